What follows belongs to an exercise in optimizing a design on an open flow for small area; a production flow would make more cautious choices.
RTL that was checked went through simulation tests only; none was proved equivalent to the original.
The runs stand in the order in which they began. Some may have run side by side, so a run need not build on the results above it, and the first need not be the original design.
The series may have gaps, and a smaller design here may also do less where the tests do not look.
The RTL of runs 3 to 6 was laid out without a check of its function.

### design/flow/config.mk
export PLATFORM = sky130hd
export DESIGN_NAME = text_playback_top
export DESIGN_NICKNAME = text_playback_top
export VERILOG_FILES = /design/flow/design.v
export SDC_FILE = /design/flow/constraint.sdc
export NUM_CORES = 4
export LEC_CHECK = 0
export CAP_MARGIN = 20
export CORE_MARGIN = 2
export CORE_UTILIZATION = 40
export SLEW_MARGIN = 20
### design/flow/constraint.sdc
create_clock -name core_clock -period 10.0 [get_ports {CLK100MHZ}]
set_input_delay 2.0000 -clock core_clock [delete_from_list [all_inputs] [get_ports {CLK100MHZ}]]
set_output_delay 2.0000 -clock core_clock [all_outputs]
set_load 0.01 [all_outputs]
### design/flow/design.v
package playback_pkg;
    localparam int DATA_W       = 8;
    localparam int CLKS_PER_BIT = 16;             
    localparam int CLK_CNT_W    = $clog2(CLKS_PER_BIT);
    localparam int FRAME_BITS   = DATA_W + 2;     
    localparam int MSG_DEPTH = 64;
    localparam int MSG_AW    = 6;
    localparam int CAP_DEPTH = 256;
    localparam int CAP_AW    = 8;
    localparam int CNT_W     = CAP_AW + 1;        
    localparam logic [DATA_W-1:0] STOP_CHAR = 8'h04;
    typedef enum logic [2:0] {
        IDLE,
        MSG_READ,     
        MSG_SEND,     
        CAP_READ,     
        CAP_SEND,     
        DONE
    } ctrl_state_t;
endpackage
`timescale 1ns/1ps
module uart_rx (
    input  logic                              CLK100MHZ,
    input  logic                              rst,
    input  logic                              rxd,
    output logic [playback_pkg::DATA_W-1:0]   rx_byte,
    output logic                              rx_strobe,
    output logic                              rx_busy
);
    logic rx_meta;
    logic rx_sync;
    logic rx_prev;                                           
    logic [playback_pkg::CLK_CNT_W-1:0]        clk_cnt;
    logic [$clog2(playback_pkg::DATA_W+3)-1:0] bit_idx;    
    logic [playback_pkg::DATA_W-1:0]           shift;
    logic                                      bit_end;
    assign bit_end = (clk_cnt == playback_pkg::CLK_CNT_W'(playback_pkg::CLKS_PER_BIT - 1));
    always_ff @(posedge CLK100MHZ) begin
        if (rst) begin
            rx_meta <= 1'b1;   
            rx_sync <= 1'b1;
            rx_prev <= 1'b1;
        end else begin
            rx_meta <= rxd;
            rx_sync <= rx_meta;
            rx_prev <= rx_sync;
        end
    end
    always_ff @(posedge CLK100MHZ) begin
        if (rst) begin
            rx_busy   <= 1'b0;
            rx_strobe <= 1'b0;
            clk_cnt   <= '0;
            bit_idx   <= '0;
        end else begin
            rx_strobe <= 1'b0;
            if (!rx_busy) begin
                if (rx_prev && !rx_sync) begin
                    rx_busy <= 1'b1;
                    bit_idx <= '0;
                    clk_cnt <= playback_pkg::CLK_CNT_W'(playback_pkg::CLKS_PER_BIT / 2);
                end
            end else if (bit_end) begin
                clk_cnt <= '0;
                bit_idx <= bit_idx + 1'b1;
                if (bit_idx == 0 && rx_sync) begin
                    rx_busy <= 1'b0;   
                end else if (bit_idx == playback_pkg::DATA_W + 1) begin
                    rx_strobe <= rx_sync;   
                    clk_cnt   <= playback_pkg::CLK_CNT_W'(playback_pkg::CLKS_PER_BIT / 2);
                end else if (bit_idx == playback_pkg::DATA_W + 2) begin
                    rx_busy <= 1'b0;   
                end
            end else begin
                clk_cnt <= clk_cnt + 1'b1;
            end
        end
    end
    always_ff @(posedge CLK100MHZ) begin
        if (rx_busy && bit_end && bit_idx != 0 && bit_idx <= playback_pkg::DATA_W) begin
            shift <= {rx_sync, shift[playback_pkg::DATA_W-1:1]};
        end
        if (rx_busy && bit_end && bit_idx == playback_pkg::DATA_W + 1) begin
            rx_byte <= shift;
        end
    end
endmodule
`timescale 1ns/1ps
module uart_tx (
    input  logic                              CLK100MHZ,
    input  logic                              rst,
    input  logic                              tx_send,
    input  logic [playback_pkg::DATA_W-1:0]   tx_data,
    output logic                              txd,
    output logic                              tx_busy
);
    logic [playback_pkg::FRAME_BITS-1:0]         frame;     
    logic [playback_pkg::CLK_CNT_W-1:0]          clk_cnt;
    logic [$clog2(playback_pkg::FRAME_BITS)-1:0] bit_cnt;
    logic                                        bit_end;
    assign bit_end = (clk_cnt == playback_pkg::CLK_CNT_W'(playback_pkg::CLKS_PER_BIT - 1));
    always_ff @(posedge CLK100MHZ) begin
        if (rst) begin
            tx_busy <= 1'b0;
            clk_cnt <= '0;
            bit_cnt <= '0;
        end else if (!tx_busy) begin
            clk_cnt <= '0;
            bit_cnt <= '0;
            if (tx_send) begin
                tx_busy <= 1'b1;
            end
        end else if (bit_end) begin
            clk_cnt <= '0;
            if (bit_cnt == playback_pkg::FRAME_BITS - 1) begin
                tx_busy <= 1'b0;   
            end else begin
                bit_cnt <= bit_cnt + 1'b1;
            end
        end else begin
            clk_cnt <= clk_cnt + 1'b1;
        end
    end
    always_ff @(posedge CLK100MHZ) begin
        if (tx_send && !tx_busy) begin
            frame <= {1'b1, tx_data, 1'b0};
        end else if (tx_busy && bit_end) begin
            frame <= {1'b1, frame[playback_pkg::FRAME_BITS-1:1]};
        end
    end
    assign txd = tx_busy ? frame[0] : 1'b1;   
endmodule
`timescale 1ns/1ps
module message_rom (
    input  logic                              CLK100MHZ,
    input  logic [playback_pkg::MSG_AW-1:0]   msg_addr,
    output logic [playback_pkg::DATA_W-1:0]   msg_byte
);
    logic [playback_pkg::DATA_W-1:0] mem [playback_pkg::MSG_DEPTH];
    initial begin
        $readmemh("message.hex", mem);
    end
    always_ff @(posedge CLK100MHZ) begin
        msg_byte <= mem[msg_addr];   
    end
endmodule
`timescale 1ns/1ps
module capture_buffer (
    input  logic                              CLK100MHZ,
    input  logic                              rst,
    input  logic                              rxd,
    input  logic [playback_pkg::CAP_AW-1:0]   cap_addr,
    input  logic                              cap_clear,
    output logic [playback_pkg::DATA_W-1:0]   cap_byte,
    output logic [playback_pkg::CNT_W-1:0]    cap_count,
    output logic                              rx_busy
);
    logic [playback_pkg::DATA_W-1:0] mem [playback_pkg::CAP_DEPTH];
    logic [playback_pkg::DATA_W-1:0] rx_byte;
    logic                            rx_strobe;
    logic [playback_pkg::CAP_AW-1:0] wr_ptr;
    logic                            full;
    logic                            wr_en;
    uart_rx u_rx (
        .CLK100MHZ (CLK100MHZ),
        .rst       (rst),
        .rxd       (rxd),
        .rx_byte   (rx_byte),
        .rx_strobe (rx_strobe),
        .rx_busy   (rx_busy)
    );
    assign full  = (cap_count == playback_pkg::CNT_W'(playback_pkg::CAP_DEPTH));
    assign wr_en = rx_strobe && !full && !cap_clear;   
    always_ff @(posedge CLK100MHZ) begin
        if (rst || cap_clear) begin
            wr_ptr    <= '0;
            cap_count <= '0;
        end else if (wr_en) begin
            wr_ptr    <= wr_ptr + 1'b1;
            cap_count <= cap_count + 1'b1;
        end
    end
    always_ff @(posedge CLK100MHZ) begin
        if (wr_en) begin
            mem[wr_ptr] <= rx_byte;
        end
        if (wr_en && (wr_ptr == cap_addr)) begin
            cap_byte <= rx_byte;
        end else begin
            cap_byte <= mem[cap_addr];
        end
    end
endmodule
`timescale 1ns/1ps
module playback_ctrl (
    input  logic                              CLK100MHZ,
    input  logic                              rst,
    input  logic                              play_msg,
    input  logic                              play_capture,
    input  logic [playback_pkg::DATA_W-1:0]   msg_byte,
    input  logic [playback_pkg::DATA_W-1:0]   cap_byte,
    input  logic [playback_pkg::CNT_W-1:0]    cap_count,
    output logic [playback_pkg::MSG_AW-1:0]   msg_addr,
    output logic [playback_pkg::CAP_AW-1:0]   cap_addr,
    output logic                              cap_clear,
    output logic                              txd,
    output logic                              tx_busy
);
    playback_pkg::ctrl_state_t state;
    playback_pkg::ctrl_state_t state_nxt;
    logic [playback_pkg::MSG_AW:0]   msg_ptr;   
    logic [playback_pkg::CNT_W-1:0]  cap_ptr;
    logic                            tx_send;
    logic [playback_pkg::DATA_W-1:0] tx_data;
    logic                            msg_end;
    assign msg_addr = msg_ptr[playback_pkg::MSG_AW-1:0];
    assign cap_addr = cap_ptr[playback_pkg::CAP_AW-1:0];
    assign msg_end  = (msg_ptr == (playback_pkg::MSG_AW + 1)'(playback_pkg::MSG_DEPTH));
    assign tx_data  = (state == playback_pkg::CAP_READ) ? cap_byte : msg_byte;
    uart_tx u_tx (
        .CLK100MHZ (CLK100MHZ),
        .rst       (rst),
        .tx_send   (tx_send),
        .tx_data   (tx_data),
        .txd       (txd),
        .tx_busy   (tx_busy)
    );
    always_comb begin
        state_nxt = state;
        tx_send   = 1'b0;
        case (state)
            playback_pkg::IDLE: begin
                if (play_msg) begin
                    state_nxt = playback_pkg::MSG_READ;   
                end else if (play_capture) begin
                    state_nxt = playback_pkg::CAP_READ;
                end
            end
            playback_pkg::MSG_READ: begin
                if (msg_byte == playback_pkg::STOP_CHAR) begin
                    state_nxt = playback_pkg::DONE;
                end else if (!tx_busy) begin
                    tx_send   = 1'b1;
                    state_nxt = playback_pkg::MSG_SEND;
                end
            end
            playback_pkg::MSG_SEND: begin
                if (!tx_busy) begin
                    state_nxt = msg_end ? playback_pkg::DONE : playback_pkg::MSG_READ;
                end
            end
            playback_pkg::CAP_READ: begin
                if (cap_ptr == cap_count) begin
                    state_nxt = playback_pkg::DONE;   
                end else if (!tx_busy) begin
                    tx_send   = 1'b1;
                    state_nxt = playback_pkg::CAP_SEND;
                end
            end
            playback_pkg::CAP_SEND: begin
                if (!tx_busy) begin
                    state_nxt = playback_pkg::CAP_READ;
                end
            end
            playback_pkg::DONE: state_nxt = playback_pkg::IDLE;
            default:            state_nxt = playback_pkg::IDLE;
        endcase
    end
    always_ff @(posedge CLK100MHZ) begin
        if (rst) begin
            state     <= playback_pkg::IDLE;
            msg_ptr   <= '0;
            cap_ptr   <= '0;
            cap_clear <= 1'b0;
        end else begin
            state <= state_nxt;
            cap_clear <= (state == playback_pkg::CAP_READ) && (state_nxt == playback_pkg::DONE);
            if (state == playback_pkg::DONE) begin
                msg_ptr <= '0;
                cap_ptr <= '0;
            end else if (tx_send && state == playback_pkg::MSG_READ) begin
                msg_ptr <= msg_ptr + 1'b1;   
            end else if (tx_send && state == playback_pkg::CAP_READ) begin
                cap_ptr <= cap_ptr + 1'b1;
            end
        end
    end
endmodule
`timescale 1ns/1ps
module text_playback_top (
    input  logic                              CLK100MHZ,
    input  logic                              rst,
    input  logic                              rxd,
    input  logic                              play_msg,
    input  logic                              play_capture,
    output logic                              txd,
    output logic                              tx_busy,
    output logic                              rx_busy,
    output logic [playback_pkg::CNT_W-1:0]    bytes_loaded
);
    logic [playback_pkg::MSG_AW-1:0] msg_addr;
    logic [playback_pkg::DATA_W-1:0] msg_byte;
    logic [playback_pkg::CAP_AW-1:0] cap_addr;
    logic [playback_pkg::DATA_W-1:0] cap_byte;
    logic                            cap_clear;
    message_rom u_msg_rom (
        .CLK100MHZ (CLK100MHZ),
        .msg_addr  (msg_addr),
        .msg_byte  (msg_byte)
    );
    capture_buffer u_cap_buf (
        .CLK100MHZ (CLK100MHZ),
        .rst       (rst),
        .rxd       (rxd),
        .cap_addr  (cap_addr),
        .cap_clear (cap_clear),
        .cap_byte  (cap_byte),
        .cap_count (bytes_loaded),   
        .rx_busy   (rx_busy)
    );
    playback_ctrl u_ctrl (
        .CLK100MHZ    (CLK100MHZ),
        .rst          (rst),
        .play_msg     (play_msg),
        .play_capture (play_capture),
        .msg_byte     (msg_byte),
        .cap_byte     (cap_byte),
        .cap_count    (bytes_loaded),
        .msg_addr     (msg_addr),
        .cap_addr     (cap_addr),
        .cap_clear    (cap_clear),
        .txd          (txd),
        .tx_busy      (tx_busy)
    );
endmodule
### design/flow/message.hex
// one character per line in hex, 04 ends the message; all 64 entries listed
48
69
20
74
68
65
72
65
04
04
04
04
04
04
04
04
04
04
04
04
04
04
04
04
04
04
04
04
04
04
04
04
04
04
04
04
04
04
04
04
04
04
04
04
04
04
04
04
04
04
04
04
04
04
04
04
04
04
04
04
04
04
04
04
### design/flow/run.sh
#!/bin/bash
# synth_recipe.tcl (not shown) runs the flow's synth.tcl, then flattens the netlist and writes it again
# the make line also repeats each setting of config.mk as NAME=value (left out here)
make -C /OpenROAD-flow-scripts/flow DESIGN_CONFIG=/design/flow/config.mk WORK_HOME=/design/flow/orfs CLKGATE_MAP_FILE= SYNTH_SCRIPT=/design/flow/synth_recipe.tcl finish
==> results.toml, run 1 <==
[run_status]
status = "timing/DRC/antenna clean"

[sta]
worst_pin_slew_ns = 1.24
max_freq_mhz = 208
setup_tns_ns = 0
period_share = 0.481
maxSlewHeadroom = 0.172
slew_violations = 0
hold_viol_final = 0
skew_ns = 0.0320
finalCriticalPeriod_ns = 4.81
hold_ws_ns = 0.412
rsz0062_at_grt = "no"
setup_violations = 0

[route]
route.vias.total = 42100
drtIter0Drc = 5495
wl_met1_um = 91500
routed_wl_um = 220000
drc = 0
dr.pass1.iters = 5
wl_met2_um = 104000
wl_per_cell_um = 30.6
postRouteAntennaNets = 0
top_layer = "met4"
vias_per_cell = 5.86
wl_met3_um = 18300

[layout]
multi_input_area_mm2 = 0.0186
drive_gt1_frac = 0.207
seqCellArea_mm2 = 0.0637
fin_util = 0.452
area_delta_synth_final_pct = 12.0
num-fill-cells = 17400
layout.nets = 4235
stdcell_count = 7186

[worst_setup_path]
crit_buf_inv = 2
worst_r2r_endpoint = "u_ctrl.u_tx.frame[3]"
cp.arrival_ns = 5.39
critPathTopFamily = "buffers and inverters"
path_cells = "buf_4, buf_4, mux4_2, a22o_1, a221oi_1, o2111ai_1, nor3_1, o41ai_1"
reg2reg_depth = 8
critPathRequiredTime_ns = 10.58
worst_path_max_delay_cell = "dfxtp_4"
r2r_setup_slack_ns = 5.19
crit_top_cell = "buf_4"
path_class = "reg -> reg"
startpoint_type = "flip-flop"
end_kind = "flip-flop"
cp_slowest_stage_delay_ns = 0.89
critPathMaxFanout = 42

[placement]
hpwlAfterDp_um = 131000
gp_congestion = 0.857
place_inst = 6788
numPortBuffers = 16

[die]
dieArea_mm2 = 0.213
io_pins = 17
coreArea_mm2 = 0.207
die_y_um = 461
start_util = 0.403
placementRows = 167
die_w_um = 461

[cts]
cts-root-buf = "clkbuf_16"
hold_buffers = 0
clkTransAtPathRegs_ns = 0.06
clock_sinks = 2147
cts_buffers = 206
cts_setup_buffers = 0
clock_latency_ns = 0.86
cts_tree = "built"
cts-resized-gates = 0
htreeDepth = 4
clock_path_buffers = 3

[synthesis]
ys_warn_count = 5
syn_area_mm2 = 0.0837
syn_avg_cell_area_um2 = 20.2
yosys-mux-area-fraction = 0.148
synth_compound_area_frac = 0.0288
syn_inst = 4135
synth_comb_area_leader = "multiplexers"
syn-num-nets = 4160
synth_edf_count = 2072
synth_ff_type = "edfxtp_1"
synthAdderAreaFrac = 0.00299
synth_cell_types = 75
yosys.area_share.simple = 0.0376
ys_async_sr_fraction = 0
seq_area_frac_synth = 0.761
synth_seq_cells = 2147
synth_xor_area_frac = 0.00419

[min_path]
hold_path_depth = 1
hp-class = "reg -> reg"
hp-start = "u_cap_buf.u_rx.rx_meta"
whs_endpoint = "u_cap_buf.u_rx.rx_sync"

[grt]
grt_use_total = 0.206
grt-ovfl-total = 0
grt_pass1_wl_um = 313000
grt_pass1_vias = 41500
antenna_found_initial = 5
grt_start_max_net_pins = 242

[flow_run]
max_cap_viol_count = 0
worst max path at each step:
stage	from	to	slack, ns	cells after the start
after detailed placement	flip-flop	u_ctrl.u_tx.frame[3]	5.14	8
after global placement	flip-flop	u_ctrl.u_tx.frame[3]	5.16	8
after CTS	flip-flop	u_ctrl.u_tx.frame[3]	5.14	8
after global routing	flip-flop	u_ctrl.u_tx.frame[3]	4.88	8
after floorplan	u_cap_buf.u_rx.rx_byte[0]	u_cap_buf.mem[0][0]	5.95	0
final	flip-flop	u_ctrl.u_tx.frame[3]	5.19	8
cell type report:
type	instances	share of cell area
diodes	5	0.000134
repair buffers	104	0.0104
clock inverters	143	0.0155
multi-input cells	1728	0.198
well taps	2788	0.0372
clock buffers	248	0.0576
inverters	23	0.000921
flip-flops and latches	2147	0.680
kinds of logic (layout without fill, tap and decap cells):
group	count (synthesis)	count (layout)
flops	2147	2147
compound gates	344	344
xor+xnor	40	40
mux	606	606
other cells	0	5
simple gates	718	718
fa+ha+maj	20	20
buf+inv	260	518
metrics by stage:
step                worst slack, ns  cell area, um^2
floorplan                      5.95            83700
global placement               5.16            86800
detailed placement             5.14            86800
CTS                            5.14            93700
global route                   4.88            93700
finish                         5.19            93700
registers in the layout (all words and copies together) (netlist names), 3 cells and up, named ones only:
signal                  cells
u_ctrl.msg_ptr              7
u_cap_buf.u_rx.shift        8
u_ctrl.u_tx.clk_cnt         4
u_ctrl.state                3
u_ctrl.u_tx.frame           9
u_cap_buf.mem            2048
u_msg_rom.msg_byte          7
u_ctrl.u_tx.bit_cnt         4
u_cap_buf.u_rx.bit_idx      4
u_cap_buf.u_rx.clk_cnt      4
u_ctrl.cap_ptr              9
u_cap_buf.u_rx.rx_byte      8
u_cap_buf.wr_ptr            8
u_cap_buf.cap_count         9
cell usage in the layout, fill, tap and decap left out, types with 14 or more instances in the layout:
cell / n
a21oi_1: 75
a221oi_1: 20
a22oi_1: 75
and3_1: 16
buf_4: 74
bufinv_16: 25
clkbuf_1: 38
clkbuf_16: 210
clkdlybuf4s50_1: 16
clkinv_1: 54
clkinv_2: 32
clkinvlp_4: 16
dfxtp_1: 70
edfxtp_1: 2072
ha_1: 20
inv_1: 21
mux2i_1: 99
mux4_1: 15
mux4_2: 483
nand2_1: 126
nand2b_1: 14
nand3_1: 70
nand4_1: 17
nor2_1: 373
nor2b_1: 23
nor3_1: 26
o21ai_0: 28
o221ai_1: 15
o22ai_1: 31
xnor2_1: 21
xor2_1: 19
cells in the mapped netlist, drive strengths merged, types with 4 or more instances:
cell type | count | area share
clkbuf | 101 | 0.0046
or3 | 6 | 0.00045
nand3 | 70 | 0.0042
a311oi | 4 | 0.00042
o211ai | 7 | 0.00063
or2 | 6 | 0.00045
edfxtp | 2072 | 0.74
a211oi | 11 | 0.00099
nor2b | 27 | 0.0020
nor3 | 26 | 0.0016
inv | 23 | 0.0010
nand2 | 126 | 0.0057
nor2 | 377 | 0.017
mux2i | 99 | 0.012
a21oi | 75 | 0.0045
dfxtp | 75 | 0.018
o221ai | 15 | 0.0016
ha | 20 | 0.0030
xnor2 | 21 | 0.0022
nand2b | 14 | 0.0010
a22o | 11 | 0.0012
nand4 | 17 | 0.0013
xor2 | 19 | 0.0020
a2111oi | 8 | 0.00084
o31ai | 10 | 0.00090
a22oi | 75 | 0.0067
mux4 | 498 | 0.13
and3 | 16 | 0.0012
mux2 | 9 | 0.0012
buf | 136 | 0.012
and2 | 11 | 0.00082
a221oi | 22 | 0.0025
nor4 | 9 | 0.00067
o21ai | 28 | 0.0017
o22ai | 31 | 0.0023
o2111ai | 7 | 0.00073
a31oi | 12 | 0.00090
metal layers:
layer	GRT usage	vias up
met2	0.322	1991
met5	0	-
li1	-	17200
met3	0.0380	345
met4	0.0657	0
met1	0.293	22600
Power of run 1 is not shown: the default activity estimate is doubtful for this run.
==> inputs of run 2 (changes only) <==
--- a/design/flow/design.v
+++ b/design/flow/design.v
@@ -10,2 +10,3 @@
     localparam int CNT_W     = CAP_AW + 1;        
+    localparam int RING_LW   = 1;                 
     localparam logic [DATA_W-1:0] STOP_CHAR = 8'h04;
@@ -142,5 +143,3 @@
     end
-    always_ff @(posedge CLK100MHZ) begin
-        msg_byte <= mem[msg_addr];   
-    end
+    assign msg_byte = mem[msg_addr];
 endmodule
@@ -157,4 +156,9 @@
 );
-    logic [playback_pkg::DATA_W-1:0] mem [playback_pkg::CAP_DEPTH];
-    logic [playback_pkg::DATA_W-1:0] rx_byte;
+    localparam int W    = playback_pkg::DATA_W;
+    localparam int LW   = playback_pkg::RING_LW;             
+    localparam int LN   = 1 << LW;                           
+    localparam int GW   = playback_pkg::CAP_AW - LW;         
+    localparam int S    = 1 << GW;                           
+    localparam int SW   = W * LN;                            
+    logic [W-1:0]                    rx_byte;
     logic                            rx_strobe;
@@ -163,2 +167,9 @@
     logic                            wr_en;
+    logic [SW*S-1:0]                 ring;        
+    logic [SW-1:0]                   ring_in;     
+    logic [GW-1:0]                   phase;       
+    logic                            pend;        
+    logic [playback_pkg::CAP_AW-1:0] pend_addr;
+    logic                            pend_go;
+    logic [W-1:0]                    rd_byte;
     uart_rx u_rx (
@@ -171,10 +182,9 @@
     );
-    assign full  = (cap_count == playback_pkg::CNT_W'(playback_pkg::CAP_DEPTH));
-    assign wr_en = rx_strobe && !full && !cap_clear;   
+    assign wr_ptr = cap_count[playback_pkg::CAP_AW-1:0];
+    assign full   = cap_count[playback_pkg::CAP_AW];
+    assign wr_en  = rx_strobe && !full && !cap_clear;   
     always_ff @(posedge CLK100MHZ) begin
         if (rst || cap_clear) begin
-            wr_ptr    <= '0;
             cap_count <= '0;
         end else if (wr_en) begin
-            wr_ptr    <= wr_ptr + 1'b1;
             cap_count <= cap_count + 1'b1;
@@ -183,11 +193,38 @@
     always_ff @(posedge CLK100MHZ) begin
+        if (rst) begin
+            phase <= '0;
+        end else begin
+            phase <= phase + 1'b1;
+        end
+    end
+    assign pend_go = pend && (phase == pend_addr[playback_pkg::CAP_AW-1:LW]);
+    always_comb begin
+        ring_in = ring[SW*(S-1) +: SW];
+        for (int l = 0; l < LN; l++) begin
+            if (pend_go && pend_addr[LW-1:0] == LW'(l)) begin
+                ring_in[W*l +: W] = rx_byte;
+            end
+        end
+    end
+    always_ff @(posedge CLK100MHZ) begin
+        ring <= {ring[SW*(S-1)-1:0], ring_in};
+    end
+    always_ff @(posedge CLK100MHZ) begin
+        if (rst) begin
+            pend <= 1'b0;
+        end else if (wr_en) begin
+            pend <= 1'b1;
+        end else if (pend_go) begin
+            pend <= 1'b0;
+        end
         if (wr_en) begin
-            mem[wr_ptr] <= rx_byte;
+            pend_addr <= wr_ptr;
         end
-        if (wr_en && (wr_ptr == cap_addr)) begin
-            cap_byte <= rx_byte;
-        end else begin
-            cap_byte <= mem[cap_addr];
+    end
+    always_ff @(posedge CLK100MHZ) begin
+        if (phase == cap_addr[playback_pkg::CAP_AW-1:LW]) begin
+            rd_byte <= ring_in[W*cap_addr[LW-1:0] +: W];
         end
     end
+    assign cap_byte = (pend && pend_addr == cap_addr) ? rx_byte : rd_byte;
 endmodule
==> run 2 against run 1 <==
  * Cell count shrank 38%
  * Die area down 44%
  * Register-to-register slack better by 2.0 ns
  * Synthesized cell count decreased by 37%
  * Largest cell class unchanged
  * Via count decreased by 60%
  * Count of clock-buffer cells in the layout rose by 18
  * Highest routed layer unchanged
  * Global-route usage decreased by 12 points
  * First-iteration DRC count decreased by 86%
  * Critical path depth decreased by 7
  * Area after synthesis shrank 44%
  * Utilization up 1.8 points
==> results.toml, run 2 <==
[cts]
cts_buffers = 177
cts-resized-gates = 0
clock_path_buffers = 3
htreeDepth = 4
clkTransAtPathRegs_ns = 0.06
cts_tree = "built"
cts_setup_buffers = 0
clock_latency_ns = 0.74
clock_sinks = 2155
hold_buffers = 0
cts-root-buf = "clkbuf_16"

[die]
die_y_um = 345
coreArea_mm2 = 0.116
io_pins = 17
start_util = 0.402
die_w_um = 345
placementRows = 125
dieArea_mm2 = 0.119

[route]
dr.pass1.iters = 4
wl_per_cell_um = 11.4
postRouteAntennaNets = 0
vias_per_cell = 3.82
route.vias.total = 16900
routed_wl_um = 50200
drc = 0
drtIter0Drc = 748

[layout]
layout.cells.most_common_list = "dfxtp_1 (2115), clkbuf_16 (180), nor2_1 (58)"
layout_commonest_cell = "dfxtp_1"
area_delta_synth_final_pct = 16.9
n_antenna_cell = 0
regMostFlops = "u_cap_buf.ring"
largest_register_ffs = 2048
layout.nets = 2773
fin_util = 0.469
drive_gt1_frac = 0.108
num-fill-cells = 9694
stdcell_count = 4420

[synthesis]
ys_top_cells_by_area = "dfxtp_1 (91%), edfxtp_1 (2.6%), xor2_1 (0.56%), nor2_1 (0.47%), xnor2_1 (0.38%)"
synth.top_cells.by_count = "dfxtp_1 (2115), nor2_1 (58), edfxtp_1 (40)"
synth_top_area_share = 0.909
synth_cell_types = 66
yosys.area.top_type = "dfxtp_1"
synth_seq_cells = 2155
yosysMostFrequentCell = "dfxtp_1"
syn_avg_cell_area_um2 = 18.0
syn-num-nets = 2610
ys_warn_count = 5
syn_inst = 2592
seq_area_frac_synth = 0.935
ys_async_sr_fraction = 0
synth_ff_type = "dfxtp_1"
synth_edf_count = 40
syn_area_mm2 = 0.0466

[flow_run]
max_cap_viol_count = 0

[grt]
grt_pass1_vias = 16800
grt_start_max_net_pins = 31
antenna_found_initial = 1
grt-ovfl-total = 0
grt_pass1_wl_um = 85800
grt_use_total = 0.0872

[placement]
numPortBuffers = 16
gp_congestion = 0.725
hpwlAfterDp_um = 24400
place_inst = 4100

[worst_setup_path]
cp.arrival_ns = 1.91
r2r_setup_slack_ns = 7.18
worst_path_max_delay_cell = "clkdlybuf4s50_1"
path_cells = "clkdlybuf4s50_1"
crit_buf_inv = 1
end_kind = "output port"
cp_num_cells = 1
crit_path_start = "u_ctrl.u_tx.tx_busy"
cp_slowest_stage_delay_ns = 0.61
worst_r2r_endpoint = "u_ctrl.u_tx.frame[6]"
path_class = "reg -> out"
startpoint_type = "flip-flop"
reg2reg_depth = 5
critPathTopFamily = "buffers and inverters"
critPathRequiredTime_ns = 8.00
r2r-start = "u_ctrl.cap_ptr[0]"
cp-endpoint = "tx_busy"
critPathMaxFanout = 11

[sta]
setup_violations = 0
period_share = 0.391
max_freq_mhz = 256
rsz0062_at_grt = "no"
setup_tns_ns = 0
slew_violations = 0
maxSlewHeadroom = 0.446
finalCriticalPeriod_ns = 3.91
hold_viol_final = 0
worst_pin_slew_ns = 0.829
skew_ns = 0.0207

[min_path]
hp-class = "reg -> reg"
hold_path_depth = 0

[run_status]
status = "timing/DRC/antenna clean"
-- run 2: worst min path at each step --
stage,start,to,slack [ns]
global route,u_cap_buf.ring[413],u_cap_buf.ring[429],0.31
finish,u_cap_buf.ring[1338],u_cap_buf.ring[1354],0.31
global placement,u_cap_buf.ring[608],u_cap_buf.ring[624],0.31
floorplan,u_cap_buf.ring[984],u_cap_buf.ring[1000],0.31
CTS,u_cap_buf.ring[425],u_cap_buf.ring[441],0.31
detailed placement,u_cap_buf.ring[1183],u_cap_buf.ring[1199],0.31
-- run 2: kinds of logic (layout without fill, tap and decap cells) --
group | count (synthesis) | count (layout) | synth area share
xor gates and xnor gates | 54 | 54 | 0.0118
adders and majority gates | 13 | 13 | 0.00349
and+or+nand+nor | 190 | 190 | 0.0221
AOI/OAI and AO/OA | 105 | 105 | 0.0156
muxes | 27 | 27 | 0.00691
buffers and inverters | 48 | 352 | 0.00497
DFF | 2155 | 2155 | 0.935
-- run 2: metal layers --
metal	part of all wire	routed length [um]	vias to the layer above	global-route usage
met3	0.048	2430	140	0.0250
li1	-	-	8637	-
met5	0	0	-	0
met1	0.56	28000	7887	0.134
met2	0.36	18100	218	0.107
met4	0.032	1630	0	0.0488
-- run 2: cell type report --
class | instances | area (um^2) | share of cell area
well taps | 1524 | 1910 | 0.0350
flip-flops and latches | 2155 | 43500 | 0.800
clock inverters | 54 | 704 | 0.0129
repair buffers | 19 | 183 | 0.00336
multi-input cells | 389 | 2790 | 0.0513
inverters | 13 | 48.8 | 0.000897
clock buffers | 266 | 5240 | 0.0963
-- run 2: per-stage QoR --
step | hold WS, ns | instance area [um^2] | setup WS, ns
5_1_grt | 0.314 | 54400 | 5.97
3_5_place_dp | 0.312 | 48500 | 6.06
4_1_cts | 0.307 | 54400 | 6.00
3_3_place_gp | 0.310 | 48500 | 6.08
6_report | 0.310 | 54400 | 6.09
2_1_floorplan | 0.310 | 46600 | 7.08
Power of run 2 is not shown: the default activity estimate is doubtful for this run.
==> inputs of run 3 (changes only) <==
--- a/design/flow/design.v
+++ b/design/flow/design.v
@@ -18,3 +18,4 @@
         CAP_SEND,     
-        DONE
+        MSG_DONE,
+        CAP_DONE      
     } ctrl_state_t;
@@ -97,5 +98,4 @@
 );
-    logic [playback_pkg::FRAME_BITS-1:0]         frame;     
+    logic [playback_pkg::FRAME_BITS-1:0]         frame;
     logic [playback_pkg::CLK_CNT_W-1:0]          clk_cnt;
-    logic [$clog2(playback_pkg::FRAME_BITS)-1:0] bit_cnt;
     logic                                        bit_end;
@@ -105,17 +105,11 @@
             tx_busy <= 1'b0;
-            clk_cnt <= '0;
-            bit_cnt <= '0;
         end else if (!tx_busy) begin
+            tx_busy <= tx_send;
+        end else if (bit_end && frame[playback_pkg::FRAME_BITS-1:1] == '0) begin
+            tx_busy <= 1'b0;   
+        end
+    end
+    always_ff @(posedge CLK100MHZ) begin
+        if (rst || !tx_busy) begin
             clk_cnt <= '0;
-            bit_cnt <= '0;
-            if (tx_send) begin
-                tx_busy <= 1'b1;
-            end
-        end else if (bit_end) begin
-            clk_cnt <= '0;
-            if (bit_cnt == playback_pkg::FRAME_BITS - 1) begin
-                tx_busy <= 1'b0;   
-            end else begin
-                bit_cnt <= bit_cnt + 1'b1;
-            end
         end else begin
@@ -128,6 +122,6 @@
         end else if (tx_busy && bit_end) begin
-            frame <= {1'b1, frame[playback_pkg::FRAME_BITS-1:1]};
+            frame <= {1'b0, frame[playback_pkg::FRAME_BITS-1:1]};
         end
     end
-    assign txd = tx_busy ? frame[0] : 1'b1;   
+    assign txd = frame[0] || !tx_busy;   
 endmodule
@@ -151,2 +145,3 @@
     input  logic [playback_pkg::CAP_AW-1:0]   cap_addr,
+    input  logic                              cap_last,    
     input  logic                              cap_clear,
@@ -165,2 +160,3 @@
     logic [playback_pkg::CAP_AW-1:0] wr_ptr;
+    logic [playback_pkg::CAP_AW-1:0] wr_last;    
     logic                            full;
@@ -171,3 +167,2 @@
     logic                            pend;        
-    logic [playback_pkg::CAP_AW-1:0] pend_addr;
     logic                            pend_go;
@@ -182,5 +177,6 @@
     );
-    assign wr_ptr = cap_count[playback_pkg::CAP_AW-1:0];
-    assign full   = cap_count[playback_pkg::CAP_AW];
-    assign wr_en  = rx_strobe && !full && !cap_clear;   
+    assign wr_ptr  = cap_count[playback_pkg::CAP_AW-1:0];
+    assign wr_last = wr_ptr - 1'b1;
+    assign full    = cap_count[playback_pkg::CAP_AW];
+    assign wr_en   = rx_strobe && !full && !cap_clear;   
     always_ff @(posedge CLK100MHZ) begin
@@ -199,3 +195,3 @@
     end
-    assign pend_go = pend && (phase == pend_addr[playback_pkg::CAP_AW-1:LW]);
+    assign pend_go = pend && (phase == wr_last[GW-1:0]);
     always_comb begin
@@ -203,3 +199,3 @@
         for (int l = 0; l < LN; l++) begin
-            if (pend_go && pend_addr[LW-1:0] == LW'(l)) begin
+            if (pend_go && wr_last[playback_pkg::CAP_AW-1:GW] == LW'(l)) begin
                 ring_in[W*l +: W] = rx_byte;
@@ -212,3 +208,3 @@
     always_ff @(posedge CLK100MHZ) begin
-        if (rst) begin
+        if (rst || cap_clear) begin
             pend <= 1'b0;
@@ -219,12 +215,9 @@
         end
-        if (wr_en) begin
-            pend_addr <= wr_ptr;
-        end
     end
     always_ff @(posedge CLK100MHZ) begin
-        if (phase == cap_addr[playback_pkg::CAP_AW-1:LW]) begin
-            rd_byte <= ring_in[W*cap_addr[LW-1:0] +: W];
+        if (phase == cap_addr[GW-1:0]) begin
+            rd_byte <= ring_in[W*cap_addr[playback_pkg::CAP_AW-1:GW] +: W];
         end
     end
-    assign cap_byte = (pend && pend_addr == cap_addr) ? rx_byte : rd_byte;
+    assign cap_byte = (pend && cap_last) ? rx_byte : rd_byte;
 endmodule
@@ -241,2 +234,3 @@
     output logic [playback_pkg::CAP_AW-1:0]   cap_addr,
+    output logic                              cap_last,
     output logic                              cap_clear,
@@ -247,4 +241,5 @@
     playback_pkg::ctrl_state_t state_nxt;
-    logic [playback_pkg::MSG_AW:0]   msg_ptr;   
-    logic [playback_pkg::CNT_W-1:0]  cap_ptr;
+    logic [playback_pkg::CNT_W-1:0]  ptr;
+    logic [playback_pkg::CNT_W-1:0]  ptr_inc;
+    logic                            cap_mode;
     logic                            tx_send;
@@ -252,6 +247,10 @@
     logic                            msg_end;
-    assign msg_addr = msg_ptr[playback_pkg::MSG_AW-1:0];
-    assign cap_addr = cap_ptr[playback_pkg::CAP_AW-1:0];
-    assign msg_end  = (msg_ptr == (playback_pkg::MSG_AW + 1)'(playback_pkg::MSG_DEPTH));
+    assign ptr_inc  = ptr + 1'b1;
+    assign cap_mode = (state == playback_pkg::CAP_READ) || (state == playback_pkg::CAP_SEND);
+    assign msg_addr = ptr[playback_pkg::MSG_AW-1:0];
+    assign cap_addr = cap_mode ? ptr[playback_pkg::CAP_AW-1:0] : '0;
+    assign cap_last = (ptr_inc[playback_pkg::CAP_AW-1:0] == cap_count[playback_pkg::CAP_AW-1:0]);
+    assign msg_end  = ptr[playback_pkg::MSG_AW];   
     assign tx_data  = (state == playback_pkg::CAP_READ) ? cap_byte : msg_byte;
+    assign cap_clear = (state == playback_pkg::CAP_DONE);
     uart_tx u_tx (
@@ -277,3 +276,3 @@
                 if (msg_byte == playback_pkg::STOP_CHAR) begin
-                    state_nxt = playback_pkg::DONE;
+                    state_nxt = playback_pkg::MSG_DONE;
                 end else if (!tx_busy) begin
@@ -285,3 +284,3 @@
                 if (!tx_busy) begin
-                    state_nxt = msg_end ? playback_pkg::DONE : playback_pkg::MSG_READ;
+                    state_nxt = msg_end ? playback_pkg::MSG_DONE : playback_pkg::MSG_READ;
                 end
@@ -289,4 +288,4 @@
             playback_pkg::CAP_READ: begin
-                if (cap_ptr == cap_count) begin
-                    state_nxt = playback_pkg::DONE;   
+                if (ptr == cap_count) begin
+                    state_nxt = playback_pkg::CAP_DONE;   
                 end else if (!tx_busy) begin
@@ -301,4 +300,3 @@
             end
-            playback_pkg::DONE: state_nxt = playback_pkg::IDLE;
-            default:            state_nxt = playback_pkg::IDLE;
+            default: state_nxt = playback_pkg::IDLE;   
         endcase
@@ -307,16 +305,10 @@
         if (rst) begin
-            state     <= playback_pkg::IDLE;
-            msg_ptr   <= '0;
-            cap_ptr   <= '0;
-            cap_clear <= 1'b0;
+            state <= playback_pkg::IDLE;
+            ptr   <= '0;
         end else begin
             state <= state_nxt;
-            cap_clear <= (state == playback_pkg::CAP_READ) && (state_nxt == playback_pkg::DONE);
-            if (state == playback_pkg::DONE) begin
-                msg_ptr <= '0;
-                cap_ptr <= '0;
-            end else if (tx_send && state == playback_pkg::MSG_READ) begin
-                msg_ptr <= msg_ptr + 1'b1;   
-            end else if (tx_send && state == playback_pkg::CAP_READ) begin
-                cap_ptr <= cap_ptr + 1'b1;
+            if (state == playback_pkg::MSG_DONE || state == playback_pkg::CAP_DONE) begin
+                ptr <= '0;
+            end else if (tx_send) begin
+                ptr <= ptr_inc;   
             end
@@ -341,2 +333,3 @@
     logic [playback_pkg::DATA_W-1:0] cap_byte;
+    logic                            cap_last;
     logic                            cap_clear;
@@ -352,2 +345,3 @@
         .cap_addr  (cap_addr),
+        .cap_last  (cap_last),
         .cap_clear (cap_clear),
@@ -367,2 +361,3 @@
         .cap_addr     (cap_addr),
+        .cap_last     (cap_last),
         .cap_clear    (cap_clear),
--- a/design/flow/config.mk
+++ b/design/flow/config.mk
@@ -9,3 +9,6 @@
 export CORE_MARGIN = 2
-export CORE_UTILIZATION = 40
+export CORE_UTILIZATION = 60
+export CTS_BUF_LIST = sky130_fd_sc_hd__clkbuf_8
+export CTS_CLUSTER_DIAMETER = 40
+export CTS_CLUSTER_SIZE = 20
 export SLEW_MARGIN = 20
==> run 3 against run 2 <==
  * Via count grew 0.59%
  * Synthesized cell count is 0.42% higher
  * Clock skew up 0.032 ns
  * Area after synthesis fell by 0.95%
  * First-iteration DRC count grew 6.3%
==> results.toml, run 3 <==
[layout]
layout.nets = 2750
area_delta_synth_final_pct = 10.1
layout.cells.most_common_list = "dfxtp_1 (2104), clkbuf_8 (170), nor2_1 (61)"
regMostFlops = "u_cap_buf.ring"
fin_area_mm2 = 0.0508
reg_top3 = "u_cap_buf.ring: 2048 flops, u_ctrl.u_tx.frame: 10 flops"
largest_register_ffs = 2048
layout_commonest_cell = "dfxtp_1"
drive_gt1_frac = 0.106
num-fill-cells = 5162

[grt]
grt_pass1_wl_um = 83800
grt_pass1_vias = 16800
grt-ovfl-total = 0
antenna_found_initial = 1
grt_start_max_net_pins = 29
grt_use_total = 0.131

[sta]
period_share = 0.424
hold_viol_final = 0
setup_tns_ns = 0
worst_pin_slew_ns = 1.05
setup_violations = 0
maxSlewHeadroom = 0.298
rsz0062_at_grt = "no"
finalCriticalPeriod_ns = 4.24
max_freq_mhz = 236
skew_ns = 0.0529
slew_violations = 0

[die]
io_pins = 17
coreArea_mm2 = 0.0761
dieArea_mm2 = 0.0791
die_w_um = 281
placementRows = 101
start_util = 0.606
die_y_um = 281

[synthesis]
ys_async_sr_fraction = 0
yosysMostFrequentCell = "dfxtp_1"
ys_top_cells_by_area = "dfxtp_1 (91%), edfxtp_1 (2.1%), nor2_1 (0.50%), xor2_1 (0.46%), xnor2_1 (0.40%)"
synth_cell_types = 68
synth_ff_type = "dfxtp_1"
seq_area_frac_synth = 0.934
ys_warn_count = 5
syn_avg_cell_area_um2 = 17.7
synth.top_cells.by_count = "dfxtp_1 (2104), nor2_1 (61), a21oi_1 (34)"
syn-num-nets = 2618
syn_area_mm2 = 0.0461
synth_edf_count = 32
synth_top_area_share = 0.913
syn_inst = 2603
synth_seq_cells = 2136
yosys.area.top_type = "dfxtp_1"

[worst_setup_path]
worst_path_max_delay_cell = "dfxtp_1"
crit_buf_inv = 1
cp-endpoint = "bytes_loaded[3]"
crit_path_start = "u_cap_buf.cap_count[3]"
reg2reg_depth = 6
path_cells = "clkdlybuf4s50_1"
critPathTopFamily = "flip-flops"
cp_slowest_stage_delay_ns = 0.77
worst_r2r_endpoint = "u_cap_buf.rd_byte[7]"
r2r-start = "u_cap_buf.cap_count[2]"
path_class = "reg -> out"
startpoint_type = "flip-flop"
cp.arrival_ns = 2.24
critPathRequiredTime_ns = 8.00
end_kind = "output port"
r2r_setup_slack_ns = 6.65
critPathMaxFanout = 17
cp_num_cells = 1

[cts]
cts_setup_buffers = 0
cts-root-buf = "clkbuf_8"
hold_buffers = 0
clock_path_buffers = 3
clkTransAtPathRegs_ns = 0.10
clock_latency_ns = 0.81
cts-resized-gates = 0
cts_buffers = 157
clock_sinks = 2136
htreeDepth = 4
cts_tree = "built"

[placement]
gp_congestion = 0.767
hpwlAfterDp_um = 25900
numPortBuffers = 16
place_area_mm2 = 0.0474

[route]
top_layer = "met4"
wl_per_cell_um = 12.9
vias_per_cell = 4.38
postRouteAntennaNets = 0
routed_wl_um = 50000
drtIter0Drc = 795
dr.pass1.iters = 5
drc = 0
wl_met3_um = 2240
wl_met2_um = 19200
wl_met1_um = 27000
route.vias.total = 17000

[min_path]
hp-class = "reg -> reg"
hp-start = "u_cap_buf.ring[1803]"

[run_status]
status = "timing/DRC/antenna clean"

[flow_run]
max_cap_viol_count = 0
run 3: cell count changes in the layout (fill, tap and decap cells not counted), sizes merged, moves of 6 or more:
cell	before	now
clkbuf	266	170
inv	25	66
clkinvlp	2	15
dfxtp	2115	2104
a21oi	26	34
edfxtp	40	32
a2bb2oi	0	7
o21ai	17	10
o32ai	9	3
xor2	30	24
run 3: kinds of logic after synthesis:
| kind of cell | synth area share |
|---|---|
| and+or+nand+nor | 0.0249 |
| muxes | 0.00705 |
| buffers and inverters | 0.00570 |
| adders and majority gates | 0.00271 |
| xor gates and xnor gates | 0.00855 |
| DFF | 0.934 |
| AOI/OAI and AO/OA | 0.0169 |
run 3: how the worst min path moves through the flow:
stage / end / slack, ns / depth (start not counted)
4_1_cts: u_cap_buf.ring[1819] / 0.26 / 0
2_1_floorplan: u_cap_buf.ring[1000] / 0.31 / 0
3_5_place_dp: u_cap_buf.ring[1003] / 0.31 / 0
3_3_place_gp: u_cap_buf.ring[1187] / 0.31 / 0
6_report: u_cap_buf.ring[1819] / 0.28 / 0
5_1_grt: u_cap_buf.ring[1976] / 0.27 / 0
run 3: through the flow:
| stage | util | setup WS [ns] | hold slack, ns | instances |
|---|---|---|---|---|
| floorplan | - | 6.74 | 0.310 | 2603 |
| global placement | 0.623 | 5.94 | 0.311 | 3606 |
| detailed placement | 0.623 | 5.94 | 0.312 | 3606 |
| CTS | 0.668 | 5.65 | 0.259 | 3878 |
| global route | 0.668 | 5.62 | 0.267 | 3879 |
| finish | 0.668 | 5.76 | 0.279 | 3879 |
run 3: layout make-up:
type	instances	area (um^2)	area share
flip-flops and latches	2136	43100	0.848
well taps	1030	1290	0.0254
diodes	1	2.50	0.0000493
multi-input cells	404	2770	0.0546
repair buffers	17	168	0.00330
clock inverters	102	1070	0.0210
inverters	19	71.3	0.00140
clock buffers	170	2340	0.0461
run 3: routing by layer:
layer / vias up / track usage
li1: 8575 / -
met3: 122 / 0.0326
met4: 0 / 0.0683
met2: 268 / 0.172
met1: 8016 / 0.200
met5: - / 0
Power of run 3 is not shown: the default activity estimate is doubtful for this run.
==> inputs of run 4 (changes only) <==
--- a/design/flow/config.mk
+++ b/design/flow/config.mk
@@ -10,5 +10,5 @@
 export CORE_UTILIZATION = 60
-export CTS_BUF_LIST = sky130_fd_sc_hd__clkbuf_8
+export CTS_BUF_LIST = sky130_fd_sc_hd__clkbuf_4
 export CTS_CLUSTER_DIAMETER = 40
-export CTS_CLUSTER_SIZE = 20
+export CTS_CLUSTER_SIZE = 10
 export SLEW_MARGIN = 20
==> run 4 against run 3 <==
  * Die area unchanged
  * Sequential cell count unchanged
  * Cell area decreased by 2.6%
  * Critical path type unchanged
  * Critical endpoint unchanged
  * Largest cell class unchanged
==> results.toml, run 4 <==
[placement]
numPortBuffers = 16
gp_congestion = 0.767
place_inst = 3606
hpwlAfterDp_um = 25900

[route]
drtIter0Drc = 781
dr.pass1.iters = 7
postRouteAntennaNets = 0
wl_per_cell_um = 12.9
routed_wl_um = 50200
vias_per_cell = 4.45
route.vias.total = 17300
drc = 0

[grt]
grt_use_met3 = 0.0398
grt-ovfl-total = 0
antenna_found_initial = 3
grt_pass1_vias = 17700
gr-usage-met2 = 0.177
grt-busiest-layer = "met1"
grt_start_max_net_pins = 29
use_met1 = 0.200
grt_pass1_wl_um = 86000
grt_use_total = 0.134

[synthesis]
ys_warn_count = 5
syn_inst = 2603
syn_area_mm2 = 0.0461
yosys-mux-area-fraction = 0.00705
synth_compound_area_frac = 0.0169
synth.top_cells.by_count = "dfxtp_1 (2104), nor2_1 (61), a21oi_1 (34)"
synthAdderAreaFrac = 0.00271
yosys.area.top_type = "dfxtp_1"
seq_area_frac_synth = 0.934
syn_avg_cell_area_um2 = 17.7
synth_seq_cells = 2136
synth_ff_type = "dfxtp_1"
syn-num-nets = 2618
synth_cell_types = 68
synth_xor_area_frac = 0.00855
synth_top_area_share = 0.913
ys_async_sr_fraction = 0
yosys.area_share.simple = 0.0249
synth_comb_area_leader = "simple AND/OR/NAND/NOR gates"
ys_top_cells_by_area = "dfxtp_1 (91%), edfxtp_1 (2.1%), nor2_1 (0.50%), xor2_1 (0.46%), xnor2_1 (0.40%)"
yosysMostFrequentCell = "dfxtp_1"
synth_edf_count = 32

[sta]
skew_ns = 0.0785
setup_tns_ns = 0
setup_violations = 0
slew_violations = 0
rsz0062_at_grt = "no"
hold_viol_final = 0
finalCriticalPeriod_ns = 4.47
period_share = 0.447
maxSlewHeadroom = 0.304
max_freq_mhz = 224
worst_pin_slew_ns = 1.04

[layout]
layout.cells.most_common_list = "dfxtp_1 (2104), clkbuf_4 (248), nor2_1 (61)"
fin_util = 0.650
drive_gt1_frac = 0.108
area_delta_synth_final_pct = 7.28
reg_top3 = "u_cap_buf.ring: 2048 flops, u_ctrl.u_tx.frame: 10 flops"
largest_register_ffs = 2048
regMostFlops = "u_cap_buf.ring"
stdcell_count = 3884
layout_commonest_cell = "dfxtp_1"
num-fill-cells = 5431
layout.nets = 2830

[worst_setup_path]
path_class = "reg -> out"
cp_slowest_stage_delay_ns = 0.78
worst_path_max_delay_cell = "dfxtp_1"
crit_buf_inv = 1
critPathRequiredTime_ns = 8.00
critPathTopFamily = "flip-flops"
critPathMaxFanout = 17
startpoint_type = "flip-flop"
cp.arrival_ns = 2.47
end_kind = "output port"
path_cells = "clkdlybuf4s50_1"

[cts]
cts-resized-gates = 0
clock_sinks = 2136
hold_buffers = 0
cts_tree = "built"
cts_setup_buffers = 0
htreeDepth = 4
cts_buffers = 237
cts-root-buf = "clkbuf_4"
clkTransAtPathRegs_ns = 0.11
clock_path_buffers = 3
clock_latency_ns = 1.07

[run_status]
status = "timing/DRC/antenna clean"

[die]
io_pins = 17
die_w_um = 281
dieArea_mm2 = 0.0791
start_util = 0.606
die_y_um = 281
coreArea_mm2 = 0.0761
placementRows = 101

[flow_run]
max_cap_viol_count = 0

[min_path]
hp-class = "reg -> reg"
==> run 4: worst paths after layout <==
path                     startpoint                    to  slack [ns]  depth (start not counted)
max reg2reg  u_cap_buf.cap_count[2]  u_cap_buf.rd_byte[0]        6.66                          6
max          u_cap_buf.cap_count[3]       bytes_loaded[3]        5.53                          1
min            u_cap_buf.ring[2004]  u_cap_buf.ring[2020]        0.26                          0
min reg2reg    u_cap_buf.ring[2004]  u_cap_buf.ring[2020]        0.26                          0
==> run 4: cells by family after synthesis <==
group / Yosys count
DFF: 2136
and+or+nand+nor: 210
AOI/OAI and AO/OA: 109
buffers and inverters: 63
xor gates and xnor gates: 45
muxes: 30
adders and majority gates: 10
==> run 4: layout make-up <==
| class | instances | area (um^2) | share of cell area |
|---|---|---|---|
| Multi-Input combinational cell | 404 | 2770 | 0.0561 |
| Inverter | 19 | 71.3 | 0.00144 |
| Timing Repair Buffer | 17 | 168 | 0.00339 |
| Clock buffer | 248 | 1860 | 0.0376 |
| Sequential cell | 2136 | 43100 | 0.871 |
| Tap cell | 1030 | 1290 | 0.0260 |
| Antenna cell | 5 | 12.5 | 0.000253 |
| Clock inverter | 25 | 220 | 0.00445 |
==> run 4: per-layer routing <==
layer | vias up | routed length (um)
met2 | 301 | 19700
met4 | 0 | 1300
met1 | 8162 | 26900
met3 | 117 | 2330
met5 | - | 0
li1 | 8718 | -
==> run 4: per-stage QoR <==
step | worst slack, ns | cell area [um^2] | hold WS, ns
final | 5.53 | 49500 | 0.260
after global routing | 5.33 | 49500 | 0.270
after CTS | 5.36 | 49500 | 0.260
after detailed placement | 5.94 | 47400 | 0.312
after global placement | 5.94 | 47400 | 0.311
after floorplan | 6.74 | 46100 | 0.310
Power of run 4 is not shown: the default activity estimate is doubtful for this run.
==> inputs of run 5 (changes only) <==
==> design/flow/flow/run.sh (new file) <==
#!/bin/bash
# Standard layout with a leaner clock tree: no dummy loads for balancing,
# mid-size clock buffers, and single-drive buffers on the ports.
cp standard.sh standard_sh.txt 2>/dev/null
export CTS_ARGS="-sink_clustering_enable -repair_clock_nets -dont_use_dummy_load -buf_list sky130_fd_sc_hd__clkbuf_8 -sink_clustering_size 20 -sink_clustering_max_diameter 40"
export BUFFER_PORTS_ARGS="-buffer_cell sky130_fd_sc_hd__buf_1"
bash standard.sh > standard.log 2>&1
==> design/flow/standard.sh (new file) <==
#!/bin/bash
# synth_recipe.tcl (not shown) runs the flow's synth.tcl, then flattens the netlist and writes it again
# the make line also repeats each setting of config.mk as NAME=value (left out here)
make -C /OpenROAD-flow-scripts/flow DESIGN_CONFIG=/design/flow/config.mk WORK_HOME=/design/flow/orfs CLKGATE_MAP_FILE= SYNTH_SCRIPT=/design/flow/synth_recipe.tcl "${@:-finish}"
--- a/design/flow/config.mk
+++ b/design/flow/config.mk
@@ -10,5 +10,2 @@
 export CORE_UTILIZATION = 60
-export CTS_BUF_LIST = sky130_fd_sc_hd__clkbuf_4
-export CTS_CLUSTER_DIAMETER = 40
-export CTS_CLUSTER_SIZE = 10
 export SLEW_MARGIN = 20
removed: design/flow/run.sh
==> run 5 against run 4 <==
  * Still clean
  * Count of clock-buffer cells in the layout decreased by 93
  * Global-route usage fell by 0.39 points
  * Critical path depth is the same
  * First-iteration DRC count fell by 12%
  * Routed wire length fell by 1.4%
  * Via count is 2.8% lower
  * Setup slack better by 0.82 ns
  * Maximum frequency grew 22%
  * Cell count fell by 3.1%
  * Sequential share of layout area grew 0.10 points
  * Highest routed layer unchanged
==> results.toml, run 5 <==
[sta]
max_freq_mhz = 274
period_share = 0.365
setup_violations = 0
setup_tns_ns = 0
rsz0062_at_grt = "no"
hold_viol_final = 0
skew_ns = 0.0942
finalCriticalPeriod_ns = 3.65
maxSlewHeadroom = 0.322
slew_violations = 0
worst_pin_slew_ns = 1.01
final.setup.worst_slack_ns = 6.35

[synthesis]
syn-num-nets = 2618
ys_warn_count = 5
syn_area_mm2 = 0.0461
synth.top_cells.by_count = "dfxtp_1 (2104), nor2_1 (61), a21oi_1 (34)"
synth_seq_cells = 2136
yosys.area.top_type = "dfxtp_1"
ys_async_sr_fraction = 0
seq_area_frac_synth = 0.934
syn_inst = 2603
yosysMostFrequentCell = "dfxtp_1"
ys_top_cells_by_area = "dfxtp_1 (91%), edfxtp_1 (2.1%), nor2_1 (0.50%), xor2_1 (0.46%), xnor2_1 (0.40%)"
syn_avg_cell_area_um2 = 17.7
synth_ff_type = "dfxtp_1"
synth_edf_count = 32
synth_cell_types = 68
synth_top_area_share = 0.913

[placement]
hpwlAfterDp_um = 26200
gp_congestion = 0.761
place_inst = 3606
numPortBuffers = 16
dp_slack_ns = 6.29

[layout]
drive_gt1_frac = 0.0696
seqCellArea_mm2 = 0.0431
area_delta_synth_final_pct = 7.16
regMostFlops = "u_cap_buf.ring"
stdcell_count = 3762
reg_top3 = "u_cap_buf.ring: 2048 flops, u_ctrl.u_tx.frame: 10 flops"
layout.cells.most_common_list = "dfxtp_1 (2104), clkbuf_8 (155), nor2_1 (61)"
layout.nets = 2748
layout_commonest_cell = "dfxtp_1"
num-fill-cells = 5345
largest_register_ffs = 2048
multi_input_area_mm2 = 0.00277

[route]
route.vias.total = 16800
postRouteAntennaNets = 0
routed_wl_um = 49500
wl_per_cell_um = 13.2
drc = 0
drtIter0Drc = 687
dr.pass1.iters = 5
vias_per_cell = 4.47

[worst_setup_path]
cp_slowest_stage_delay_ns = 0.71
critPathRequiredTime_ns = 8.00
r2r_setup_slack_ns = 6.69
path_cells = "buf_1"
worst_path_max_delay_cell = "dfxtp_1"
path_class = "reg -> out"
worst_r2r_endpoint = "u_cap_buf.rd_byte[3]"
cp.arrival_ns = 1.65
cp_num_cells = 1
critPathMaxFanout = 17
crit_buf_inv = 1
r2r-start = "u_cap_buf.cap_count[2]"
cp-endpoint = "bytes_loaded[3]"
end_kind = "output port"
critPathTopFamily = "flip-flops"
reg2reg_depth = 6
startpoint_type = "flip-flop"
crit_path_start = "u_cap_buf.cap_count[3]"

[run_status]
status = "timing/DRC/antenna clean"

[die]
start_util = 0.606
placementRows = 101
die_w_um = 281
coreArea_mm2 = 0.0761
dieArea_mm2 = 0.0791
die_y_um = 281
io_pins = 17

[grt]
grt-ovfl-total = 0
grt_use_total = 0.130
grt_pass1_wl_um = 83700
grt_pass1_vias = 16900
grt_start_max_net_pins = 29
antenna_found_initial = 2

[cts]
cts_setup_buffers = 0
clock_latency_ns = 0.76
clock_path_buffers = 3
hold_buffers = 0
cts_buffers = 155
cts_tree = "built"
clkTransAtPathRegs_ns = 0.10
clock_sinks = 2136
htreeDepth = 4
cts-resized-gates = 0
cts-root-buf = "clkbuf_8"

[min_path]
hp-class = "reg -> reg"

[flow_run]
max_cap_viol_count = 0
-- run 5: cell counts after synthesis --
Identical to the previous run, type by type.
-- run 5: logic make-up after synthesis --
logic type | synth area share
AO/OA/AOI/OAI | 0.0169
XOR/XNOR | 0.00855
adder cells (fa/ha/maj) | 0.00271
buffers and inverters | 0.00570
flip-flops | 0.934
multiplexers | 0.00705
AND/OR/NAND/NOR | 0.0249
-- run 5: cell type report --
| type | count | area share |
|---|---|---|
| Timing Repair Buffer | 17 | 0.00137 |
| Antenna cell | 1 | 0.0000506 |
| Multi-Input combinational cell | 404 | 0.0561 |
| Sequential cell | 2136 | 0.872 |
| Tap cell | 1030 | 0.0261 |
| Clock buffer | 155 | 0.0432 |
| Inverter | 19 | 0.00144 |
-- run 5: worst min path at each step --
stage                               startpoint                    to  slack, ns  depth (start not counted)
after floorplan            u_cap_buf.ring[984]  u_cap_buf.ring[1000]       0.31                          0
after global placement     u_cap_buf.ring[814]   u_cap_buf.ring[830]       0.31                          0
after detailed placement  u_cap_buf.ring[1061]  u_cap_buf.ring[1077]       0.31                          0
after CTS                 u_cap_buf.ring[1725]  u_cap_buf.ring[1741]       0.26                          0
after global routing      u_cap_buf.ring[1725]  u_cap_buf.ring[1741]       0.26                          0
final                     u_cap_buf.ring[1974]  u_cap_buf.ring[1990]       0.27                          0
-- run 5: per-layer routing --
layer	wire (um)	GRT usage	up-vias
met1	26800	0.198	7987
met3	2310	0.0331	135
met5	0	0	-
met4	1600	0.0641	0
met2	18800	0.173	259
li1	-	-	8429
-- run 5: per-stage QoR --
step	instance area [um^2]	hold WS, ns	util
5_1_grt	49400	0.257	0.650
6_report	49400	0.268	0.650
3_5_place_dp	47300	0.312	0.622
3_3_place_gp	47300	0.310	0.622
2_1_floorplan	46100	0.310	-
4_1_cts	49400	0.258	0.650
Power of run 5 is not shown: the default activity estimate is doubtful for this run.
==> inputs of run 6 (changes only) <==
--- a/design/flow/config.mk
+++ b/design/flow/config.mk
@@ -7,5 +7,6 @@
 export LEC_CHECK = 0
+export ABC_AREA = 1
 export CAP_MARGIN = 20
 export CORE_MARGIN = 2
-export CORE_UTILIZATION = 60
+export CORE_UTILIZATION = 70
 export SLEW_MARGIN = 20
==> run 6 against run 5 <==
  * Sequential share of layout area rose by 0.75 points
  * Critical path type unchanged
  * Global-route usage up 8.1 points
  * Sequential cell count stayed put
==> results.toml, run 6 <==
[run_status]
status = "timing/DRC/antenna clean"

[die]
dieArea_mm2 = 0.0677
placementRows = 93
die_w_um = 260
start_util = 0.710
coreArea_mm2 = 0.0647
die_y_um = 260
io_pins = 17

[sta]
hold_ws_ns = 0.271
setup_violations = 0
maxSlewHeadroom = 0.451
worst_pin_slew_ns = 0.822
skew_ns = 0.107
finalCriticalPeriod_ns = 3.83
max_freq_mhz = 261
slew_violations = 0
setup_tns_ns = 0
hold_viol_final = 0
rsz0062_at_grt = "no"
period_share = 0.383

[route]
wl_per_cell_um = 18.3
route.vias.total = 17100
drc = 0
vias_per_cell = 4.63
routed_wl_um = 67800
drtIter0Drc = 943
postRouteAntennaNets = 0
dr.pass1.iters = 7

[worst_setup_path]
path_cells = "inv_1, or2_2, buf_1"
startpoint_type = "flip-flop"
critPathRequiredTime_ns = 8.00
worst_path_max_delay_cell = "dfxtp_1"
path_class = "reg -> out"
cp.arrival_ns = 1.83
cp_slowest_stage_delay_ns = 0.42
critPathMaxFanout = 5
end_kind = "output port"

[layout]
regMostFlops = "u_cap_buf.ring"
stdcell_count = 3699
num-fill-cells = 3322
layout.nets = 2860
drive_gt1_frac = 0.0651
area_delta_synth_final_pct = 6.66
largest_register_ffs = 2048
layout_commonest_cell = "dfxtp_1"
reg_top3 = "u_cap_buf.ring: 2048 flops, u_ctrl.u_tx.frame: 10 flops"
layout.cells.most_common_list = "dfxtp_1 (2104), clkbuf_8 (144), nand2_1 (125)"

[grt]
grt_pass1_vias = 18600
grt_use_total = 0.211
grt-ovfl-total = 0
grt_start_max_net_pins = 25
antenna_found_initial = 4
grt_pass1_wl_um = 107000

[synthesis]
syn-num-nets = 2708
ys_async_sr_fraction = 0
seq_area_frac_synth = 0.938
ys_warn_count = 5
syn_avg_cell_area_um2 = 17.1
syn_area_mm2 = 0.0459
synth_ff_type = "dfxtp_1"
synth_seq_cells = 2136
synth_cell_types = 40
synth_top_area_share = 0.917
yosys.area.top_type = "dfxtp_1"
ys_top_cells_by_area = "dfxtp_1 (92%), edfxtp_1 (2.1%), nand2_1 (1.0%), inv_1 (0.77%), nand3_1 (0.65%)"
synth.top_cells.by_count = "dfxtp_1 (2104), nand2_1 (125), inv_1 (94)"
synth_edf_count = 32
yosysMostFrequentCell = "dfxtp_1"
syn_inst = 2693

[cts]
clock_path_buffers = 3
clock_sinks = 2136
clkTransAtPathRegs_ns = 0.12
hold_buffers = 0
cts-root-buf = "clkbuf_8"
cts_setup_buffers = 0
cts_buffers = 144
cts-resized-gates = 0
cts_tree = "built"
htreeDepth = 4
clock_latency_ns = 0.81

[placement]
gp_congestion = 0.824
place_inst = 3554
numPortBuffers = 16
hpwlAfterDp_um = 38100

[flow_run]
max_cap_viol_count = 0

[min_path]
hp-class = "reg -> reg"
-- run 6: final cells by class --
| type | count | area, um^2 | area share |
|---|---|---|---|
| repair buffers | 17 | 67.6 | 0.00138 |
| inverters | 102 | 385 | 0.00787 |
| clock buffers | 144 | 1980 | 0.0405 |
| diodes | 1 | 2.50 | 0.0000511 |
| multi-input cells | 444 | 2410 | 0.0491 |
| flip-flops and latches | 2136 | 43100 | 0.879 |
| well taps | 855 | 1070 | 0.0218 |
-- run 6: metal layers --
| metal | GRT usage | vias to the layer above | part of all wire |
|---|---|---|---|
| li1 | - | 8550 | - |
| met2 | 0.352 | 331 | 0.49 |
| met4 | 0.0678 | 2 | 0.022 |
| met1 | 0.283 | 8094 | 0.45 |
| met3 | 0.0390 | 133 | 0.039 |
| met5 | 0 | - | 0.00019 |
-- run 6: critical path: cells and delay by family (launching register included) --
kind | cells | cell delay [ns]
DFF | 1 | 0.42
buffers and inverters | 2 | 0.30
and+or+nand+nor | 1 | 0.34
-- run 6: stage by stage --
step                      worst slack (ns)  instance area (um^2)   util
final                                 6.17                 49000  0.757
after detailed placement              5.46                 47000  0.727
after CTS                             6.11                 49000  0.757
after floorplan                       6.68                 45900      -
after global routing                  6.10                 49000  0.757
after global placement                5.54                 47000  0.727
-- run 6: cell families after synthesis --
family | synth area share
compound gates | 0.00937
flops | 0.938
fa+ha+maj | 0.00272
xor+xnor | 0.00684
buf+inv | 0.00991
simple gates | 0.0333
-- run 6: worst paths after layout --
path	from	slack (ns)	to	cells after the start
worst max-delay path	u_ctrl.u_tx.tx_busy	6.17	txd	3
worst min-delay path	u_cap_buf.ring[1092]	0.27	u_cap_buf.ring[1108]	0
worst max register to register	u_cap_buf.cap_count[0]	7.04	u_cap_buf.rd_byte[3]	12
worst min register to register	u_cap_buf.ring[1092]	0.27	u_cap_buf.ring[1108]	0
Power of run 6 is not shown: the default activity estimate is doubtful for this run.
==> inputs of run 7 (changes only) <==
--- a/design/flow/design.v
+++ b/design/flow/design.v
@@ -144,4 +144,3 @@
     input  logic                              rxd,
-    input  logic [playback_pkg::CAP_AW-1:0]   cap_addr,
-    input  logic                              cap_last,    
+    input  logic [playback_pkg::CAP_AW-1:0]   cap_key,     
     input  logic                              cap_clear,
@@ -160,3 +159,2 @@
     logic [playback_pkg::CAP_AW-1:0] wr_ptr;
-    logic [playback_pkg::CAP_AW-1:0] wr_last;    
     logic                            full;
@@ -178,3 +176,2 @@
     assign wr_ptr  = cap_count[playback_pkg::CAP_AW-1:0];
-    assign wr_last = wr_ptr - 1'b1;
     assign full    = cap_count[playback_pkg::CAP_AW];
@@ -195,3 +192,3 @@
     end
-    assign pend_go = pend && (phase == wr_last[GW-1:0]);
+    assign pend_go = pend && (phase == wr_ptr[GW-1:0]);
     always_comb begin
@@ -199,3 +196,3 @@
         for (int l = 0; l < LN; l++) begin
-            if (pend_go && wr_last[playback_pkg::CAP_AW-1:GW] == LW'(l)) begin
+            if (pend_go && wr_ptr[playback_pkg::CAP_AW-1:GW] == LW'(l)) begin
                 ring_in[W*l +: W] = rx_byte;
@@ -217,7 +214,7 @@
     always_ff @(posedge CLK100MHZ) begin
-        if (phase == cap_addr[GW-1:0]) begin
-            rd_byte <= ring_in[W*cap_addr[playback_pkg::CAP_AW-1:GW] +: W];
+        if (phase == cap_key[GW-1:0]) begin
+            rd_byte <= ring_in[W*cap_key[playback_pkg::CAP_AW-1:GW] +: W];
         end
     end
-    assign cap_byte = (pend && cap_last) ? rx_byte : rd_byte;
+    assign cap_byte = (pend && cap_key == wr_ptr) ? rx_byte : rd_byte;
 endmodule
@@ -233,4 +230,3 @@
     output logic [playback_pkg::MSG_AW-1:0]   msg_addr,
-    output logic [playback_pkg::CAP_AW-1:0]   cap_addr,
-    output logic                              cap_last,
+    output logic [playback_pkg::CAP_AW-1:0]   cap_key,     
     output logic                              cap_clear,
@@ -250,4 +246,3 @@
     assign msg_addr = ptr[playback_pkg::MSG_AW-1:0];
-    assign cap_addr = cap_mode ? ptr[playback_pkg::CAP_AW-1:0] : '0;
-    assign cap_last = (ptr_inc[playback_pkg::CAP_AW-1:0] == cap_count[playback_pkg::CAP_AW-1:0]);
+    assign cap_key  = cap_mode ? ptr_inc[playback_pkg::CAP_AW-1:0] : playback_pkg::CAP_AW'(1);
     assign msg_end  = ptr[playback_pkg::MSG_AW];   
@@ -331,5 +326,4 @@
     logic [playback_pkg::DATA_W-1:0] msg_byte;
-    logic [playback_pkg::CAP_AW-1:0] cap_addr;
+    logic [playback_pkg::CAP_AW-1:0] cap_key;
     logic [playback_pkg::DATA_W-1:0] cap_byte;
-    logic                            cap_last;
     logic                            cap_clear;
@@ -344,4 +338,3 @@
         .rxd       (rxd),
-        .cap_addr  (cap_addr),
-        .cap_last  (cap_last),
+        .cap_key   (cap_key),
         .cap_clear (cap_clear),
@@ -360,4 +353,3 @@
         .msg_addr     (msg_addr),
-        .cap_addr     (cap_addr),
-        .cap_last     (cap_last),
+        .cap_key      (cap_key),
         .cap_clear    (cap_clear),
==> design/flow/flow/run.sh (replaced) <==
#!/bin/bash
# Standard layout with two changes:
# - synthesis maps the logic with an area-only ABC script (no buffering or
#   sizing there; the placer's repair handles drive strengths), otherwise
#   the standard flow's synthesis script unchanged;
# - a leaner clock tree: no dummy loads for balancing, mid-size clock
#   buffers, and single-drive buffers on the ports.
set -euo pipefail
W=$(pwd)
cat > my_synth.tcl <<EOF
proc abc {args} {
  set i [lsearch -exact \$args -script]
  if { \$i >= 0 && [string match *abc_*.script [lindex \$args [expr {\$i + 1}]]] && ![string match *retime* [lindex \$args [expr {\$i + 1}]]] } {
    set args [lreplace \$args \$i [expr {\$i + 1}] -script $W/flow/abc_area_only.script]
    set j [lsearch -exact \$args -D]
    if { \$j >= 0 } { set args [lreplace \$args \$j [expr {\$j + 1}]] }
  }
  yosys abc {*}\$args
}
EOF
cat synth_recipe.tcl >> my_synth.tcl
# The standard flow's make command, run for synthesis with the script above
MK=$(grep '^make ' standard.sh | sed -e "s#SYNTH_SCRIPT=[^ ]*#SYNTH_SCRIPT=$W/my_synth.tcl#" -e 's#"${@:-finish}"#synth#')
eval "$MK" > synth.log 2>&1
export CTS_ARGS="-sink_clustering_enable -repair_clock_nets -dont_use_dummy_load -buf_list sky130_fd_sc_hd__clkbuf_8 -sink_clustering_size 20 -sink_clustering_max_diameter 40"
export BUFFER_PORTS_ARGS="-buffer_cell sky130_fd_sc_hd__buf_1"
bash standard.sh > standard.log 2>&1
==> design/flow/flow/abc_area_only.script (new file) <==
strash; dch -f; map -a; topo
==> run 7 against run 6 <==
  * Utilization shrank 0.42 points
  * Via count shrank 4.2%
  * Global-route usage shrank 2.5 points
  * Area after synthesis shrank 1.5%
  * Sequential share of layout area grew 1.1 points
  * Worst hold slack lost 0.041 ns
  * Maximum frequency shrank 10%
  * Critical endpoint is now u_ctrl.u_tx.frame[4]
==> results.toml, run 7 <==
[layout]
layout.nets = 2737
layout_commonest_cell = "dfxtp_1"
drive_gt1_frac = 0.0584
area_delta_synth_final_pct = 6.87
reg_top3 = "u_cap_buf.ring: 2048 flops, u_ctrl.u_tx.frame: 10 flops"
stdcell_count = 3577
multi_input_area_mm2 = 0.00190
layout.cells.most_common_list = "dfxtp_1 (2104), clkbuf_8 (143), nor2_1 (85)"
fin_util = 0.753
regMostFlops = "u_cap_buf.ring"
largest_register_ffs = 2048
num-fill-cells = 3333
seqCellArea_mm2 = 0.0431

[cts]
cts_setup_buffers = 0
clock_path_buffers = 3
clock_sinks = 2136
clkTransAtPathRegs_ns = 0.11
cts_buffers = 143
cts-root-buf = "clkbuf_8"
htreeDepth = 4
cts-resized-gates = 0
hold_buffers = 0
clock_latency_ns = 0.80
cts_tree = "built"

[sta]
rsz0062_at_grt = "no"
setup_violations = 0
worst_pin_slew_ns = 1.12
hold_viol_final = 0
finalCriticalPeriod_ns = 4.25
period_share = 0.425
final.setup.worst_slack_ns = 5.75
max_freq_mhz = 235
slew_violations = 0
maxSlewHeadroom = 0.253
skew_ns = 0.109
setup_tns_ns = 0

[synthesis]
ys_async_sr_fraction = 0
seq_area_frac_synth = 0.952
syn-num-nets = 2576
syn_area_mm2 = 0.0453
synth_cell_types = 30
ys_warn_count = 5
syn_avg_cell_area_um2 = 17.7
ys_top_cells_by_area = "dfxtp_1 (93%), edfxtp_1 (2.1%), nor2_1 (0.71%), clkinv_1 (0.63%), a21oi_1 (0.55%)"
synth.top_cells.by_count = "dfxtp_1 (2104), nor2_1 (86), clkinv_1 (76)"
yosysMostFrequentCell = "dfxtp_1"
synth_edf_count = 32
synth_seq_cells = 2136
syn_inst = 2562
synth_ff_type = "dfxtp_1"
yosys.area.top_type = "dfxtp_1"
synth_top_area_share = 0.931

[die]
coreArea_mm2 = 0.0642
placementRows = 93
dieArea_mm2 = 0.0667
die_w_um = 258
die_y_um = 258
start_util = 0.705
io_pins = 17

[route]
routed_wl_um = 59300
postRouteAntennaNets = 0
drtIter0Drc = 866
vias_per_cell = 4.58
wl_per_cell_um = 16.6
top_layer = "met4"
dr.pass1.iters = 5
drc = 0
wl_met3_um = 2520
wl_met1_um = 28500
route.vias.total = 16400
wl_met2_um = 26600

[worst_setup_path]
startpoint_type = "flip-flop"
critPathMaxFanout = 13
end_kind = "flip-flop"
cp.arrival_ns = 4.70
path_class = "reg -> reg"
worst_r2r_endpoint = "u_ctrl.u_tx.frame[4]"
crit_path_start = "u_ctrl.state[0]"
critPathRequiredTime_ns = 10.45
r2r-start = "u_ctrl.state[0]"
r2r_setup_slack_ns = 5.75
reg2reg_depth = 13

[flow_run]
max_cap_viol_count = 0

[grt]
antenna_found_initial = 1
grt-ovfl-total = 0
grt_pass1_wl_um = 94400
grt_use_total = 0.186
grt_start_max_net_pins = 21
grt_pass1_vias = 17300

[min_path]
whs_endpoint = "u_cap_buf.ring[916]"
hp-class = "reg -> reg"
hold_path_depth = 0
hp-start = "u_cap_buf.ring[900]"

[placement]
hpwlAfterDp_um = 36200
place_inst = 3433
numPortBuffers = 16
dp_slack_ns = 5.28
gp_congestion = 0.801

[run_status]
status = "timing/DRC/antenna clean"
## run 7: changes by cell type after synthesis, sizes merged, moves of 11 or more
cell / previous run / this run
and2: 16 / 1
nand3: 64 / 12
nand2: 132 / 50
clkinv: 0 / 76
a211oi: 1 / 15
xnor2: 11 / 0
nor2: 68 / 86
nor3: 12 / 23
inv: 102 / 0
nand4: 19 / 4
## run 7: logic make-up (layout without fill, tap and decap cells)
family                   Yosys count  count (layout)  share of synthesized area
flip-flops                      2136            2136                      0.952
XOR/XNOR                          14              14                    0.00271
other                              0               1                          0
buffers and inverters             77             236                    0.00647
AND/OR/NAND/NOR                  190             190                     0.0178
multiplexers                       8               8                    0.00199
adder cells (fa/ha/maj)            9               9                    0.00249
AO/OA/AOI/OAI                    128             128                     0.0168
## run 7: worst max path at each step
stage / to / cells after the start
floorplan: u_ctrl.msg_byte[2] / 7
global placement: u_ctrl.msg_byte[2] / 9
detailed placement: u_ctrl.msg_byte[2] / 9
CTS: u_ctrl.u_tx.frame[4] / 13
global route: u_ctrl.u_tx.frame[4] / 13
finish: u_ctrl.u_tx.frame[4] / 13
## run 7: per-layer routing
metal  up-vias  global-route usage
met5         -                   0
met3       140              0.0430
met2       318               0.287
met4         0              0.0679
li1       8283                   -
met1      7653               0.261
## run 7: through the flow
step	instance area [um^2]	hold WS, ns
floorplan	45300	0.310
global placement	46400	0.309
detailed placement	46400	0.312
CTS	48400	0.227
global route	48400	0.216
finish	48400	0.229
## run 7: critical path, cell delays in order, from the launching register on
cell	delay, ns
dfxtp_1	0.41
clkinv_1	0.14
nor3_1	0.61
nor2_1	0.32
nor2_1	0.27
o22ai_1	0.10
a2111oi_0	0.58
nand4_1	0.16
nor2_1	0.68
clkinv_1	0.29
nand2_1	0.11
o21ai_0	0.09
a21oi_1	0.13
o21ai_0	0.09
## run 7: layout make-up
class,instances,area share
flip-flops and latches,2136,0.891
clock buffers,143,0.0407
multi-input cells,349,0.0393
well taps,855,0.0221
inverters,76,0.00590
repair buffers,17,0.00140
diodes,1,0.0000517
Power of run 7 is not shown: the default activity estimate is doubtful for this run.
==> inputs of run 8 (changes only) <==
--- a/design/flow/design.v
+++ b/design/flow/design.v
@@ -137,3 +137,8 @@
     end
-    assign msg_byte = mem[msg_addr];
+    always_comb begin
+        msg_byte = '0;
+        for (int i = 0; i < playback_pkg::MSG_DEPTH; i++) begin
+            msg_byte = msg_byte | (mem[i] & {playback_pkg::DATA_W{msg_addr == playback_pkg::MSG_AW'(i)}});
+        end
+    end
 endmodule
--- a/design/flow/flow/run.sh
+++ b/design/flow/flow/run.sh
@@ -24,3 +24,3 @@
 eval "$MK" > synth.log 2>&1
-export CTS_ARGS="-sink_clustering_enable -repair_clock_nets -dont_use_dummy_load -buf_list sky130_fd_sc_hd__clkbuf_8 -sink_clustering_size 20 -sink_clustering_max_diameter 40"
+export CTS_ARGS="-sink_clustering_enable -repair_clock_nets -dont_use_dummy_load -buf_list sky130_fd_sc_hd__clkbuf_16 -sink_clustering_size 28 -sink_clustering_max_diameter 45"
 export BUFFER_PORTS_ARGS="-buffer_cell sky130_fd_sc_hd__buf_1"
==> run 8 against run 7 <==
  * Still clean on timing, DRC and antenna
  * Clock skew decreased by 0.0079 ns
  * Routed wire length increased by 33%
  * Maximum frequency increased by 5.1%
  * Highest routed layer unchanged
==> results.toml, run 8 <==
[synthesis]
yosys.area.top_type = "dfxtp_1"
synth_edf_count = 32
synth_ff_type = "dfxtp_1"
synth.top_cells.by_count = "dfxtp_1 (2097), clkinv_1 (74), nor2_1 (74)"
synth_top_area_share = 0.930
ys_top_cells_by_area = "dfxtp_1 (93%), edfxtp_1 (2.1%), a21oi_1 (0.62%), clkinv_1 (0.62%), nor2_1 (0.62%)"
ys_warn_count = 5
synth_seq_cells = 2129
ys_async_sr_fraction = 0
synth_cell_types = 29
syn-num-nets = 2571
syn_avg_cell_area_um2 = 17.7
yosysMostFrequentCell = "dfxtp_1"
syn_area_mm2 = 0.0452
seq_area_frac_synth = 0.951
syn_inst = 2554

[worst_setup_path]
startpoint_type = "flip-flop"
critPathRequiredTime_ns = 10.42
reg2reg_depth = 15
r2r_setup_slack_ns = 5.95
end_kind = "flip-flop"
worst_r2r_endpoint = "u_ctrl.u_tx.frame[1]"
crit_path_start = "u_ctrl.ptr[0]"
cp_slowest_stage_delay_ns = 0.43
cp.arrival_ns = 4.47
critPathTopFamily = "simple AND/OR/NAND/NOR gates"
critPathMaxFanout = 12
worst_path_max_delay_cell = "nand3_1"
crit_top_cell = "clkinv_1"
r2r-start = "u_ctrl.ptr[0]"
cp-endpoint = "u_ctrl.u_tx.frame[1]"
cp_num_cells = 15
path_cells = "clkinv_1, nor3_1, clkinv_1, nor2_1, clkinv_1, nor3_1, nand2_1, xor2_1, nand2_1, xor2_1, nor4_1, nand3_1, a21oi_1, o21ai_0, a32o_1"
path_class = "reg -> reg"
crit_buf_inv = 3

[cts]
clock_latency_ns = 0.71
hold_buffers = 0
clkTransAtPathRegs_ns = 0.08
cts_buffers = 135
cts_setup_buffers = 0
htreeDepth = 4
clock_sinks = 2129
cts-root-buf = "clkbuf_16"
cts-resized-gates = 0
cts_tree = "built"
clock_path_buffers = 3

[grt]
grt_start_max_net_pins = 28
antenna_found_initial = 3
grt_use_total = 0.246
grt_pass1_wl_um = 120000
grt-ovfl-total = 0
grt_pass1_vias = 19300

[sta]
setup_violations = 0
rsz0062_at_grt = "no"
maxSlewHeadroom = 0.331
setup_tns_ns = 0
finalCriticalPeriod_ns = 4.05
period_share = 0.405
max_freq_mhz = 247
skew_ns = 0.101
slew_violations = 0
worst_pin_slew_ns = 1.00
hold_viol_final = 0

[die]
die_y_um = 258
io_pins = 17
start_util = 0.704
dieArea_mm2 = 0.0666
placementRows = 93
die_w_um = 258
coreArea_mm2 = 0.0641

[route]
wl_met3_um = 4560
wl_met2_um = 40000
routed_wl_um = 79100
postRouteAntennaNets = 0
drc = 0
wl_met1_um = 31800
route.vias.total = 17500
drtIter0Drc = 1533
dr.pass1.iters = 5
top_layer = "met4"
wl_per_cell_um = 22.2
vias_per_cell = 4.91

[layout]
regMostFlops = "u_cap_buf.ring"
drive_gt1_frac = 0.0558
num-fill-cells = 2980
layout.nets = 2725
layout_commonest_cell = "dfxtp_1"
area_delta_synth_final_pct = 10.0
layout.cells.most_common_list = "dfxtp_1 (2097), clkbuf_16 (135), clkinv_1 (74), nor2_1 (74), nand2_1 (57)"
largest_register_ffs = 2048
reg_top3 = "u_cap_buf.ring: 2048 flops, u_ctrl.u_tx.frame: 10 flops"

[placement]
hpwlAfterDp_um = 37500
gp_congestion = 0.829
numPortBuffers = 16

[min_path]
hp-class = "reg -> reg"

[run_status]
status = "timing/DRC/antenna clean"

[flow_run]
max_cap_viol_count = 0
run 8: cell types whose count changed after synthesis, moves of 3 or more:
cell,delta
a22oi_1,-3
a2111oi_0,-3
nor2_1,-12
xor2_1,+7
xnor2_1,+3
dfxtp_1,-7
nand3_1,+4
a21oi_1,+6
a32o_1,+3
a211oi_1,-7
nand2_1,+7
ha_1,+3
run 8: worst register-to-register path, cell delays in order, from the launching register on:
cell and delay (ns):
dfxtp_1 0.39, clkinv_1 0.31, nor3_1 0.28, clkinv_1 0.11, nor2_1 0.10, clkinv_1 0.12, nor3_1 0.24, nand2_1 0.11
xor2_1 0.22, nand2_1 0.36, xor2_1 0.25, nor4_1 0.25, nand3_1 0.43, a21oi_1 0.27, o21ai_0 0.14, a32o_1 0.26
run 8: worst min-delay path by stage:
stage,startpoint,end,slack [ns],cells after the start
3_3_place_gp,u_cap_buf.ring[244],u_cap_buf.ring[260],0.31,0
6_report,u_cap_buf.ring[1906],u_cap_buf.ring[1922],0.27,0
3_5_place_dp,u_cap_buf.ring[181],u_cap_buf.ring[197],0.31,0
4_1_cts,u_cap_buf.ring[1906],u_cap_buf.ring[1922],0.27,0
5_1_grt,u_cap_buf.ring[1906],u_cap_buf.ring[1922],0.28,0
2_1_floorplan,u_cap_buf.ring[984],u_cap_buf.ring[1000],0.31,0
run 8: routing by layer:
metal / up-vias / track usage
li1: 8225 / -
met1: 8514 / 0.309
met2: 558 / 0.421
met3: 201 / 0.0539
met4: 0 / 0.0947
met5: - / 0
run 8: cells by family (layout without fill, tap and decap cells):
group           count (synthesis)  in the layout  synth area share
fa+ha+maj                      12             12           0.00332
other cells                     0              1                 0
xor+xnor                       24             24           0.00465
mux                            10             10           0.00249
flops                        2129           2129             0.951
simple gates                  187            187            0.0176
compound gates                117            117            0.0148
buf+inv                        75            227           0.00632
run 8: layout make-up:
type,count,area [um^2],area share
multi-input combinational,350,1940,0.0391
sequential,2129,42900,0.864
inverter,74,278,0.00559
timing repair buffer,18,75.1,0.00151
antenna,1,2.50,0.0000504
clock buffer,135,3380,0.0680
tap,855,1070,0.0215
run 8: metrics by stage:
stage / util / instance area, um^2 / hold WS (ns) / cells / worst slack, ns
after floorplan: - / 45200 / 0.310 / 2554 / 6.88
after global placement: 0.722 / 46300 / 0.310 / 3426 / 5.65
after detailed placement: 0.722 / 46300 / 0.312 / 3426 / 5.63
after CTS: 0.775 / 49700 / 0.271 / 3561 / 5.90
after global routing: 0.775 / 49700 / 0.281 / 3561 / 5.51
final: 0.775 / 49700 / 0.267 / 3562 / 5.95
Power of run 8 is not shown: the default activity estimate is doubtful for this run.
==> inputs of run 9 (changes only) <==
--- a/design/flow/flow/run.sh
+++ b/design/flow/flow/run.sh
@@ -24,3 +24,3 @@
 eval "$MK" > synth.log 2>&1
-export CTS_ARGS="-sink_clustering_enable -repair_clock_nets -dont_use_dummy_load -buf_list sky130_fd_sc_hd__clkbuf_16 -sink_clustering_size 28 -sink_clustering_max_diameter 45"
+export CTS_ARGS="-sink_clustering_enable -repair_clock_nets -dont_use_dummy_load -buf_list sky130_fd_sc_hd__clkbuf_8 -sink_clustering_size 16 -sink_clustering_max_diameter 35"
 export BUFFER_PORTS_ARGS="-buffer_cell sky130_fd_sc_hd__buf_1"
==> run 9 against run 8 <==
  * Area after synthesis did not move
  * Global-route usage shrank 4.1 points
  * Synthesized cell count did not move
  * Routed wire length is 17% lower
  * Critical path depth rose by 2
  * Die area stayed put
  * Sequential share of layout area up 1.8 points
  * Setup slack improved by 0.057 ns
  * Highest routed layer is now met5
  * Maximum frequency increased by 1.4%
==> results.toml, run 9 <==
[sta]
worst_pin_slew_ns = 0.915
max_freq_mhz = 251
finalCriticalPeriod_ns = 3.99
setup_violations = 0
maxSlewHeadroom = 0.388
skew_ns = 0.0892
hold_viol_final = 0
rsz0062_at_grt = "no"
period_share = 0.399
slew_violations = 0
setup_tns_ns = 0

[run_status]
status = "timing/DRC/antenna clean"

[synthesis]
yosysMostFrequentCell = "dfxtp_1"
synth_edf_count = 32
synth_cell_types = 29
syn_area_mm2 = 0.0452
ys_warn_count = 5
synth_seq_cells = 2129
synth_ff_type = "dfxtp_1"
ys_async_sr_fraction = 0
syn_inst = 2554
syn_avg_cell_area_um2 = 17.7
synth.top_cells.by_count = "dfxtp_1 (2097), clkinv_1 (74), nor2_1 (74)"
synth_top_area_share = 0.930
seq_area_frac_synth = 0.951
syn-num-nets = 2571
ys_top_cells_by_area = "dfxtp_1 (93%), edfxtp_1 (2.1%), a21oi_1 (0.62%), clkinv_1 (0.62%), nor2_1 (0.62%)"
yosys.area.top_type = "dfxtp_1"

[route]
vias_per_cell = 4.66
drtIter0Drc = 1003
postRouteAntennaNets = 0
wl_per_cell_um = 18.2
drc = 0
route.vias.total = 16800
routed_wl_um = 65500
dr.pass1.iters = 5

[layout]
layout_commonest_cell = "dfxtp_1"
layout.cells.most_common_list = "dfxtp_1 (2097), clkbuf_8 (173), clkinv_1 (74), nor2_1 (74), nand2_1 (57)"
layout.nets = 2763
regMostFlops = "u_cap_buf.ring"
area_delta_synth_final_pct = 7.81
reg_top3 = "u_cap_buf.ring: 2048 flops, u_ctrl.u_tx.frame: 10 flops"
drive_gt1_frac = 0.0689
largest_register_ffs = 2048

[worst_setup_path]
worst_r2r_endpoint = "u_ctrl.u_tx.frame[7]"
crit_buf_inv = 4
worst_path_max_delay_cell = "nand3_1"
critPathRequiredTime_ns = 10.56
startpoint_type = "flip-flop"
end_kind = "flip-flop"
r2r-start = "u_ctrl.ptr[0]"
reg2reg_depth = 17
critPathMaxFanout = 12
path_class = "reg -> reg"
cp_slowest_stage_delay_ns = 0.44
path_cells = "clkinv_1, nor3_1, clkinv_1, nor2_1, clkinv_1, nor3_1, nand2_1, xor2_1, nand2_1, xor2_1, nor4_1, nand3_1, clkinv_1, o21ai_0, a21oi_1, a21oi_1, o21ai_0"
r2r_setup_slack_ns = 6.01
crit_top_cell = "clkinv_1"
cp.arrival_ns = 4.55
critPathTopFamily = "simple AND/OR/NAND/NOR gates"

[cts]
cts_setup_buffers = 0
cts-resized-gates = 0
htreeDepth = 4
cts_tree = "built"
cts-root-buf = "clkbuf_8"
cts_buffers = 173
clock_sinks = 2129
clkTransAtPathRegs_ns = 0.09
clock_path_buffers = 3
clock_latency_ns = 0.80
hold_buffers = 0

[die]
dieArea_mm2 = 0.0666
coreArea_mm2 = 0.0641
start_util = 0.704
die_y_um = 258
placementRows = 93
die_w_um = 258
io_pins = 17

[grt]
grt_pass1_wl_um = 103000
grt_use_total = 0.205
antenna_found_initial = 5
grt_pass1_vias = 18200
grt_start_max_net_pins = 21
grt-ovfl-total = 0

[min_path]
hp-class = "reg -> reg"
whs_endpoint = "u_cap_buf.ring[992]"
hp-start = "u_cap_buf.ring[976]"
hold_path_depth = 0

[placement]
hpwlAfterDp_um = 37500
gp_congestion = 0.829
numPortBuffers = 16

[flow_run]
max_cap_viol_count = 0
==> run 9: per-layer routing <==
layer / GRT usage / up-vias / part of all wire / wire [um]
li1: - / 8286 / - / -
met1: 0.273 / 7995 / 0.45 / 29300
met2: 0.334 / 364 / 0.48 / 31600
met3: 0.0467 / 142 / 0.045 / 2960
met4: 0.0774 / 4 / 0.025 / 1670
met5: 0 / - / 0.00041 / 27
==> run 9: cell type report <==
class	count	area, um^2
clock buffer	173	2380
tap	855	1070
antenna	2	5.00
fill	3033	15400
timing repair buffer	18	75.1
inverter	74	278
sequential	2129	42900
multi-input combinational	350	1940
==> run 9: logic make-up after synthesis <==
kind of cell	count (synthesis)	share of synthesized area
AND/OR/NAND/NOR	187	0.0176
adder cells (fa/ha/maj)	12	0.00332
AO/OA/AOI/OAI	117	0.0148
buffers and inverters	75	0.00632
flip-flops	2129	0.951
XOR/XNOR	24	0.00465
multiplexers	10	0.00249
==> run 9: how the worst max path moves through the flow <==
| stage | from | end | slack, ns | depth (start not counted) |
|---|---|---|---|---|
| after global placement | rst | u_ctrl.ptr[3] | 5.65 | 7 |
| after global routing | u_ctrl.ptr[0] | u_ctrl.u_tx.frame[7] | 5.55 | 17 |
| after detailed placement | rst | u_ctrl.ptr[3] | 5.63 | 7 |
| after floorplan | rst | u_ctrl.ptr[3] | 6.88 | 5 |
| final | u_ctrl.ptr[0] | u_ctrl.u_tx.frame[7] | 6.01 | 17 |
| after CTS | u_ctrl.ptr[0] | u_ctrl.u_tx.frame[7] | 5.99 | 17 |
==> run 9: worst reg2reg max path: stages (launching register included) <==
cell and delay, ns:
dfxtp_1 0.39, clkinv_1 0.32, nor3_1 0.28, clkinv_1 0.11
nor2_1 0.10, clkinv_1 0.12, nor3_1 0.24, nand2_1 0.11
xor2_1 0.22, nand2_1 0.32, xor2_1 0.24, nor4_1 0.25
nand3_1 0.44, clkinv_1 0.22, o21ai_0 0.09, a21oi_1 0.16
a21oi_1 0.05, o21ai_0 0.13
==> run 9: through the flow <==
step	setup slack (ns)	hold WS (ns)	utilization	cell area [um^2]	std cells
2_1_floorplan	6.88	0.310	-	45200	2554
3_3_place_gp	5.65	0.310	0.722	46300	3426
3_5_place_dp	5.63	0.312	0.722	46300	3426
4_1_cts	5.99	0.286	0.759	48700	3599
5_1_grt	5.55	0.296	0.759	48700	3600
6_report	6.01	0.284	0.759	48700	3601
Power of run 9 is not shown: the default activity estimate is doubtful for this run.
==> inputs of run 10 (changes only) <==
--- a/design/flow/flow/run.sh
+++ b/design/flow/flow/run.sh
@@ -24,3 +24,3 @@
 eval "$MK" > synth.log 2>&1
-export CTS_ARGS="-sink_clustering_enable -repair_clock_nets -dont_use_dummy_load -buf_list sky130_fd_sc_hd__clkbuf_8 -sink_clustering_size 16 -sink_clustering_max_diameter 35"
+export CTS_ARGS="-sink_clustering_enable -repair_clock_nets -dont_use_dummy_load -buf_list sky130_fd_sc_hd__clkbuf_8 -sink_clustering_size 20 -sink_clustering_max_diameter 30"
 export BUFFER_PORTS_ARGS="-buffer_cell sky130_fd_sc_hd__buf_1"
--- a/design/flow/config.mk
+++ b/design/flow/config.mk
@@ -10,3 +10,4 @@
 export CORE_MARGIN = 2
-export CORE_UTILIZATION = 70
+export CORE_UTILIZATION = 85
+export PLACE_DENSITY = 0.85
 export SLEW_MARGIN = 20
==> run 10 against run 9 <==
  * The flow now stops in detailed placement (3_5_place_dp)
  * Synthesized cell count stayed put
  * Area after synthesis unchanged
==> results.toml, run 10 <==
[synthesis]
ys_async_sr_fraction = 0
synth_xor_area_frac = 0.00465
syn_area_mm2 = 0.0452
yosys-mux-area-fraction = 0.00249
seq_area_frac_synth = 0.951
syn-num-nets = 2571
yosysMostFrequentCell = "dfxtp_1"
synth_top_area_share = 0.930
synth_comb_area_leader = "simple AND/OR/NAND/NOR gates"
ys_top_cells_by_area = "dfxtp_1 (93%), edfxtp_1 (2.1%), a21oi_1 (0.62%), clkinv_1 (0.62%), nor2_1 (0.62%)"
synth_ff_type = "dfxtp_1"
synth_cell_types = 29
syn_avg_cell_area_um2 = 17.7
synth_seq_cells = 2129
ys_warn_count = 5
syn_inst = 2554
synth_compound_area_frac = 0.0148
synth.top_cells.by_count = "dfxtp_1 (2097), clkinv_1 (74), nor2_1 (74)"
yosys.area_share.simple = 0.0176
synthAdderAreaFrac = 0.00332
synth_edf_count = 32
yosys.area.top_type = "dfxtp_1"

[die]
start_util = 0.859
die_w_um = 235
io_pins = 17
die_y_um = 235
placementRows = 84

[run_status]
status = "stopped before the end"
error = "Error: detail_place.tcl, 38 bad optional access"
lastStage = "detailed placement (3_5_place_dp)"

[placement]
numPortBuffers = 16
gp_congestion = 0.860
[run 10: cell counts after synthesis]
No cell type changed its count.
[run 10: how the worst min path moves through the flow]
stage | depth (start not counted) | startpoint | end | slack, ns
floorplan | 0 | u_cap_buf.ring[984] | u_cap_buf.ring[1000] | 0.31
global placement | 0 | u_cap_buf.ring[161] | u_cap_buf.ring[177] | 0.31
[run 10: kinds of logic after synthesis]
family                   after synthesis
flip-flops                          2129
AND/OR/NAND/NOR                      187
AO/OA/AOI/OAI                        117
buffers and inverters                 75
XOR/XNOR                              24
adder cells (fa/ha/maj)               12
multiplexers                          10
[run 10: per-stage QoR]
stage          cell area [um^2]  instances
3_3_place_gp              46100       3259
2_1_floorplan             45200       2554
==> inputs of run 11 (changes only) <==
--- a/design/flow/flow/run.sh
+++ b/design/flow/flow/run.sh
@@ -24,3 +24,3 @@
 eval "$MK" > synth.log 2>&1
-export CTS_ARGS="-sink_clustering_enable -repair_clock_nets -dont_use_dummy_load -buf_list sky130_fd_sc_hd__clkbuf_8 -sink_clustering_size 20 -sink_clustering_max_diameter 30"
+export CTS_ARGS="-sink_clustering_enable -repair_clock_nets -dont_use_dummy_load -buf_list sky130_fd_sc_hd__clkbuf_4 -sink_clustering_size 11 -sink_clustering_max_diameter 30"
 export BUFFER_PORTS_ARGS="-buffer_cell sky130_fd_sc_hd__buf_1"
--- a/design/flow/config.mk
+++ b/design/flow/config.mk
@@ -10,4 +10,3 @@
 export CORE_MARGIN = 2
-export CORE_UTILIZATION = 85
-export PLACE_DENSITY = 0.85
+export CORE_UTILIZATION = 70
 export SLEW_MARGIN = 20
==> run 11 against run 10 <==
  * Now clean on timing, DRC and antenna
  * Synthesized cell count did not move
  * Area after synthesis unchanged
==> results.toml, run 11 <==
[synthesis]
synth_edf_count = 32
syn_avg_cell_area_um2 = 17.7
synthAdderAreaFrac = 0.00332
syn-num-nets = 2571
synth.top_cells.by_count = "dfxtp_1 (2097), clkinv_1 (74), nor2_1 (74)"
yosys.area.top_type = "dfxtp_1"
ys_warn_count = 5
yosys.area_share.simple = 0.0176
ys_top_cells_by_area = "dfxtp_1 (93%), edfxtp_1 (2.1%), a21oi_1 (0.62%), clkinv_1 (0.62%), nor2_1 (0.62%)"
synth_compound_area_frac = 0.0148
yosys-mux-area-fraction = 0.00249
synth_seq_cells = 2129
synth_cell_types = 29
yosysMostFrequentCell = "dfxtp_1"
syn_inst = 2554
synth_ff_type = "dfxtp_1"
ys_async_sr_fraction = 0
seq_area_frac_synth = 0.951
synth_top_area_share = 0.930
synth_xor_area_frac = 0.00465
synth_comb_area_leader = "simple AND/OR/NAND/NOR gates"
syn_area_mm2 = 0.0452

[grt]
grt_use_total = 0.189
grt-ovfl-total = 0
grt_start_max_net_pins = 21
grt_pass1_wl_um = 95500
antenna_found_initial = 7
grt_pass1_vias = 17900

[route]
postRouteAntennaNets = 0
routed_wl_um = 60900
vias_per_cell = 4.62
drc = 0
drtIter0Drc = 869
route.vias.total = 16900
wl_per_cell_um = 16.6
dr.pass1.iters = 7

[run_status]
status = "timing/DRC/antenna clean"

[layout]
reg_top3 = "u_cap_buf.ring: 2048 flops, u_ctrl.u_tx.frame: 10 flops"
num-fill-cells = 3393
regMostFlops = "u_cap_buf.ring"
drive_gt1_frac = 0.0862
largest_register_ffs = 2048
layout_commonest_cell = "dfxtp_1"
area_delta_synth_final_pct = 6.31
layout.cells.most_common_list = "dfxtp_1 (2097), clkbuf_4 (225), clkinv_1 (74), nor2_1 (74), nand2_1 (57)"
layout.nets = 2815

[die]
coreArea_mm2 = 0.0641
placementRows = 93
start_util = 0.704
die_w_um = 258
dieArea_mm2 = 0.0666
die_y_um = 258
io_pins = 17

[placement]
numPortBuffers = 16
gp_congestion = 0.829
hpwlAfterDp_um = 37500

[sta]
max_freq_mhz = 252
worst_pin_slew_ns = 0.961
setup_tns_ns = 0
finalCriticalPeriod_ns = 3.97
period_share = 0.397
rsz0062_at_grt = "no"
hold_viol_final = 0
setup_violations = 0
slew_violations = 0
maxSlewHeadroom = 0.357
skew_ns = 0.114

[worst_setup_path]
crit_top_cell = "clkinv_1"
critPathRequiredTime_ns = 10.69
end_kind = "flip-flop"
path_cells = "clkinv_1, nor3_1, clkinv_1, nor2_1, clkinv_1, nor3_1, nand2_1, xor2_1, nand2_1, xor2_1, nor4_1, nand3_1, a21oi_1, o21ai_0, a32o_1"
cp_slowest_stage_delay_ns = 0.41
startpoint_type = "flip-flop"
cp.arrival_ns = 4.66
worst_path_max_delay_cell = "nand3_1"
path_class = "reg -> reg"
critPathMaxFanout = 12

[cts]
clkTransAtPathRegs_ns = 0.10
cts-root-buf = "clkbuf_4"
clock_path_buffers = 3
hold_buffers = 0
cts_buffers = 225
clock_latency_ns = 0.99
htreeDepth = 4
clock_sinks = 2129
cts-resized-gates = 0
cts_setup_buffers = 0
cts_tree = "built"

[min_path]
hp-class = "reg -> reg"

[flow_run]
max_cap_viol_count = 0
==> run 11: cell counts after synthesis <==
Identical to the previous run, type by type.
==> run 11: worst max-delay path, delay by kind of cell, from the launching register on <==
family	cells	cell delay, ns
simple gates	7	1.70
compound gates	3	0.62
buf+inv	3	0.53
xor+xnor	2	0.47
flops	1	0.39
==> run 11: kinds of logic (layout without fill, tap and decap cells) <==
logic type                 after synthesis  in the layout
AOI/OAI and AO/OA                      117            117
xor gates and xnor gates                24             24
adders and majority gates               12             12
buffers and inverters                   75            317
DFF                                   2129           2129
muxes                                   10             10
other                                    0              7
and+or+nand+nor                        187            187
==> run 11: worst paths after layout <==
kind / from / to / slack [ns] / cells after the start
setup / recovery: u_ctrl.ptr[0] / u_ctrl.u_tx.frame[1] / 6.03 / 15
hold / removal: u_cap_buf.ring[673] / u_cap_buf.ring[689] / 0.25 / 0
setup reg to reg: u_ctrl.ptr[0] / u_ctrl.u_tx.frame[1] / 6.03 / 15
hold reg to reg: u_cap_buf.ring[673] / u_cap_buf.ring[689] / 0.25 / 0
==> run 11: area by class of cell <==
cell class                 count  area (um^2)  area share
inverter                      74          278     0.00579
antenna                        7         17.5    0.000365
timing repair buffer          18         75.1     0.00156
clock buffer                 225         1690      0.0352
multi-input combinational    350         1940      0.0404
sequential                  2129        42900       0.894
tap                          855         1070      0.0223
==> run 11: per-stage QoR <==
step | area (um^2) | hold slack [ns] | worst slack, ns | utilization | instances
after floorplan | 45200 | 0.310 | 6.88 | - | 2554
after global placement | 46300 | 0.310 | 5.65 | 0.722 | 3426
after detailed placement | 46300 | 0.312 | 5.63 | 0.722 | 3426
after CTS | 48000 | 0.218 | 5.98 | 0.748 | 3651
after global routing | 48000 | 0.216 | 5.57 | 0.749 | 3658
final | 48000 | 0.248 | 6.03 | 0.749 | 3658
==> run 11: layer usage <==
metal  wire length (um)  track usage  share of wire
met2              28400        0.291           0.47
met1              27900        0.257           0.46
met3               3440       0.0542          0.056
met5                 11            0        0.00018
met4               1070       0.0766          0.018
Power of run 11 is not shown: the default activity estimate is doubtful for this run.
==> inputs of run 12 (changes only) <==
--- a/design/flow/flow/run.sh
+++ b/design/flow/flow/run.sh
@@ -24,3 +24,3 @@
 eval "$MK" > synth.log 2>&1
-export CTS_ARGS="-sink_clustering_enable -repair_clock_nets -dont_use_dummy_load -buf_list sky130_fd_sc_hd__clkbuf_4 -sink_clustering_size 11 -sink_clustering_max_diameter 30"
+export CTS_ARGS="-sink_clustering_enable -repair_clock_nets -dont_use_dummy_load -buf_list sky130_fd_sc_hd__clkbuf_4 -root_buf sky130_fd_sc_hd__clkbuf_16 -sink_clustering_size 10 -sink_clustering_max_diameter 40"
 export BUFFER_PORTS_ARGS="-buffer_cell sky130_fd_sc_hd__buf_1"
==> run 12 against run 11 <==
  * Die area did not move
  * Non-clock buffer count stayed put
  * Maximum frequency grew 0.35%
  * Sequential cell count is the same
  * Clock skew up 0.022 ns
  * Via count about the same
  * Area after synthesis unchanged
  * Register-to-register slack hardly changed
  * Cell area increased by 0.17%
  * Highest routed layer is now met4
  * First-iteration DRC count fell by 11%
  * Worst hold slack worse by 0.024 ns
  * Routed wire length decreased by 0.22%
==> results.toml, run 12 <==
[run_status]
status = "timing/DRC/antenna clean"

[grt]
grt-ovfl-total = 0
grt_pass1_wl_um = 96500
grt_pass1_vias = 18200
grt_use_total = 0.191
grt_start_max_net_pins = 21
antenna_found_initial = 5

[worst_setup_path]
cp.arrival_ns = 4.46
crit_path_start = "u_ctrl.ptr[0]"
startpoint_type = "flip-flop"
end_kind = "flip-flop"
critPathMaxFanout = 12
path_class = "reg -> reg"
critPathRequiredTime_ns = 10.50
r2r-start = "u_ctrl.ptr[0]"

[sta]
maxSlewHeadroom = 0.371
rsz0062_at_grt = "no"
worst_pin_slew_ns = 0.940
period_share = 0.396
slew_violations = 0
finalCriticalPeriod_ns = 3.96
setup_tns_ns = 0
skew_ns = 0.136
setup_violations = 0
max_freq_mhz = 253
hold_viol_final = 0

[cts]
clock_path_buffers = 3
clock_latency_ns = 0.82
cts-root-buf = "clkbuf_16"
cts_buffers = 235
clkTransAtPathRegs_ns = 0.10
cts-resized-gates = 0
htreeDepth = 4
clock_sinks = 2129
cts_setup_buffers = 0
cts_tree = "built"
hold_buffers = 0

[synthesis]
seq_area_frac_synth = 0.951
syn_inst = 2554
yosys.area_share.simple = 0.0176
yosys-mux-area-fraction = 0.00249
synth_compound_area_frac = 0.0148
synth_cell_types = 29
yosysMostFrequentCell = "dfxtp_1"
synth.top_cells.by_count = "dfxtp_1 (2097), clkinv_1 (74), nor2_1 (74)"
ys_top_cells_by_area = "dfxtp_1 (93%), edfxtp_1 (2.1%), a21oi_1 (0.62%), clkinv_1 (0.62%), nor2_1 (0.62%)"
synth_edf_count = 32
synth_top_area_share = 0.930
syn_avg_cell_area_um2 = 17.7
synth_seq_cells = 2129
synth_comb_area_leader = "simple AND/OR/NAND/NOR gates"
synth_xor_area_frac = 0.00465
syn_area_mm2 = 0.0452
ys_async_sr_fraction = 0
yosys.area.top_type = "dfxtp_1"
synth_ff_type = "dfxtp_1"
syn-num-nets = 2571
ys_warn_count = 5
synthAdderAreaFrac = 0.00332

[layout]
drive_gt1_frac = 0.0895
layout.nets = 2825
layout.cells.most_common_list = "dfxtp_1 (2097), clkbuf_4 (234), clkinv_1 (74), nor2_1 (74), nand2_1 (57)"
largest_register_ffs = 2048
num-fill-cells = 3370
layout_commonest_cell = "dfxtp_1"
area_delta_synth_final_pct = 6.49
reg_top3 = "u_cap_buf.ring: 2048 flops, u_ctrl.u_tx.frame: 10 flops"
seqCellArea_mm2 = 0.0429
multi_input_area_mm2 = 0.00194
regMostFlops = "u_cap_buf.ring"

[route]
dr.pass1.iters = 7
drc = 0
wl_per_cell_um = 16.6
route.vias.total = 16900
routed_wl_um = 60700
vias_per_cell = 4.62
postRouteAntennaNets = 0
drtIter0Drc = 770

[die]
die_y_um = 258
start_util = 0.704
coreArea_mm2 = 0.0641
dieArea_mm2 = 0.0666
die_w_um = 258
io_pins = 17
placementRows = 93

[placement]
numPortBuffers = 16
gp_congestion = 0.829
hpwlAfterDp_um = 37500

[min_path]
hp-class = "reg -> reg"
hp-start = "u_cap_buf.ring[1012]"

[flow_run]
max_cap_viol_count = 0
[run 12: worst paths after layout]
path / end / slack, ns / depth (start not counted)
hold reg to reg: u_cap_buf.ring[1028] / 0.22 / 0
hold / removal: u_cap_buf.ring[1028] / 0.22 / 0
setup / recovery: u_ctrl.u_tx.frame[7] / 6.04 / 17
setup reg to reg: u_ctrl.u_tx.frame[7] / 6.04 / 17
[run 12: final cells by class]
class / count / share of cell area
Timing Repair Buffer: 18 / 0.00156
Tap cell: 855 / 0.0222
Multi-Input combinational cell: 350 / 0.0404
Clock buffer: 235 / 0.0370
Sequential cell: 2129 / 0.893
Antenna cell: 3 / 0.000156
Inverter: 74 / 0.00578
[run 12: metal layers]
| metal | track usage | vias to the layer above | share of wire |
|---|---|---|---|
| li1 | - | 8503 | - |
| met1 | 0.259 | 7907 | 0.46 |
| met2 | 0.295 | 392 | 0.46 |
| met3 | 0.0508 | 125 | 0.055 |
| met4 | 0.0848 | 0 | 0.023 |
| met5 | 0 | - | 0 |
[run 12: cell families (layout without fill, tap and decap cells)]
kind of cell | Yosys count | count (layout)
AOI/OAI and AO/OA | 117 | 117
buffers and inverters | 75 | 327
other | 0 | 3
adders and majority gates | 12 | 12
xor gates and xnor gates | 24 | 24
muxes | 10 | 10
DFF | 2129 | 2129
and+or+nand+nor | 187 | 187
[run 12: worst max-delay path: stages (launching register included)]
cell and delay (ns):
dfxtp_1 0.41, clkinv_1 0.30, nor3_1 0.28, clkinv_1 0.11, nor2_1 0.10, clkinv_1 0.12, nor3_1 0.23, nand2_1 0.11
xor2_1 0.21, nand2_1 0.33, xor2_1 0.24, nor4_1 0.24, nand3_1 0.42, clkinv_1 0.21, o21ai_0 0.09, a21oi_1 0.16
a21oi_1 0.05, o21ai_0 0.14
[run 12: per-stage QoR]
step	util	cell area [um^2]	instances	worst slack, ns	hold WS, ns
global placement	0.722	46300	3426	5.65	0.310
global route	0.750	48100	3663	5.51	0.192
detailed placement	0.722	46300	3426	5.63	0.312
CTS	0.750	48100	3661	5.96	0.200
finish	0.750	48100	3664	6.04	0.225
floorplan	-	45200	2554	6.88	0.310
Power of run 12 is not shown: the default activity estimate is doubtful for this run.
==> inputs of run 13 (changes only) <==
--- a/design/flow/design.v
+++ b/design/flow/design.v
@@ -27,3 +27,3 @@
     input  logic                              rxd,
-    output logic [playback_pkg::DATA_W-1:0]   rx_byte,
+    output logic [playback_pkg::DATA_W-1:0]   rx_byte,     
     output logic                              rx_strobe,
@@ -36,3 +36,3 @@
     logic [$clog2(playback_pkg::DATA_W+3)-1:0] bit_idx;    
-    logic [playback_pkg::DATA_W-1:0]           shift;
+    logic [playback_pkg::DATA_W-1:0]           shift;    
     logic                                      bit_end;
@@ -80,2 +80,3 @@
     end
+    assign rx_byte = shift;
     always_ff @(posedge CLK100MHZ) begin
@@ -84,5 +85,2 @@
         end
-        if (rx_busy && bit_end && bit_idx == playback_pkg::DATA_W + 1) begin
-            rx_byte <= shift;
-        end
     end
@@ -169,4 +167,4 @@
     logic [GW-1:0]                   phase;       
-    logic                            pend;        
-    logic                            pend_go;
+    logic [W-1:0]                    new_byte;    
+    logic                            new_go;
     logic [W-1:0]                    rd_byte;
@@ -197,3 +195,3 @@
     end
-    assign pend_go = pend && (phase == wr_ptr[GW-1:0]);
+    assign new_go = (phase == wr_ptr[GW-1:0]);
     always_comb begin
@@ -201,4 +199,4 @@
         for (int l = 0; l < LN; l++) begin
-            if (pend_go && wr_ptr[playback_pkg::CAP_AW-1:GW] == LW'(l)) begin
-                ring_in[W*l +: W] = rx_byte;
+            if (new_go && wr_ptr[playback_pkg::CAP_AW-1:GW] == LW'(l)) begin
+                ring_in[W*l +: W] = new_byte;
             end
@@ -210,8 +208,4 @@
     always_ff @(posedge CLK100MHZ) begin
-        if (rst || cap_clear) begin
-            pend <= 1'b0;
-        end else if (wr_en) begin
-            pend <= 1'b1;
-        end else if (pend_go) begin
-            pend <= 1'b0;
+        if (wr_en) begin
+            new_byte <= rx_byte;
         end
@@ -223,3 +217,3 @@
     end
-    assign cap_byte = (pend && cap_key == wr_ptr) ? rx_byte : rd_byte;
+    assign cap_byte = (cap_key == wr_ptr) ? new_byte : rd_byte;
 endmodule
==> design/flow/flow/abc_area_only.script (replaced) <==
strash; &get -n; &deepsyn -T 30; &put; dc2; dch -f; amap; topo
==> run 13 against run 12 <==
  * Maximum frequency fell by 7.4%
  * Sequential share of layout area rose by 0.48 points
  * Setup slack got worse by 0.32 ns
  * Register-to-register slack worse by 0.32 ns
  * Non-clock buffer count fell by 2
  * Area after synthesis is 0.58% lower
  * Global-route usage decreased by 0.91 points
  * Worst hold slack better by 0.0054 ns
  * Die area fell by 0.57%
  * Critical path type unchanged
==> results.toml, run 13 <==
[synthesis]
ys_async_sr_fraction = 0
synth_edf_count = 32
seq_area_frac_synth = 0.956
syn_inst = 2493
syn_area_mm2 = 0.0449
syn_avg_cell_area_um2 = 18.0
ys_top_cells_by_area = "dfxtp_1 (93%), edfxtp_1 (2.1%), o22ai_1 (0.64%), clkinv_1 (0.64%), nor2_1 (0.56%)"
yosysMostFrequentCell = "dfxtp_1"
ys_warn_count = 5
synth_seq_cells = 2128
synth_top_area_share = 0.935
yosys.area.top_type = "dfxtp_1"
synth.top_cells.by_count = "dfxtp_1 (2096), clkinv_1 (76), nor2_1 (67)"
syn-num-nets = 2510
synth_ff_type = "dfxtp_1"
synth_cell_types = 43

[worst_setup_path]
startpoint_type = "flip-flop"
reg2reg_depth = 14
path_class = "reg -> reg"
critPathRequiredTime_ns = 10.47
r2r_setup_slack_ns = 5.72
critPathMaxFanout = 10
cp.arrival_ns = 4.74
end_kind = "flip-flop"

[cts]
cts-root-buf = "clkbuf_16"
htreeDepth = 4
cts_buffers = 234
clock_latency_ns = 0.77
hold_buffers = 0
cts_setup_buffers = 0
clock_path_buffers = 3
cts-resized-gates = 0
clock_sinks = 2128
clkTransAtPathRegs_ns = 0.10
cts_tree = "built"

[die]
coreArea_mm2 = 0.0632
dieArea_mm2 = 0.0662
die_w_um = 257
placementRows = 92
die_y_um = 257
start_util = 0.710
io_pins = 17

[min_path]
hp-class = "reg -> reg"
hold_path_depth = 0

[grt]
grt_pass1_wl_um = 93600
use_met1 = 0.244
grt_use_met3 = 0.0573
grt-busiest-layer = "met2"
antenna_found_initial = 4
grt_start_max_net_pins = 19
grt_use_total = 0.182
grt_pass1_vias = 18000
grt-ovfl-total = 0
gr-usage-met2 = 0.280

[route]
vias_per_cell = 4.61
route.vias.total = 16500
wl_per_cell_um = 16.0
routed_wl_um = 57400
postRouteAntennaNets = 0
dr.pass1.iters = 5
drc = 0
drtIter0Drc = 753

[sta]
max_freq_mhz = 234
setup_violations = 0
skew_ns = 0.131
slew_violations = 0
worst_pin_slew_ns = 0.797
rsz0062_at_grt = "no"
hold_viol_final = 0
setup_tns_ns = 0
period_share = 0.428
maxSlewHeadroom = 0.466
finalCriticalPeriod_ns = 4.28

[layout]
layout.cells.most_common_list = "dfxtp_1 (2096), clkbuf_4 (233), clkinv_1 (76)"
area_delta_synth_final_pct = 6.49
layout_commonest_cell = "dfxtp_1"
drive_gt1_frac = 0.0861
layout.nets = 2761
regMostFlops = "u_cap_buf.ring"
largest_register_ffs = 2048
reg_top3 = "u_cap_buf.ring: 2048 flops, u_ctrl.u_tx.frame: 10 flops"

[placement]
numPortBuffers = 16
gp_congestion = 0.817
hpwlAfterDp_um = 33800

[run_status]
status = "timing/DRC/antenna clean"

[flow_run]
max_cap_viol_count = 0
## run 13: changes by cell type after synthesis, moves of 7 or more
cell,delta
or2_0,+7
nand2_1,-24
o22ai_1,+40
o21ai_0,-10
a21oi_1,-44
nand3_1,-12
xor2_1,-21
a211oi_1,+8
nor2_1,-7
nor3_1,-9
mux2_2,-10
## run 13: path summary, 6_finish.rpt
path / startpoint / endpoint
setup reg to reg: u_ctrl.ptr[2] / u_ctrl.u_tx.frame[1]
hold reg to reg: u_cap_buf.ring[1707] / u_cap_buf.ring[1723]
setup / recovery: u_ctrl.ptr[2] / u_ctrl.u_tx.frame[1]
hold / removal: u_cap_buf.ring[1707] / u_cap_buf.ring[1723]
## run 13: per-stage QoR
stage / area (um^2) / util / hold slack (ns) / setup slack, ns / cells
after floorplan: 44900 / - / 0.310 / 6.17 / 2493
after global placement: 46000 / 0.728 / 0.310 / 5.86 / 3354
after detailed placement: 46000 / 0.728 / 0.312 / 5.85 / 3354
after CTS: 47800 / 0.756 / 0.232 / 5.82 / 3588
after global routing: 47800 / 0.757 / 0.232 / 5.17 / 3590
final: 47800 / 0.757 / 0.230 / 5.72 / 3590
## run 13: logic make-up (layout without fill, tap and decap cells)
logic type	Yosys count	after routing	synth area share
AO/OA/AOI/OAI	135	135	0.0204
XOR/XNOR	1	1	0.000195
adder cells (fa/ha/maj)	12	12	0.00334
buffers and inverters	77	326	0.00652
flip-flops	2128	2128	0.956
other	0	2	0
AND/OR/NAND/NOR	140	140	0.0136
## run 13: layout make-up
| type | count | area (um^2) |
|---|---|---|
| timing repair buffer | 16 | 60.1 |
| fill | 3282 | 15400 |
| tap | 846 | 1060 |
| inverter | 76 | 285 |
| antenna | 2 | 5.00 |
| clock buffer | 234 | 1770 |
| multi-input combinational | 288 | 1710 |
| sequential | 2128 | 42900 |
## run 13: per-layer routing
metal,part of all wire,up-vias,routed length [um]
li1,-,8389,-
met4,0.018,0,1050
met3,0.056,94,3200
met1,0.46,7725,26500
met5,0,-,0
met2,0.46,335,26600
## run 13: critical path, cell delays in order, from the launching register on
cell and delay, ns:
dfxtp_1 0.49, clkinv_1 0.25, nor3_1 0.30, clkinv_1 0.13
nor3_1 0.27, clkinv_1 0.14, nor3_1 0.24, a21oi_1 0.12
nor2_1 0.57, clkinv_1 0.44, o221ai_1 0.49, nor2_1 0.12
clkinv_1 0.14, o32ai_1 0.10, o32ai_1 0.27
Power of run 13 is not shown: the default activity estimate is doubtful for this run.
==> inputs of run 14 (changes only) <==
--- a/design/flow/config.mk
+++ b/design/flow/config.mk
@@ -7,6 +7,5 @@
 export LEC_CHECK = 0
-export ABC_AREA = 1
 export CAP_MARGIN = 20
 export CORE_MARGIN = 2
-export CORE_UTILIZATION = 70
+export CORE_UTILIZATION = 55
 export SLEW_MARGIN = 20
==> run 14 against run 13 <==
  * Die area increased by 27%
  * Clock skew increased by 0.038 ns
  * Utilization decreased by 16 points
  * Critical path type unchanged
==> results.toml, run 14 <==
[run_status]
status = "timing/DRC/antenna clean"

[route]
drc = 0
drtIter0Drc = 552
dr.pass1.iters = 4
top_layer = "met4"
vias_per_cell = 4.35
wl_per_cell_um = 13.4
wl_met2_um = 19700
route.vias.total = 16600
wl_met1_um = 27100
routed_wl_um = 51100
wl_met3_um = 2880
postRouteAntennaNets = 0

[min_path]
hp-class = "reg -> reg"
hp-start = "u_cap_buf.ring[1550]"

[placement]
numPortBuffers = 16
hpwlAfterDp_um = 28000
place_area_mm2 = 0.0463
gp_congestion = 0.778
dp_slack_ns = 5.16
place_inst = 3569

[layout]
stdcell_count = 3812
reg_top3 = "u_cap_buf.ring: 2048 flops, u_ctrl.u_tx.frame: 10 flops"
regMostFlops = "u_cap_buf.ring"
largest_register_ffs = 2048
multi_input_area_mm2 = 0.00170
num-fill-cells = 6030
layout_commonest_cell = "dfxtp_1"
fin_area_mm2 = 0.0481
seqCellArea_mm2 = 0.0429
layout.cells.most_common_list = "dfxtp_1 (2096), clkbuf_4 (239), clkinv_1 (76)"
drive_gt1_frac = 0.0880
layout.nets = 2768
area_delta_synth_final_pct = 7.20

[die]
placementRows = 104
dieArea_mm2 = 0.0839
die_y_um = 290
start_util = 0.557
coreArea_mm2 = 0.0807
io_pins = 17
die_w_um = 290

[cts]
cts_buffers = 240
clock_latency_ns = 0.82
htreeDepth = 4
clock_path_buffers = 3
clock_sinks = 2128
clkTransAtPathRegs_ns = 0.09
cts_tree = "built"
cts_setup_buffers = 0
cts-root-buf = "clkbuf_16"
cts-resized-gates = 0
hold_buffers = 0

[sta]
setup_tns_ns = 0
rsz0062_at_grt = "no"
finalCriticalPeriod_ns = 4.68
final.setup.worst_slack_ns = 5.32
period_share = 0.468
slew_violations = 0
setup_violations = 0
maxSlewHeadroom = 0.312
worst_pin_slew_ns = 1.02
hold_viol_final = 0
skew_ns = 0.169
max_freq_mhz = 214

[synthesis]
synth_xor_area_frac = 0.000195
yosys.area.top_type = "dfxtp_1"
synth_seq_cells = 2128
synth_compound_area_frac = 0.0204
synth.top_cells.by_count = "dfxtp_1 (2096), clkinv_1 (76), nor2_1 (67)"
syn_area_mm2 = 0.0449
synth_cell_types = 43
syn-num-nets = 2510
ys_top_cells_by_area = "dfxtp_1 (93%), edfxtp_1 (2.1%), o22ai_1 (0.64%), clkinv_1 (0.64%), nor2_1 (0.56%)"
ys_async_sr_fraction = 0
syn_avg_cell_area_um2 = 18.0
synthAdderAreaFrac = 0.00334
seq_area_frac_synth = 0.956
synth_top_area_share = 0.935
syn_inst = 2493
yosysMostFrequentCell = "dfxtp_1"
yosys-mux-area-fraction = 0
synth_edf_count = 32
synth_comb_area_leader = "compound AO/OA/AOI/OAI gates"
ys_warn_count = 5
synth_ff_type = "dfxtp_1"
yosys.area_share.simple = 0.0136

[worst_setup_path]
cp.arrival_ns = 5.11
path_class = "reg -> reg"
worst_r2r_endpoint = "u_ctrl.u_tx.frame[7]"
cp-endpoint = "u_ctrl.u_tx.frame[7]"
r2r-start = "u_ctrl.ptr[2]"
crit_path_start = "u_ctrl.ptr[2]"
reg2reg_depth = 15
end_kind = "flip-flop"
r2r_setup_slack_ns = 5.32
startpoint_type = "flip-flop"
critPathMaxFanout = 8
critPathRequiredTime_ns = 10.42

[grt]
antenna_found_initial = 1
grt_pass1_vias = 16700
grt-ovfl-total = 0
grt_start_max_net_pins = 19
grt_use_total = 0.127
grt_pass1_wl_um = 84200

[flow_run]
max_cap_viol_count = 0
-- run 14: per-layer routing --
| metal | global-route usage | vias to the layer above |
|---|---|---|
| met5 | 0 | - |
| met4 | 0.0658 | 0 |
| met3 | 0.0437 | 118 |
| met2 | 0.165 | 296 |
| met1 | 0.187 | 7757 |
| li1 | - | 8410 |
-- run 14: cells by family after synthesis --
family	after synthesis
XOR/XNOR	1
buffers and inverters	77
AO/OA/AOI/OAI	135
flip-flops	2128
adder cells (fa/ha/maj)	12
AND/OR/NAND/NOR	140
-- run 14: worst max-delay path: stages, from the launching register on --
cell and delay (ns):
dfxtp_1 0.50, clkinv_1 0.26, nor2_1 0.23, clkinv_1 0.14, nor2_1 0.31, clkinv_1 0.16, nor3_1 0.29, clkinv_1 0.14
a211oi_1 0.49, o22ai_1 0.13, a2111oi_0 0.60, o221ai_1 0.40, nor2_1 0.24, clkinv_1 0.22, o22ai_1 0.24, o21ai_0 0.10
-- run 14: how the worst min path moves through the flow --
stage	slack [ns]	endpoint	depth (start not counted)
after floorplan	0.31	u_cap_buf.ring[1000]	0
after global placement	0.31	u_cap_buf.ring[920]	0
after detailed placement	0.31	u_cap_buf.ring[1573]	0
after CTS	0.19	u_cap_buf.ring[1566]	0
after global routing	0.18	u_cap_buf.ring[1566]	0
final	0.18	u_cap_buf.ring[1566]	0
-- run 14: final cells by class --
class                           count  area share
Timing Repair Buffer               17     0.00140
Antenna cell                        3    0.000156
Multi-Input combinational cell    288      0.0354
Inverter                           76     0.00593
Sequential cell                  2128       0.892
Tap cell                         1060      0.0276
Clock buffer                      240      0.0378
-- run 14: stage by stage --
step | hold WS, ns | utilization
final | 0.181 | 0.597
after CTS | 0.193 | 0.596
after floorplan | 0.310 | -
after global placement | 0.310 | 0.574
after detailed placement | 0.312 | 0.574
after global routing | 0.183 | 0.597
Power of run 14 is not shown: the default activity estimate is doubtful for this run.

## static timing again, ports no longer ideal
The flow's constraints put no driver on any port. The routed layouts listed below were extracted and timed again, unchanged, in two steps.
Step 1 assumes that a clkbuf_16 drives the clock port and a buf_2 every other input.
Step 2 moves the port delays by t, midway between the first and last clock arrival at a register: inputs arrive t later, outputs are due t later. That takes back most of the time a late clock gives input paths.
a / b / c = ideal ports / drivers / drivers and shift; a / b = the first two.
run | t (ns) | setup WS [ns] | worst slew at a driven data input, ns | cell pins on the clock port's net
run 1 | 0.928 | 5.188 / 5.188 / 5.188 | 0.04 | 1
run 2 | 0.794 | 6.088 / 6.024 / 6.045 | 0.03 | 1
run 3 | 0.845 | 5.764 / 5.704 / 5.896 | 0.03 | 1
run 4 | 1.092 | 5.527 / 5.467 / 5.949 | 0.03 | 1
run 5 | 0.794 | 6.348 / 6.288 / 6.258 | 0.03 | 1
run 6 | 0.813 | 6.171 / 6.114 / 5.542 | 0.04 | 1
run 7 | 0.802 | 5.745 / 5.745 / 5.277 | 0.03 | 1
run 8 | 0.734 | 5.952 / 5.952 / 5.576 | 0.03 | 1
run 9 | 0.831 | 6.008 / 6.008 / 5.646 | 0.03 | 1
run 11 | 1.021 | 6.029 / 6.029 / 5.634 | 0.03 | 1
run 12 | 0.801 | 6.043 / 6.043 / 5.643 | 0.03 | 1
run 13 | 0.772 | 5.725 / 5.725 / 5.725 | 0.03 | 1
run 14 | 0.804 | 5.319 / 5.319 / 5.319 | 0.03 | 1
After both steps setup and hold are still met in every run listed. The setup slack of run 6, which loses most, moves by -0.057 ns with the drivers and by -0.629 ns with both steps.
